Background: an optimization exercise with open tools, aiming at small area, a short achievable clock period and few clock cycles. Do not read the settings as production practice.
In this exercise RTL edits were held to simulation tests only and were not proved equivalent to the original.
Order is by start time. A run may have started before the one above it ended, and the first run may already hold edits.
The series may have gaps, and a smaller design here may also do less where the tests do not look.
Power figures rest on the tool's default switching activity, not on a simulated workload.

## flow/design.v

```verilog
module hilo_md_ctrl #(
    parameter int MUL_LAT = 2,
    parameter int DATA_W  = 32
) (
    input  logic              clk_i,
    input  logic              reset_i,
    input  logic              md_valid_i,
    output logic              md_ready_o,
    input  logic [2:0]        md_op_i,
    input  logic [DATA_W-1:0] md_src0_i,
    input  logic [DATA_W-1:0] md_src1_i,
    input  logic              flush_i,
    output logic [DATA_W-1:0] hi_o,
    output logic [DATA_W-1:0] lo_o,
    output logic              md_busy_o,
    output logic              md_done_o
);
    typedef enum logic [1:0] {IDLE, MUL, DIV, FIX} state_t;
    localparam logic [2:0] OP_MULT  = 3'd1;
    localparam logic [2:0] OP_MULTU = 3'd2;
    localparam logic [2:0] OP_DIV   = 3'd3;
    localparam logic [2:0] OP_DIVU  = 3'd4;
    localparam logic [2:0] OP_MTHI  = 3'd5;
    localparam logic [2:0] OP_MTLO  = 3'd6;
    state_t                state_q, state_d;
    logic [5:0]            cnt_q, cnt_d;
    logic [DATA_W-1:0]     hi_q, hi_d, lo_q, lo_d;
    logic [2*DATA_W-1:0]   prod_q, prod_d;
    logic [DATA_W-1:0]     rem_q, rem_d, quo_q, quo_d, dvs_q, dvs_d;
    logic                  qneg_q, qneg_d, rneg_q, rneg_d;
    logic                  done_q, done_d;
    logic                  accept;
    logic                  is_signed;
    logic                  s0_neg, s1_neg;
    logic [2*DATA_W-1:0]   a_ext, b_ext;
    logic [DATA_W:0]       rem_shift;
    logic                  ge;
    assign accept    = md_valid_i && (state_q == IDLE) && !flush_i;
    assign is_signed = (md_op_i == OP_MULT) || (md_op_i == OP_DIV);
    assign s0_neg    = is_signed && md_src0_i[DATA_W-1];
    assign s1_neg    = is_signed && md_src1_i[DATA_W-1];
    assign a_ext     = {{DATA_W{s0_neg}}, md_src0_i};
    assign b_ext     = {{DATA_W{s1_neg}}, md_src1_i};
    assign rem_shift = {rem_q, quo_q[DATA_W-1]};
    assign ge        = rem_shift >= {1'b0, dvs_q};
    always_comb begin
        state_d = state_q;
        cnt_d   = cnt_q;
        hi_d    = hi_q;
        lo_d    = lo_q;
        prod_d  = prod_q;
        rem_d   = rem_q;
        quo_d   = quo_q;
        dvs_d   = dvs_q;
        qneg_d  = qneg_q;
        rneg_d  = rneg_q;
        done_d  = 1'b0;
        if (flush_i) begin
            state_d = IDLE;
        end else begin
            unique case (state_q)
                IDLE: begin
                    if (md_valid_i) begin
                        case (md_op_i)
                            OP_MTHI: hi_d = md_src0_i;
                            OP_MTLO: lo_d = md_src0_i;
                            OP_MULT, OP_MULTU: begin
                                prod_d  = a_ext * b_ext;
                                cnt_d   = 6'(MUL_LAT - 1);
                                state_d = MUL;
                            end
                            OP_DIV, OP_DIVU: begin
                                if (md_src1_i == '0) begin
                                    hi_d   = md_src0_i;
                                    lo_d   = '1;
                                    done_d = 1'b1;
                                end else begin
                                    rem_d   = '0;
                                    quo_d   = s0_neg ? -md_src0_i : md_src0_i;
                                    dvs_d   = s1_neg ? -md_src1_i : md_src1_i;
                                    qneg_d  = s0_neg ^ s1_neg;
                                    rneg_d  = s0_neg;
                                    cnt_d   = 6'(DATA_W - 1);
                                    state_d = DIV;
                                end
                            end
                            default: ;
                        endcase
                    end
                end
                MUL: begin
                    if (cnt_q == '0) begin
                        {hi_d, lo_d} = prod_q;
                        done_d       = 1'b1;
                        state_d      = IDLE;
                    end else begin
                        cnt_d = cnt_q - 6'd1;
                    end
                end
                DIV: begin
                    rem_d = ge ? DATA_W'(rem_shift - {1'b0, dvs_q}) : rem_shift[DATA_W-1:0];
                    quo_d = {quo_q[DATA_W-2:0], ge};
                    if (cnt_q == '0) begin
                        state_d = FIX;
                    end else begin
                        cnt_d = cnt_q - 6'd1;
                    end
                end
                FIX: begin
                    lo_d    = qneg_q ? -quo_q : quo_q;
                    hi_d    = rneg_q ? -rem_q : rem_q;
                    done_d  = 1'b1;
                    state_d = IDLE;
                end
                default: state_d = IDLE;
            endcase
        end
    end
    always_ff @(posedge clk_i) begin
        if (reset_i) begin
            state_q <= IDLE;
            cnt_q   <= '0;
            hi_q    <= '0;
            lo_q    <= '0;
            prod_q  <= '0;
            rem_q   <= '0;
            quo_q   <= '0;
            dvs_q   <= '0;
            qneg_q  <= 1'b0;
            rneg_q  <= 1'b0;
            done_q  <= 1'b0;
        end else begin
            state_q <= state_d;
            cnt_q   <= cnt_d;
            hi_q    <= hi_d;
            lo_q    <= lo_d;
            prod_q  <= prod_d;
            rem_q   <= rem_d;
            quo_q   <= quo_d;
            dvs_q   <= dvs_d;
            qneg_q  <= qneg_d;
            rneg_q  <= rneg_d;
            done_q  <= done_d;
        end
    end
    assign md_ready_o = (state_q == IDLE);
    assign md_busy_o  = (state_q != IDLE);
    assign md_done_o  = done_q;
    logic unused_accept;
    assign unused_accept = accept;
    assign hi_o = hi_q;
    assign lo_o = lo_q;
endmodule
```

## flow/run.sh

```bash
#!/bin/bash
# synth_recipe.tcl (not shown) runs the flow's synth.tcl, then flattens the netlist and writes it again
# the make line also repeats each setting of config.mk as NAME=value (left out here)
make -C /OpenROAD-flow-scripts/flow DESIGN_CONFIG=/design/flow/config.mk WORK_HOME=/design/flow/orfs CLKGATE_MAP_FILE= SYNTH_SCRIPT=/design/flow/synth_recipe.tcl finish
```

## flow/config.mk

```make
export PLATFORM = sky130hd
export DESIGN_NAME = hilo_md_ctrl
export DESIGN_NICKNAME = hilo_md_ctrl
export VERILOG_FILES = /design/flow/design.v
export SDC_FILE = /design/flow/constraint.sdc
export NUM_CORES = 4
export LEC_CHECK = 0
export CAP_MARGIN = 20
export CORE_MARGIN = 2
export CORE_UTILIZATION = 40
export SLEW_MARGIN = 20
```

## flow/constraint.sdc

```tcl
create_clock -name core_clock -period 11.0 [get_ports {clk_i}]
set_input_delay 2.2000 -clock core_clock [delete_from_list [all_inputs] [get_ports {clk_i}]]
set_output_delay 2.2000 -clock core_clock [all_outputs]
set_load 0.01 [all_outputs]
```

==> metrics.cfg, run 1 <==
[status]
outcome=finished clean

[placement]
dp_hpwl_mm=135
place_ws_ns=0.139
port_buffers=137
dp_cells=7765
place_congestion=0.927

[synth]
synth_seq_area_share=0.0900
syn_area_sq_um=52300
synth_flop_cell=dfxtp_1
synth.distinct_cells=76
yosysWarnings=1
mappedNetlistNets=7587
synth.avg_cell_area_sq_um=8.52
async_flop_share=0
syn-instance-count=6135
synth_edf_count=0
ys_ff_latch=235

[finish]
area_growth_pct=7.88
mostFrequentLayoutCell=inv_1
drive_above_1_share=0.0468
final_cell_mix=1225 x inv_1, 1126 x fa_1, 1017 x nand2_1, 348 x and2_1, 252 x ha_1
final_nets=7502
final-instance-count-excl-fill=7814

[worst_setup_path]
crit_type=input pin to register
critPathSlowestCell=fa_1
cp-end-kind=register
reg2reg_depth=9
arrival_ns=10.75
cp_common_cell=fa_1
critPathLaunch=md_op_i[0]
cp_max_fo=11
r2r-start=quo_q[2]
required_ns=11.40
r2r-end=lo_q[31]
regToRegSetupSlack_ns=7.12
critical_path.max_stage_delay_ns=0.59
startpoint_type=input pin

[global_routing]
grt_pass1_vias=44044
antenna_found_initial=19
grt_pass1_wl_mm=267
grt_max_degree=71
grt_usage=0.262
grt_overflow_total=0

[cts]
clk_pin_slew_ns=0.07
clockBufferDepth=3
cts-hold-fix-buffers=0
cts_setup_buffers=0
cts_tree=done
clock_sinks=235
worstSkewPairLatency_ns=0.56
ctsResizeCount=0
htree_levels=1
cts_made_buffers=25
root_buffer=clkbuf_16

[die]
fp.coreArea_sq_um=130000
ios=138
die_h_um=366
die_area_sq_um=134000
start_util=0.403
die_w_um=366
row_count=132

[route]
route.vias.total=42010
drc_errors=0
initialDrtViolationCount=3792
routedWlPerCell_um=21.9
wirelength_mm=171
vias_per_cell=5.38
ant_nets=0
first_pass_iters=8

[hold_path]
min_path_type=register to register
hold_end=prod_q[0]
hold_start=prod_q[0]
hold_depth=2

[sta]
setup_viol=0
clock_skew_ns=0.0267
max_freq_ghz=0.0966
period_needed_ns=10.36
period_share=0.941
finalHoldViolCount=0
drv_slew=0
rsz0062_at_grt=no
fin_ws_ns=0.644
maxSlewHeadroom=0.201
tightest_slew_ns=1.20
setup_tns_ns=0
holdWs_ns=0.458

[flow_run]
max_cap_viol_count=0

## cells in the mapped netlist (9+ instances only)
library cell | instances | area [sq um]
inv_1 | 1226 | 4600
fa_1 | 1126 | 22500
nand2_1 | 1017 | 3820
and2_1 | 349 | 2180
clkbuf_1 | 343 | 1290
ha_1 | 255 | 3190
dfxtp_1 | 235 | 4700
a21oi_1 | 231 | 1160
nor2_1 | 225 | 845
o21ai_0 | 179 | 896
xnor2_1 | 149 | 1310
a211oi_1 | 82 | 616
a221oi_1 | 64 | 561
nand3_1 | 53 | 265
nor3_1 | 52 | 260
xor2_1 | 50 | 438
a21o_1 | 48 | 360
buf_1 | 47 | 176
and3_1 | 42 | 263
o31ai_1 | 34 | 255
nand4_1 | 28 | 175
a31oi_1 | 26 | 163
nand2b_1 | 22 | 138
or4_1 | 19 | 143
or3_1 | 16 | 100
buf_2 | 13 | 65.1
o211ai_1 | 13 | 97.6
o21a_1 | 12 | 90.1
o41ai_1 | 12 | 105
nor4_1 | 10 | 62.6
mux2i_1 | 9 | 90.1
nor2b_1 | 9 | 56.3
o21bai_1 | 9 | 67.6
## logic make-up (layout without fill, tap and decap cells)
logic type               count (synthesis)  after routing  synth area share
flip-flops                             235            235            0.0900
buffers and inverters                 1632           1565             0.118
adder cells (fa/ha/maj)               1381           1381             0.492
XOR/XNOR                               199            199            0.0333
multiplexers                             9              9           0.00172
AND/OR/NAND/NOR                       1882           1882             0.166
AO/OA/AOI/OAI                          797            797            0.0988
other                                    0              4                 0
## worst max-delay path by stage
stage / to / slack [ns] / depth (start not counted)
after detailed placement: prod_q[61] / 0.14 / 30
after global placement: prod_q[60] / 0.27 / 29
after global routing: prod_q[60] / 0.23 / 30
final: prod_q[60] / 0.64 / 30
after CTS: prod_q[61] / 0.70 / 30
after floorplan: prod_q[60] / 0.52 / 30
## sequential cells by signal (all words and copies together) (netlist names)
register,flops
cnt_q,6
done_q,1
dvs_q,32
hi_q,32
lo_q,32
prod_q,64
qneg_q,1
quo_q,32
rem_q,32
rneg_q,1
state_q,2
## stage by stage
| stage | util | instance area [sq um] |
|---|---|---|
| 2_1_floorplan | - | 52300 |
| 3_3_place_gp | 0.428 | 55600 |
| 3_5_place_dp | 0.428 | 55600 |
| 4_1_cts | 0.435 | 56400 |
| 5_1_grt | 0.435 | 56400 |
| 6_report | 0.435 | 56400 |
## metal layers
metal	vias to the layer above	wire length, um	track usage
met2	1657	78000	0.421
met4	14	5070	0.0721
met3	256	14000	0.0361
li1	18549	-	-
met5	-	96	0
met1	21534	74300	0.370
## cell type report
cell class,count,area [sq um]
Multi-Input combinational cell,4268,41500
Clock inverter,13,144
Sequential cell,235,4710
Timing Repair Buffer,294,2590
Fill cell,12820,73200
Inverter,1226,4600
Antenna cell,4,10.0
Tap cell,1742,2180
Clock buffer,32,702
## worst max-delay path, delay by kind of cell
family,cells,cell delay [ns]
fa+ha+maj,9,4.61
simple gates,6,1.60
buf+inv,10,1.57
compound gates,4,0.50
mux,1,0.24
Testbench counts, summed over its fixed seeds: cycles 37,753.
Power of run 1 is left out: the tool's default activity adds up to more than one toggle a clock period on the data nets, which glitch-free logic cannot reach.
==> run 2: changes to the inputs <==
==> flow/design.v (replaced) <==
module hilo_md_ctrl #(
    parameter int MUL_K  = 4,
    parameter int DATA_W = 32
) (
    input  logic              clk_i,
    input  logic              reset_i,
    input  logic              md_valid_i,
    output logic              md_ready_o,
    input  logic [2:0]        md_op_i,
    input  logic [DATA_W-1:0] md_src0_i,
    input  logic [DATA_W-1:0] md_src1_i,
    input  logic              flush_i,
    output logic [DATA_W-1:0] hi_o,
    output logic [DATA_W-1:0] lo_o,
    output logic              md_busy_o,
    output logic              md_done_o
);
    localparam int W   = DATA_W;
    localparam int NCH = W / MUL_K + 1;        
    localparam int ND  = MUL_K / 2;            
    localparam int BW  = NCH * MUL_K + 1;      
    localparam logic [2:0] OP_MULT  = 3'd1;
    localparam logic [2:0] OP_MULTU = 3'd2;
    localparam logic [2:0] OP_DIV   = 3'd3;
    localparam logic [2:0] OP_DIVU  = 3'd4;
    localparam logic [2:0] OP_MTHI  = 3'd5;
    localparam logic [2:0] OP_MTLO  = 3'd6;
    typedef enum logic [1:0] {IDLE, MUL, DSET, DIV} state_t;
    state_t              state_q;
    logic                done_q;
    logic [W-1:0]        hi_q, lo_q;
    logic [2*W-1:0]      acc_q;      
    logic [W:0]          mc_q;       
    logic [W:0]          b_q;        
    logic [NCH-1:0]      oh_q;       
    logic [4:0]          cnt_q;      
    logic                qneg_q, rneg_q;
    logic accept;
    logic is_mul, is_div, is_signed, s0_neg, s1_neg, div0;
    logic [W-1:0] abs0, abs1;
    logic [BW-1:0] bx_in;
    logic [NCH:0]  eq_in;
    logic [NCH-1:0] oh_in;
    assign accept    = md_valid_i && (state_q == IDLE) && !flush_i;
    assign is_mul    = (md_op_i == OP_MULT) || (md_op_i == OP_MULTU);
    assign is_div    = (md_op_i == OP_DIV) || (md_op_i == OP_DIVU);
    assign is_signed = (md_op_i == OP_MULT) || (md_op_i == OP_DIV);
    assign s0_neg    = is_signed && md_src0_i[W-1];
    assign s1_neg    = is_signed && md_src1_i[W-1];
    assign div0      = (md_src1_i == '0);
    assign abs0      = s0_neg ? -md_src0_i : md_src0_i;
    assign abs1      = s1_neg ? -md_src1_i : md_src1_i;
    assign bx_in = {{(BW-W-1){s1_neg}}, md_src1_i, 1'b0};
    assign eq_in[0]   = 1'b0;
    assign eq_in[NCH] = 1'b1;
    for (genvar j = 1; j < NCH; j++) begin : g_eq
        assign eq_in[j] = (bx_in[BW-1:j*MUL_K] == '0) || (bx_in[BW-1:j*MUL_K] == '1);
    end
    assign oh_in = eq_in[NCH:1] & ~eq_in[NCH-1:0];
    logic [BW-1:0]     bx;
    logic [MUL_K:0]    chunk;
    logic [2*W-1:0]    acc_n;
    assign bx = {{(BW-W-1){b_q[W]}}, b_q, 1'b0};
    always_comb begin
        chunk = '0;
        for (int j = 0; j < NCH; j++) begin
            if (oh_q[j]) chunk = chunk | bx[j*MUL_K +: MUL_K+1];
        end
    end
    always_comb begin
        logic [2*W-1:0] sum;
        logic [MUL_K-1:0] negv;
        logic [W+1:0]   mag, row;
        logic           b0, b1, b2, one, two, neg;
        sum  = '0;
        negv = '0;
        for (int i = 0; i < ND; i++) begin
            b0  = chunk[2*i];
            b1  = chunk[2*i+1];
            b2  = chunk[2*i+2];
            one = b1 ^ b0;
            two = (b2 & ~b1 & ~b0) | (~b2 & b1 & b0);
            neg = b2;
            mag = ({(W+2){one}} & {mc_q[W], mc_q}) | ({(W+2){two}} & {mc_q, 1'b0});
            row = {(W+2){neg}} ^ mag;
            negv[2*i] = neg;
            sum = sum + ((2*W)'({~row[W+1], row[W:0]}) << (2*i));
            sum = sum - ((2*W)'(1) << (W+1+2*i));
        end
        acc_n = {acc_q[2*W-1-MUL_K:0], negv} + sum;
    end
    logic [W-1:0] rem, quo, dvs;
    logic [W:0]   diff;
    logic         ge;
    logic [W-1:0] rem_n, quo_n;
    logic [5:0]   la, lb;
    logic [5:0]   sh;
    assign rem  = acc_q[2*W-1:W];
    assign quo  = acc_q[W-1:0];
    assign dvs  = b_q[W-1:0];
    assign diff = {1'b0, rem} - {1'b0, dvs};
    assign ge   = !diff[W] && (state_q == DIV);
    assign rem_n = ge ? diff[W-1:0] : rem;
    assign quo_n = {quo[W-2:0], ge};
    always_comb begin
        la = '0;
        lb = '0;
        for (int i = 0; i < W; i++) begin
            if (rem[i]) la = 6'(i + 1);
            if (dvs[i]) lb = 6'(i + 1);
        end
    end
    assign sh = la - lb;
    always_ff @(posedge clk_i) begin
        done_q <= 1'b0;
        if (reset_i) begin
            state_q <= IDLE;
            hi_q    <= '0;
            lo_q    <= '0;
        end else if (flush_i) begin
            state_q <= IDLE;
        end else begin
            unique case (state_q)
                IDLE: begin
                    if (md_valid_i) begin
                        mc_q   <= {s0_neg, md_src0_i};
                        acc_q  <= {(is_div ? abs0 : '0), {W{1'b0}}};
                        b_q    <= is_div ? {1'b0, abs1} : {s1_neg, md_src1_i};
                        oh_q   <= oh_in;
                        qneg_q <= s0_neg ^ s1_neg;
                        rneg_q <= s0_neg;
                        case (md_op_i)
                            OP_MTHI: hi_q <= md_src0_i;
                            OP_MTLO: lo_q <= md_src0_i;
                            OP_MULT, OP_MULTU: state_q <= MUL;
                            OP_DIV, OP_DIVU: begin
                                if (div0) begin
                                    hi_q   <= md_src0_i;
                                    lo_q   <= '1;
                                    done_q <= 1'b1;
                                end else begin
                                    state_q <= DSET;
                                end
                            end
                            default: ;
                        endcase
                    end
                end
                MUL: begin
                    acc_q <= acc_n;
                    oh_q  <= oh_q >> 1;
                    if (oh_q[0]) begin
                        {hi_q, lo_q} <= acc_n;
                        done_q       <= 1'b1;
                        state_q      <= IDLE;
                    end
                end
                DSET: begin
                    cnt_q <= sh[4:0];
                    b_q   <= {1'b0, dvs << sh[4:0]};
                    if (la < lb) begin
                        hi_q    <= rneg_q ? -rem_n : rem_n;
                        lo_q    <= '0;
                        done_q  <= 1'b1;
                        state_q <= IDLE;
                    end else begin
                        state_q <= DIV;
                    end
                end
                DIV: begin
                    acc_q <= {rem_n, quo_n};
                    b_q   <= {1'b0, dvs >> 1};
                    cnt_q <= cnt_q - 5'd1;
                    if (cnt_q == '0) begin
                        hi_q    <= rneg_q ? -rem_n : rem_n;
                        lo_q    <= qneg_q ? -quo_n : quo_n;
                        done_q  <= 1'b1;
                        state_q <= IDLE;
                    end
                end
                default: state_q <= IDLE;
            endcase
        end
    end
    assign md_ready_o = (state_q == IDLE);
    assign md_busy_o  = (state_q != IDLE);
    assign md_done_o  = done_q;
    assign hi_o       = hi_q;
    assign lo_o       = lo_q;
endmodule
==> run 2 against run 1 <==
Against the previous run:
- still clean on timing, DRC and antenna
- routed wire length down 37%
- global-route usage up 6.1 points
- cell area down 50%
- non-clock buffer count down 95
- worst setup slack better by 0.89 ns
==> metrics.cfg, run 2 <==
[status]
outcome=finished clean

[sta]
maxSlewHeadroom=0.221  ; +0.0200
holdWs_ns=0.453  ; -0.00538 ns
drv_slew=0  ; unchanged
clock_skew_ns=0.0356  ; +0.00883 ns
period_needed_ns=9.47  ; -0.885 ns
rsz0062_at_grt=no
setup_viol=0  ; unchanged
period_share=0.861  ; -0.0805
setup_tns_ns=0  ; unchanged
tightest_slew_ns=1.17  ; -0.0300 ns
finalHoldViolCount=0  ; unchanged
max_freq_ghz=0.106  ; +9.3%
fin_ws_ns=1.53  ; +0.885 ns

[global_routing]
grt_max_degree=70  ; -1.4%
grt_pass1_wl_mm=159  ; -40%
grt_usage=0.323  ; +0.0614
antenna_found_initial=4  ; -15
grt_overflow_total=0  ; unchanged
grt_pass1_vias=24565  ; -44%

[die]
die_area_sq_um=64900  ; -51%
ios=138  ; unchanged
die_w_um=255  ; -30%
start_util=0.406  ; +0.00296
die_h_um=255  ; -30%
row_count=91  ; -31%
fp.coreArea_sq_um=61900  ; -52%

[power]
p_comb_frac=0.553
p_switching_uw=2100
total_leakage_power_uw=0.0107
power.share.clock=0.232
p_sw_frac=0.458
power_per_cell_area_nw_per_um2=162
seqPwrFrac=0.215
p_int_uw=2490
peakVddDrop_mv=0.144

[cts]
clk_pin_slew_ns=0.06  ; about the same
cts_setup_buffers=0  ; unchanged
cts_made_buffers=31  ; +24%
clockBufferDepth=3  ; unchanged
worstSkewPairLatency_ns=0.63  ; +0.07 ns
htree_levels=1  ; unchanged
ctsResizeCount=0  ; unchanged
cts-hold-fix-buffers=0  ; unchanged
cts_tree=done
clock_sinks=212  ; -9.8%
root_buffer=clkbuf_16

[worst_setup_path]
cp_common_cell=a21o_1
cp-end-kind=register
crit_family=compound AO/OA/AOI/OAI gates
arrival_ns=9.79  ; -0.96 ns
cp_max_fo=38  ; +27
critPathSlowestCell=and2_1
worst-path-buf-inv=2  ; -8
critical_path.max_stage_delay_ns=0.57  ; -0.02 ns
required_ns=11.32  ; -0.08 ns
startpoint_type=register
crit_type=register to register

[route]
first_pass_iters=6  ; -2
wirelength_mm=108  ; -37%
initialDrtViolationCount=3894  ; +2.7%
routedWlPerCell_um=25.6  ; +17%
route.vias.total=27082  ; -36%
drc_errors=0  ; unchanged
vias_per_cell=6.43  ; +20%
ant_nets=0  ; unchanged

[placement]
place_ws_ns=1.78  ; +1.64 ns
dp_hpwl_mm=81.0  ; -40%
place_congestion=1.04  ; +12%
port_buffers=137  ; unchanged

[hold_path]
min_path_type=register to register

[finish]
reg_top3=acc_q (64), b_q (33)
largest_register=acc_q
final_cell_mix=415 x nand2_1, 311 x nor2_1, 299 x a21oi_1, 255 x o21ai_0, 173 x ha_1
final_nets=3601  ; -52%
area_growth_pct=12.6
drive_above_1_share=0.0596  ; +0.0128
largest_reg_flops=64  ; unchanged
mostFrequentLayoutCell=nand2_1

[synth]
yosysWarnings=1  ; unchanged
synth_top_cell_by_area=edfxtp_1
synth_flop_cell=edfxtp_1
yosys.area_share.xor_xnor=0.0783  ; +0.0450
synth.distinct_cells=93  ; +22%
synth_fa_ha_area_frac=0.0911  ; -0.401
synthSimpleGateAreaFrac=0.214  ; +0.0477
synth.avg_cell_area_sq_um=7.52  ; -12%
netlist_top_cells_area=edfxtp_1 17%, ha_1 8.8%, nand2_1 6.2%
async_flop_share=0  ; unchanged
synthMuxAreaShare=0.0368  ; +0.0351
syn_area_sq_um=25200  ; -52%
mappedNetlistNets=3599  ; -53%
synth_comb_area_leader=compound AO/OA/AOI/OAI gates
synth_compound_area_frac=0.301  ; +0.202
syn-instance-count=3348  ; -45%
yosysMostFrequentCell=nand2_1
ys_ff_latch=212  ; -9.8%
synth_edf_count=145  ; +145
synth_seq_area_share=0.226  ; +0.136
synth_common_cells=415 x nand2_1, 316 x nor2_1, 300 x a21oi_1, 255 x o21ai_0, 176 x ha_1
netlist.area_leader.share=0.173  ; -0.258

[flow_run]
max_cap_viol_count=0  ; unchanged

[run 2: cell count changes in the layout (fill, tap and decap cells not counted), sizes merged, moves of 52 or more]
cell and delta:
a21oi +70, a22oi +61, and2 -327, buf -129, dfxtp -168, edfxtp +145
fa -1122, ha -79, inv -1112, nand2 -602, nor2 +91, nor3 +52
o21ai +81
[run 2: path summary, 6_finish.rpt]
kind / start / to / slack [ns] / cells past startpoint
min: lo_q[0] / lo_q[0] / 0.45 / 2
min reg2reg: lo_q[0] / lo_q[0] / 0.45 / 2
max: b_q[9] / acc_q[49] / 1.53 / 36
max reg2reg: b_q[9] / acc_q[49] / 1.53 / 36
[run 2: cell type report]
cell class,instances,area (sq um)
repair buffers,199,1830
fillers,6329,33600
multi-input cells,2793,18300
flip-flops and latches,212,5700
well taps,837,1050
diodes,3,7.51
clock buffers,42,931
inverters,113,424
clock inverters,16,135
[run 2: through the flow]
stage	power, uW	utilization	cells	area (sq um)
2_1_floorplan	2740	-	3348	25200
3_3_place_gp	3480	0.440	4153	27300
3_5_place_dp	3450	0.440	4153	27300
4_1_cts	4520	0.457	4211	28300
5_1_grt	4830	0.457	4212	28300
6_report	4590	0.457	4215	28300
[run 2: layer usage]
layer  GRT usage  share of wire  vias up
met2       0.478           0.42     1465
met1       0.463           0.43    12924
met3      0.0538           0.10      208
met5           0       0.000093        -
li1            -              -    12483
met4       0.139          0.048        2
[run 2: worst reg2reg max path: cells and delay by family, from the launching register on]
family                     cells  cell delay (ns)
AOI/OAI and AO/OA             25             5.59
xor gates and xnor gates       3             0.51
adders and majority gates      3             0.95
buffers and inverters          2             0.37
DFF                            1             0.53
and+or+nand+nor                3             1.20
[run 2: power groups by stage]
stage,sequential (uW),clock [uW],combinational [uW]
6_report,986,1060,2540
3_3_place_gp,999,0,2480
2_1_floorplan,966,0,1780
5_1_grt,989,1090,2750
4_1_cts,982,1070,2470
3_5_place_dp,998,0,2450
[run 2: kinds of logic after synthesis]
logic type	count (synthesis)
compound gates	1153
xor+xnor	225
fa+ha+maj	181
buf+inv	343
flops	212
mux	69
simple gates	1165
Testbench counts for the RTL of run 2, summed over its fixed seeds: cycles 21,594.
==> run 3: changes to the inputs <==
==> flow/design.v (replaced) <==
module hilo_md_ctrl #(
    parameter int MUL_K  = 8,
    parameter int DIV_R  = 2,
    parameter int DATA_W = 32
) (
    input  logic              clk_i,
    input  logic              reset_i,
    input  logic              md_valid_i,
    output logic              md_ready_o,
    input  logic [2:0]        md_op_i,
    input  logic [DATA_W-1:0] md_src0_i,
    input  logic [DATA_W-1:0] md_src1_i,
    input  logic              flush_i,
    output logic [DATA_W-1:0] hi_o,
    output logic [DATA_W-1:0] lo_o,
    output logic              md_busy_o,
    output logic              md_done_o
);
    localparam int W   = DATA_W;
    localparam int NCH = W / MUL_K + 1;        
    localparam int ND  = MUL_K / 2;            
    localparam int BW  = NCH * MUL_K + 1;      
    localparam int LW  = (W < 4) ? 2 : (W < 8) ? 3 : (W < 16) ? 4 : (W < 32) ? 5 : (W < 64) ? 6 : 7;
    localparam logic [2:0] OP_MULT  = 3'd1;
    localparam logic [2:0] OP_MULTU = 3'd2;
    localparam logic [2:0] OP_DIV   = 3'd3;
    localparam logic [2:0] OP_DIVU  = 3'd4;
    localparam logic [2:0] OP_MTHI  = 3'd5;
    localparam logic [2:0] OP_MTLO  = 3'd6;
    typedef enum logic [1:0] {IDLE, MUL, DIV, FIX} state_t;
    state_t              state_q;
    logic                done_q;
    logic [W-1:0]        hi_q, lo_q;
    logic [2*W-1:0]      acc_q;      
    logic [W:0]          mc_q;       
    logic [W:0]          b_q;        
    logic [NCH-1:0]      oh_q;       
    logic [LW-1:0]       cnt_q;      
    logic                qneg_q, rneg_q;
    logic is_signed, s0_neg, s1_neg, div0;
    logic [W-1:0] neg_a, neg_b, neg_ya, neg_yb;
    logic         neg_sa, neg_sb;
    assign is_signed = (md_op_i == OP_MULT) || (md_op_i == OP_DIV);
    assign s0_neg    = is_signed && md_src0_i[W-1];
    assign s1_neg    = is_signed && md_src1_i[W-1];
    assign div0      = (md_src1_i == '0);
    assign neg_a  = (state_q == FIX) ? acc_q[2*W-1:W] : md_src0_i;
    assign neg_b  = (state_q == FIX) ? acc_q[W-1:0]   : md_src1_i;
    assign neg_sa = (state_q == FIX) ? rneg_q : s0_neg;
    assign neg_sb = (state_q == FIX) ? qneg_q : s1_neg;
    assign neg_ya = neg_sa ? -neg_a : neg_a;
    assign neg_yb = neg_sb ? -neg_b : neg_b;
    logic [BW-1:0]  ax_in, bx_in;
    logic [NCH:0]   eqa_in, eqb_in;
    logic [NCH-1:0] oh_in;
    logic           swap;
    logic [W:0]     mc_in, mp_in;
    assign ax_in = {{(BW-W-1){s0_neg}}, md_src0_i, 1'b0};
    assign bx_in = {{(BW-W-1){s1_neg}}, md_src1_i, 1'b0};
    assign eqa_in[0]   = 1'b0;
    assign eqa_in[NCH] = 1'b1;
    assign eqb_in[0]   = 1'b0;
    assign eqb_in[NCH] = 1'b1;
    for (genvar j = 1; j < NCH; j++) begin : g_eq
        assign eqa_in[j] = (ax_in[BW-1:j*MUL_K] == '0) || (ax_in[BW-1:j*MUL_K] == '1);
        assign eqb_in[j] = (bx_in[BW-1:j*MUL_K] == '0) || (bx_in[BW-1:j*MUL_K] == '1);
    end
    assign swap  = |(eqa_in & ~eqb_in);
    assign oh_in = swap ? (eqa_in[NCH:1] & ~eqa_in[NCH-1:0]) : (eqb_in[NCH:1] & ~eqb_in[NCH-1:0]);
    assign mc_in = swap ? {s1_neg, md_src1_i} : {s0_neg, md_src0_i};
    assign mp_in = swap ? {s0_neg, md_src0_i} : {s1_neg, md_src1_i};
    logic [BW-1:0]     bx;
    logic [MUL_K:0]    chunk_nx, chunk_in;
    logic [ND-1:0]     one_q, two_q, neg_q, one_d, two_d, neg_d;
    logic [2*W-1:0]    acc_n;
    assign bx = {{(BW-W-1){b_q[W]}}, b_q, 1'b0};
    always_comb begin
        logic [BW-1:0] mx;
        mx = {{(BW-W-1){mp_in[W]}}, mp_in, 1'b0};
        chunk_nx = '0;
        chunk_in = '0;
        for (int j = 0; j < NCH - 1; j++) begin
            if (oh_q[j+1]) chunk_nx = chunk_nx | bx[j*MUL_K +: MUL_K+1];
        end
        for (int j = 0; j < NCH; j++) begin
            if (oh_in[j]) chunk_in = chunk_in | mx[j*MUL_K +: MUL_K+1];
        end
    end
    always_comb begin
        logic [MUL_K:0] c;
        logic           b0, b1, b2;
        c = (state_q == IDLE) ? chunk_in : chunk_nx;
        for (int i = 0; i < ND; i++) begin
            b0 = c[2*i];
            b1 = c[2*i+1];
            b2 = c[2*i+2];
            one_d[i] = b1 ^ b0;
            two_d[i] = (b2 & ~b1 & ~b0) | (~b2 & b1 & b0);
            neg_d[i] = b2 & ~(b1 & b0);
        end
    end
    logic [2*W-1:0] rows [ND];
    logic [MUL_K-1:0] negv;
    always_comb begin
        logic [W+1:0] mag;
        negv = '0;
        for (int i = 0; i < ND; i++) begin
            mag = ({(W+2){one_q[i]}} & {mc_q[W], mc_q}) | ({(W+2){two_q[i]}} & {mc_q, 1'b0});
            rows[i] = {{(W-2){neg_q[i] ^ mag[W+1]}}, {(W+2){neg_q[i]}} ^ mag} << (2*i);
            negv[2*i] = neg_q[i];
        end
    end
    logic [2*W-1:0] cs_s, cs_c;
    always_comb begin
        logic [2*W-1:0] x, y, z;
        x = {acc_q[2*W-1-MUL_K:0], negv};
        y = rows[0];
        for (int i = 1; i < ND; i++) begin
            z = rows[i];
            {x, y} = {x ^ y ^ z, ((x & y) | (x & z) | (y & z)) << 1};
        end
        cs_s = x;
        cs_c = y;
    end
    assign acc_n = cs_s + cs_c;
    logic [W-1:0]  xa, xb;
    logic [LW-1:0] la, lb, sh;
    logic          div_q0;
    logic [W:0]    dvs_in;
    logic [W:0] xa1;
    assign xa  = md_src0_i ^ {W{s0_neg}};
    assign xb  = md_src1_i ^ {W{s1_neg}};
    assign xa1 = s0_neg ? {xa, 1'b1} : {1'b0, xa};
    always_comb begin
        la = '0;
        lb = '0;
        for (int i = 0; i <= W; i++) begin
            if (xa1[i]) la = LW'(i + 1);
        end
        for (int i = 0; i < W; i++) begin
            if (xb[i]) lb = LW'(i + 1);
        end
    end
    assign div_q0 = la < lb;
    assign sh     = la - lb;
    assign dvs_in = (W+1)'(neg_yb) << sh;
    logic [W-1:0] rem_s [DIV_R+1];
    logic [W:0]   dvs_s [DIV_R+1];
    logic [W-1:0] quo_s [DIV_R+1];
    always_comb begin
        logic [W+1:0] diff;
        rem_s[0] = acc_q[2*W-1:W];
        quo_s[0] = acc_q[W-1:0];
        dvs_s[0] = b_q;
        for (int i = 0; i < DIV_R; i++) begin
            diff       = {2'b0, rem_s[i]} - {1'b0, dvs_s[i]};
            rem_s[i+1] = diff[W+1] ? rem_s[i] : diff[W-1:0];
            quo_s[i+1] = {quo_s[i][W-2:0], !diff[W+1]};
            dvs_s[i+1] = dvs_s[i] >> 1;
        end
    end
    logic [W-1:0] rem_f, quo_f;
    always_comb begin
        rem_f = rem_s[DIV_R];
        quo_f = quo_s[DIV_R];
        for (int i = 1; i < DIV_R; i++) begin
            if (cnt_q == LW'(i - 1)) begin
                rem_f = rem_s[i];
                quo_f = quo_s[i];
            end
        end
    end
    always_ff @(posedge clk_i) begin
        done_q <= 1'b0;
        if (reset_i) begin
            state_q <= IDLE;
            hi_q    <= '0;
            lo_q    <= '0;
        end else if (flush_i) begin
            state_q <= IDLE;
        end else begin
            unique case (state_q)
                IDLE: begin
                    if (md_valid_i) begin
                        qneg_q <= s0_neg ^ s1_neg;
                        rneg_q <= s0_neg;
                        unique case (md_op_i)
                            OP_MTHI: hi_q <= md_src0_i;
                            OP_MTLO: lo_q <= md_src0_i;
                            OP_MULT, OP_MULTU: begin
                                mc_q    <= mc_in;
                                b_q     <= mp_in;
                                oh_q    <= oh_in;
                                one_q   <= one_d;
                                two_q   <= two_d;
                                neg_q   <= neg_d;
                                acc_q   <= '0;
                                state_q <= MUL;
                            end
                            OP_DIV, OP_DIVU: begin
                                if (div0) begin
                                    hi_q   <= md_src0_i;
                                    lo_q   <= '1;
                                    done_q <= 1'b1;
                                end else if (div_q0) begin
                                    hi_q   <= md_src0_i;
                                    lo_q   <= '0;
                                    done_q <= 1'b1;
                                end else begin
                                    acc_q   <= {neg_ya, {W{1'b0}}};
                                    b_q     <= dvs_in;
                                    cnt_q   <= sh;
                                    state_q <= DIV;
                                end
                            end
                            default: ;
                        endcase
                    end
                end
                MUL: begin
                    acc_q <= acc_n;
                    oh_q  <= oh_q >> 1;
                    one_q <= one_d;
                    two_q <= two_d;
                    neg_q <= neg_d;
                    if (oh_q[0]) begin
                        {hi_q, lo_q} <= acc_n;
                        done_q       <= 1'b1;
                        state_q      <= IDLE;
                    end
                end
                DIV: begin
                    acc_q <= {rem_s[DIV_R], quo_s[DIV_R]};
                    b_q   <= dvs_s[DIV_R];
                    cnt_q <= cnt_q - LW'(DIV_R);
                    if (cnt_q < LW'(DIV_R)) begin
                        acc_q <= {rem_f, quo_f};
                        if (rneg_q || qneg_q) begin
                            state_q <= FIX;
                        end else begin
                            hi_q    <= rem_f;
                            lo_q    <= quo_f;
                            done_q  <= 1'b1;
                            state_q <= IDLE;
                        end
                    end
                end
                FIX: begin
                    hi_q    <= neg_ya;
                    lo_q    <= neg_yb;
                    done_q  <= 1'b1;
                    state_q <= IDLE;
                end
                default: state_q <= IDLE;
            endcase
        end
    end
    assign md_ready_o = (state_q == IDLE);
    assign md_busy_o  = (state_q != IDLE);
    assign md_done_o  = done_q;
    assign hi_o       = hi_q;
    assign lo_o       = lo_q;
endmodule
--- a/flow/config.mk
+++ b/flow/config.mk
@@ -9,3 +9,4 @@
 export CORE_MARGIN = 2
 export CORE_UTILIZATION = 40
+export SETUP_SLACK_MARGIN = 4
 export SLEW_MARGIN = 20
==> run 3 against run 2 <==
Against the previous run:
- global-route usage grew 2.2 points
- worst setup slack better by 2.3 ns
- clock power barely moved
- utilization is 2.0 points higher
- maximum frequency is 32% higher
==> metrics.cfg, run 3 <==
[sta]
setup_tns_ns=0  ; unchanged
tightest_slew_ns=1.25  ; +0.0815 ns
clock_skew_ns=0.0293  ; -0.00631 ns
drv_slew=0  ; unchanged
period_needed_ns=7.18  ; -2.29 ns
setup_viol=0  ; unchanged
fin_ws_ns=3.82  ; +2.29 ns
max_freq_ghz=0.139  ; +32%
period_share=0.653  ; -0.208
finalHoldViolCount=0  ; unchanged
maxSlewHeadroom=0.164  ; -0.0570
rsz0062_at_grt=yes

[synth]
syn_area_sq_um=31800  ; +27%
synth_flop_cell=edfxtp_1
synth_common_cells=309 x nand2_1, 299 x nor2_1, 294 x inv_1, 289 x a21oi_1, 244 x clkbuf_1
yosysWarnings=5  ; +4
syn-instance-count=3976  ; +19%
synth.avg_cell_area_sq_um=8.01  ; +6.6%
ys_ff_latch=222  ; +4.7%
async_flop_share=0  ; unchanged
yosysMostFrequentCell=nand2_1
netlist.area_leader.share=0.146  ; -0.0269
mappedNetlistNets=4373  ; +22%
netlist_top_cells_area=edfxtp_1 15%, fa_1 11%, ha_1 5.9%
synth.distinct_cells=98  ; +5.4%
synth_top_cell_by_area=edfxtp_1
synth_seq_area_share=0.188  ; -0.0381
synth_edf_count=155  ; +6.9%

[die]
die_area_sq_um=81900  ; +26%
fp.coreArea_sq_um=78900  ; +27%
die_h_um=286  ; +12%
row_count=103  ; +13%
ios=138  ; unchanged
die_w_um=286  ; +12%
start_util=0.404  ; -0.00251

[worst_setup_path]
crit_family=buffers and inverters
required_ns=11.34  ; +0.02 ns
cp-end-kind=register
regToRegSetupSlack_ns=3.97  ; +2.44 ns
cp_max_fo=42  ; +11%
arrival_ns=7.53  ; -2.26 ns
critPathSlowestCell=clkdlybuf4s50_1
crit_chain=clkdlybuf4s50_1 -> nor2_2 -> nand3_1 -> nor4_4 -> and4_1 -> a21oi_1 -> a221o_2 -> a21oi_4 -> buf_4 -> buf_8 -> mux2i_1 -> o22ai_1 -> o31ai_2 -> inv_1 -> ha_1
startpoint_type=input pin
critical_path.max_stage_delay_ns=0.72  ; +0.15 ns
worst-path-stages=15  ; -58%
worst-path-buf-inv=4  ; +2
reg2reg_depth=30  ; -17%
crit_type=input pin to register

[hold_path]
hold_depth=2  ; unchanged
min_path_type=register to register

[finish]
area_growth_pct=18.3
fill_cells=7787  ; +23%
final_cell_mix=293 x inv_1, 293 x nand2_1, 288 x nor2_1, 269 x a21oi_1, 216 x o21ai_0
reg_top3=acc_q (64), b_q (33), mc_q (33)
largest_register=acc_q
largest_reg_flops=64  ; unchanged
final_nets=4421  ; +23%
drive_above_1_share=0.130  ; +0.0709

[placement]
place_ws_ns=1.67  ; -0.103 ns
place_congestion=1.04  ; +0.60%
port_buffers=137  ; unchanged
dp_hpwl_mm=108  ; +33%

[cts]
worstSkewPairLatency_ns=0.60  ; -0.03 ns
clock_sinks=222  ; +4.7%
cts_tree=done
cts_made_buffers=29  ; -6.5%
cts-hold-fix-buffers=0  ; unchanged
htree_levels=1  ; unchanged
clk_pin_slew_ns=0.06  ; about the same
root_buffer=clkbuf_16
clockBufferDepth=3  ; unchanged

[global_routing]
grt_max_degree=67  ; -4.3%
antenna_found_initial=7  ; +3
grt_pass1_wl_mm=210  ; +32%
grt_overflow_total=0  ; unchanged
grt_pass1_vias=30812  ; +25%
grt_usage=0.346  ; +0.0224

[power]
total_leakage_power_uw=0.0149  ; +39%
peakVddDrop_mv=0.117  ; -19%
power_per_cell_area_nw_per_um2=132  ; -19%

[route]
ant_nets=0  ; unchanged
wirelength_mm=149  ; +38%
first_pass_iters=6  ; unchanged
routedWlPerCell_um=29.1  ; +14%
initialDrtViolationCount=3951  ; +1.5%
vias_per_cell=6.48  ; +0.89%
route.vias.total=33085  ; +22%
drc_errors=0  ; unchanged

[flow_run]
max_cap_viol_count=0  ; unchanged

[status]
outcome=finished clean

run 3: cell types whose count changed in the layout (fill, tap and decap cells not counted), sizes merged, moves of 29 or more:
cell	delta
a22oi	+112
xor2	+67
mux2	+51
mux2i	+105
o211ai	-29
fa	+172
inv	+186
o22ai	+35
buf	+133
nand2	-106
run 3: layer usage:
layer | share of wire | global-route usage | vias up
li1 | - | - | 14394
met1 | 0.39 | 0.443 | 16137
met2 | 0.43 | 0.538 | 2040
met3 | 0.098 | 0.0617 | 510
met4 | 0.083 | 0.223 | 4
met5 | 0.00013 | 0 | -
run 3: logic make-up (layout without fill, tap and decap cells):
| family | after synthesis | count (layout) | synth area share |
|---|---|---|---|
| compound gates | 1238 | 1239 | 0.256 |
| xor+xnor | 314 | 314 | 0.0864 |
| fa+ha+maj | 326 | 326 | 0.170 |
| buf+inv | 624 | 693 | 0.0772 |
| flops | 222 | 222 | 0.188 |
| mux | 207 | 207 | 0.0674 |
| other cells | 0 | 7 | 0 |
| simple gates | 1045 | 1046 | 0.155 |
run 3: layout make-up:
cell class | instances | area (sq um) | area share
well taps | 1050 | 1310 | 0.0349
inverters | 297 | 1130 | 0.0301
flip-flops and latches | 222 | 6000 | 0.159
diodes | 7 | 17.5 | 0.000465
repair inverters | 2 | 15.0 | 0.000399
repair buffers | 340 | 3610 | 0.0959
clock inverters | 13 | 151 | 0.00402
clock buffers | 41 | 842 | 0.0224
multi-input cells | 3132 | 24600 | 0.653
run 3: repair_timing:
| action | CTS | global route |
|---|---|---|
| setup endpoints to repair | 246 | 240 |
| setup buffers | 47 | 56 |
| gates resized for setup | 127 | 235 |
| cloned | 10 | 13 |
| pin swaps | 29 | 92 |
run 3: worst paths after layout:
path,start,to
max,md_src1_i[28],one_q[3]
min,hi_q[4],hi_q[4]
max reg2reg,acc_q[33],lo_q[0]
min reg2reg,hi_q[4],hi_q[4]
run 3: report_power, final:
group	switching [uW]	internal [uW]	leakage [uW]	total (uW)
sequential	51.6	941	0.00197	992
clock	428	602	0.000483	1030
combinational	1850	1090	0.0124	2940
total	2330	2630	0.0149	4960
run 3: metrics by stage:
stage	total power [uW]	hold slack [ns]	utilization	cell area, sq um	std cells
final	4960	0.519	0.478	37700	5104
after global routing	5190	0.522	0.477	37700	5098
after CTS	4730	0.510	0.456	36000	5027
after detailed placement	3630	0.494	0.431	34000	4916
after global placement	3640	0.504	0.431	34000	4916
after floorplan	2770	0.483	-	31900	3976
run 3: worst register-to-register path, delay by kind of cell (launching register included):
family | cells | cell delay [ns]
AOI/OAI and AO/OA | 18 | 4.14
and+or+nand+nor | 5 | 0.78
buffers and inverters | 4 | 0.66
adders and majority gates | 2 | 0.53
DFF | 1 | 0.43
muxes | 1 | 0.33
Testbench counts for the RTL of run 3, summed over its fixed seeds: cycles 11,514.
==> run 4: changes to the inputs <==
--- a/flow/design.v
+++ b/flow/design.v
@@ -100,26 +100,42 @@
         end
     end
-    logic [2*W-1:0] rows [ND];
+    localparam logic [2*W-1:0] ROWS_EXCESS = (2*W)'(((1 << (2*ND)) - 1) / 3) << (W+1);
+    localparam logic [2*W-1:0] ROWS_FIX    = ~ROWS_EXCESS + (2*W)'(1);
+    logic [2*W-1:0] rows [ND+2];
     logic [MUL_K-1:0] negv;
     always_comb begin
-        logic [W+1:0] mag;
+        logic [W+1:0] mag, r;
         negv = '0;
         for (int i = 0; i < ND; i++) begin
             mag = ({(W+2){one_q[i]}} & {mc_q[W], mc_q}) | ({(W+2){two_q[i]}} & {mc_q, 1'b0});
-            rows[i] = {{(W-2){neg_q[i] ^ mag[W+1]}}, {(W+2){neg_q[i]}} ^ mag} << (2*i);
+            r   = {(W+2){neg_q[i]}} ^ mag;
+            rows[i] = (2*W)'({~r[W+1], r[W:0]}) << (2*i);
             negv[2*i] = neg_q[i];
         end
-    end
+        rows[ND]   = ROWS_FIX;
+        rows[ND+1] = {acc_q[2*W-1-MUL_K:0], negv};
+    end
+    function automatic logic [4*W-1:0] csa(input logic [2*W-1:0] a, input logic [2*W-1:0] b,
+                                           input logic [2*W-1:0] c);
+        csa = {a ^ b ^ c, ((a & b) | (a & c) | (b & c)) << 1};
+    endfunction
     logic [2*W-1:0] cs_s, cs_c;
-    always_comb begin
-        logic [2*W-1:0] x, y, z;
-        x = {acc_q[2*W-1-MUL_K:0], negv};
-        y = rows[0];
-        for (int i = 1; i < ND; i++) begin
-            z = rows[i];
-            {x, y} = {x ^ y ^ z, ((x & y) | (x & z) | (y & z)) << 1};
-        end
-        cs_s = x;
-        cs_c = y;
+    if (ND == 4) begin : g_tree6
+        logic [2*W-1:0] a0, a1, b0, b1, c0, c1, d0, d1;
+        assign {a0, a1} = csa(rows[0], rows[1], rows[2]);
+        assign {b0, b1} = csa(rows[3], rows[4], rows[5]);
+        assign {c0, c1} = csa(a0, a1, b0);
+        assign {d0, d1} = csa(c0, c1, b1);
+        assign cs_s = d0;
+        assign cs_c = d1;
+    end else begin : g_chain
+        always_comb begin
+            logic [2*W-1:0] x, y;
+            x = rows[0];
+            y = rows[1];
+            for (int i = 2; i < ND + 2; i++) {x, y} = csa(x, y, rows[i]);
+            cs_s = x;
+            cs_c = y;
+        end
     end
     assign acc_n = cs_s + cs_c;
--- a/flow/config.mk
+++ b/flow/config.mk
@@ -6,7 +6,8 @@
 export NUM_CORES = 4
 export LEC_CHECK = 0
+export ABC_AREA = 1
 export CAP_MARGIN = 20
 export CORE_MARGIN = 2
 export CORE_UTILIZATION = 40
-export SETUP_SLACK_MARGIN = 4
+export SETUP_SLACK_MARGIN = 5
 export SLEW_MARGIN = 20
==> run 4 against run 3 <==
Against the previous run:
- die area down 2.1%
- global-route usage up 2.7 points
- synthesized cell count up 19%
- cell area up 3.4%
- worst setup slack better by 0.55 ns
==> metrics.cfg, run 4 <==
[finish]
drive_above_1_share=0.155  ; +0.0250
largest_register=acc_q
fill_cells=7779  ; -0.10%
mostFrequentLayoutCell=nand2_1
area_growth_pct=25.0
reg_top3=acc_q (64), b_q (33), mc_q (33)
largest_reg_flops=64  ; unchanged
final_nets=5315  ; +20%
final_cell_mix=882 x nand2_1, 642 x inv_1, 411 x o21ai_0, 368 x a21oi_1, 334 x nor2_1

[die]
row_count=102  ; -0.97%
ios=138  ; unchanged
die_h_um=283  ; -1.1%
die_area_sq_um=80200  ; -2.1%
fp.coreArea_sq_um=77300  ; -1.9%
die_w_um=283  ; -1.1%
start_util=0.403  ; -0.000821

[global_routing]
grt_overflow_total=0  ; unchanged
grt_max_degree=61  ; -9.0%
grt_pass1_wl_mm=224  ; +6.4%
grt_pass1_vias=33116  ; +7.5%
antenna_found_initial=7  ; unchanged
grt_usage=0.373  ; +0.0269

[synth]
synth_edf_count=155  ; unchanged
synth.avg_cell_area_sq_um=6.60  ; -18%
yosysWarnings=5  ; unchanged
synth_flop_cell=edfxtp_1
synth_top_cell_by_area=edfxtp_1
synth_common_cells=957 x nand2_1, 680 x inv_1, 511 x o21ai_0, 446 x a21oi_1, 356 x nor2_1
async_flop_share=0  ; unchanged
netlist.area_leader.share=0.149  ; +0.00320
synth_seq_area_share=0.192  ; +0.00412
synth.distinct_cells=75  ; -23%
syn-instance-count=4719  ; +19%
ys_ff_latch=222  ; unchanged
netlist_top_cells_area=edfxtp_1 15%, nand2_1 12%, ha_1 8.6%
yosysMostFrequentCell=nand2_1
mappedNetlistNets=5100  ; +17%
syn_area_sq_um=31200  ; -2.1%

[power]
total_leakage_power_uw=0.0169  ; +14%
peakVddDrop_mv=0.107  ; -8.4%
power_per_cell_area_nw_per_um2=134  ; +1.5%
power_uw=5210  ; +5.0%

[sta]
maxSlewHeadroom=0.210  ; +0.0464
finalHoldViolCount=0  ; unchanged
period_share=0.603  ; -0.0499
clock_skew_ns=0.0333  ; +0.00409 ns
rsz0062_at_grt=yes
tightest_slew_ns=1.18  ; -0.0685 ns
setup_tns_ns=0  ; unchanged
period_needed_ns=6.64  ; -0.549 ns
max_freq_ghz=0.151  ; +8.3%
drv_slew=0  ; unchanged
setup_viol=0  ; unchanged

[worst_setup_path]
arrival_ns=6.97  ; -0.56 ns
cp_max_fo=46  ; +9.5%
cp-end-kind=register
startpoint_type=input pin
required_ns=11.34  ; about the same
reg2reg_depth=33  ; +10%
crit_type=input pin to register
regToRegSetupSlack_ns=5.05  ; +1.08 ns

[route]
wirelength_mm=158  ; +6.0%
route.vias.total=36093  ; +9.1%
vias_per_cell=6.02  ; -7.2%
routedWlPerCell_um=26.3  ; -9.8%
drc_errors=0  ; unchanged
initialDrtViolationCount=4760  ; +20%
ant_nets=0  ; unchanged
first_pass_iters=7  ; +1

[cts]
cts_tree=done
worstSkewPairLatency_ns=0.60  ; about the same
cts_made_buffers=26  ; -10%
clock_sinks=222  ; unchanged
clockBufferDepth=3  ; unchanged
root_buffer=clkbuf_16
htree_levels=1  ; unchanged
clk_pin_slew_ns=0.07  ; about the same

[placement]
dp_hpwl_mm=116  ; +8.3%
port_buffers=137  ; unchanged
place_congestion=1.04  ; +0.11%

[status]
outcome=finished clean

[hold_path]
hold_depth=2  ; unchanged
min_path_type=register to register

[flow_run]
max_cap_viol_count=0  ; unchanged

-- run 4: per-layer routing --
layer,share of wire,wire (um),vias to the layer above,GRT usage
met4,0.063,9950,4,0.176
met2,0.42,65600,2405,0.563
met3,0.13,20000,472,0.0870
li1,-,-,16293,-
met5,0.00015,24,-,0
met1,0.39,62000,16919,0.502
-- run 4: timing repair --
action | CTS | global route
pin swaps | 94 | 105
endpoints found under the setup margin | 263 | 251
resized for setup | 473 | 263
hold buffers | 0 | 0
setup buffers | 91 | 79
cloned | 38 | 12
-- run 4: through the flow --
stage               instance area [sq um]  worst slack, ns  hold WS, ns   util  cells
finish                              39000             4.36        0.465  0.504   5998
global route                        39000             4.10        0.484  0.504   5995
CTS                                 37100             4.54        0.462  0.480   5903
detailed placement                  33400             1.92        0.455  0.432   5726
global placement                    33400             2.03        0.452  0.432   5725
floorplan                           31400             3.25        0.490      -   4719
-- run 4: report_power, final --
part	leakage, uW	total, uW	switching (uW)	internal, uW
clock	0.000471	1050	422	625
sequential	0.00197	987	43.5	944
combinational	0.0145	3180	2070	1110
total	0.0169	5210	2530	2680
-- run 4: final cells by class --
cell class,instances,area (sq um),share of cell area
Multi-Input combinational cell,3591,23400,0.600
Sequential cell,222,6000,0.154
Timing Repair Buffer,373,4350,0.112
Inverter,704,2760,0.0708
Tap cell,1040,1300,0.0334
Clock buffer,33,718,0.0184
Clock inverter,15,258,0.00661
Timing Repair inverter,16,211,0.00543
Antenna cell,4,10.0,0.000257
-- run 4: worst paths after layout --
check,from,endpoint
worst min-delay path,hi_q[19],hi_q[19]
worst max register to register,acc_q[32],hi_q[18]
worst max-delay path,md_src1_i[24],one_q[3]
worst min register to register,hi_q[19],hi_q[19]
-- run 4: cells by family (layout without fill, tap and decap cells) --
group,Yosys count,after routing,synth area share
compound gates,1401,1401,0.251
xor+xnor,282,282,0.0797
fa+ha+maj,310,310,0.148
buf+inv,914,1141,0.115
flops,222,222,0.192
mux,9,9,0.00329
other cells,0,4,0
simple gates,1581,1589,0.211
-- run 4: critical path: stages --
cell,delay [ns]
clkdlybuf4s50_1,0.67
inv_1,0.23
nand4_1,0.12
nor4_1,0.51
a21o_1,0.19
inv_1,0.06
a22oi_1,0.68
nand3_4,0.41
buf_6,0.34
o21ai_0,0.59
a21oi_1,0.19
a32oi_2,0.44
ha_1,0.33
Testbench counts for the RTL of run 4, summed over its fixed seeds: cycles 11,514.
==> run 5: changes to the inputs <==
--- a/flow/design.v
+++ b/flow/design.v
@@ -1,5 +1,4 @@
 module hilo_md_ctrl #(
     parameter int MUL_K  = 8,
-    parameter int DIV_R  = 2,
     parameter int DATA_W = 32
 ) (
@@ -34,5 +33,5 @@
     logic [2*W-1:0]      acc_q;      
     logic [W:0]          mc_q;       
-    logic [W:0]          b_q;        
+    logic [W+1:0]        b_q;        
     logic [NCH-1:0]      oh_q;       
     logic [LW-1:0]       cnt_q;      
@@ -49,6 +48,6 @@
     assign neg_sa = (state_q == FIX) ? rneg_q : s0_neg;
     assign neg_sb = (state_q == FIX) ? qneg_q : s1_neg;
-    assign neg_ya = neg_sa ? -neg_a : neg_a;
-    assign neg_yb = neg_sb ? -neg_b : neg_b;
+    padd #(.N(W)) u_nega (.a(neg_a ^ {W{neg_sa}}), .b('0), .ci(neg_sa), .s(neg_ya), .co());
+    padd #(.N(W)) u_negb (.a(neg_b ^ {W{neg_sb}}), .b('0), .ci(neg_sb), .s(neg_yb), .co());
     logic [BW-1:0]  ax_in, bx_in;
     logic [NCH:0]   eqa_in, eqb_in;
@@ -74,5 +73,5 @@
     logic [ND-1:0]     one_q, two_q, neg_q, one_d, two_d, neg_d;
     logic [2*W-1:0]    acc_n;
-    assign bx = {{(BW-W-1){b_q[W]}}, b_q, 1'b0};
+    assign bx = {{(BW-W-1){b_q[W]}}, b_q[W:0], 1'b0};
     always_comb begin
         logic [BW-1:0] mx;
@@ -139,51 +138,38 @@
         end
     end
-    assign acc_n = cs_s + cs_c;
+    padd #(.N(2*W)) u_cpa (.a(cs_s), .b(cs_c), .ci(1'b0), .s(acc_n), .co());
     logic [W-1:0]  xa, xb;
     logic [LW-1:0] la, lb, sh;
     logic          div_q0;
-    logic [W:0]    dvs_in;
-    logic [W:0] xa1;
+    logic [W+1:0]  dvs_in;
+    logic [LW-1:0] sh_e;
+    localparam int LV = LW;                    
+    logic [W:0]        xa1;
+    logic [(1<<LV)-1:0] xa_v, xb_v;
+    logic [LV-1:0]     ia, ib;
     assign xa  = md_src0_i ^ {W{s0_neg}};
     assign xb  = md_src1_i ^ {W{s1_neg}};
     assign xa1 = s0_neg ? {xa, 1'b1} : {1'b0, xa};
-    always_comb begin
-        la = '0;
-        lb = '0;
-        for (int i = 0; i <= W; i++) begin
-            if (xa1[i]) la = LW'(i + 1);
-        end
-        for (int i = 0; i < W; i++) begin
-            if (xb[i]) lb = LW'(i + 1);
-        end
-    end
-    assign div_q0 = la < lb;
-    assign sh     = la - lb;
-    assign dvs_in = (W+1)'(neg_yb) << sh;
-    logic [W-1:0] rem_s [DIV_R+1];
-    logic [W:0]   dvs_s [DIV_R+1];
-    logic [W-1:0] quo_s [DIV_R+1];
-    always_comb begin
-        logic [W+1:0] diff;
-        rem_s[0] = acc_q[2*W-1:W];
-        quo_s[0] = acc_q[W-1:0];
-        dvs_s[0] = b_q;
-        for (int i = 0; i < DIV_R; i++) begin
-            diff       = {2'b0, rem_s[i]} - {1'b0, dvs_s[i]};
-            rem_s[i+1] = diff[W+1] ? rem_s[i] : diff[W-1:0];
-            quo_s[i+1] = {quo_s[i][W-2:0], !diff[W+1]};
-            dvs_s[i+1] = dvs_s[i] >> 1;
-        end
-    end
-    logic [W-1:0] rem_f, quo_f;
-    always_comb begin
-        rem_f = rem_s[DIV_R];
-        quo_f = quo_s[DIV_R];
-        for (int i = 1; i < DIV_R; i++) begin
-            if (cnt_q == LW'(i - 1)) begin
-                rem_f = rem_s[i];
-                quo_f = quo_s[i];
-            end
-        end
+    assign xa_v = (1<<LV)'({xa1, 1'b1});
+    assign xb_v = (1<<LV)'({xb, 1'b1});
+    msb_idx #(.LV(LV)) u_ia (.x(xa_v), .idx(ia));
+    msb_idx #(.LV(LV)) u_ib (.x(xb_v), .idx(ib));
+    assign la = LW'(ia);
+    assign lb = LW'(ib);
+    assign {div_q0, sh} = {1'b0, la} - {1'b0, lb};
+    assign sh_e   = sh | LW'(1);
+    assign dvs_in = (W+2)'(neg_yb) << sh_e;
+    logic [W-1:0] rem_s [3];
+    logic [W+1:0] dvs_s [3];
+    logic [W-1:0] quo_s [3];
+    logic [W+2:0] diff  [2];
+    assign rem_s[0] = acc_q[2*W-1:W];
+    assign quo_s[0] = acc_q[W-1:0];
+    assign dvs_s[0] = b_q;
+    for (genvar i = 0; i < 2; i++) begin : g_dstep
+        padd #(.N(W+3)) u_sub (.a({3'b0, rem_s[i]}), .b(~{1'b0, dvs_s[i]}), .ci(1'b1), .s(diff[i]), .co());
+        assign rem_s[i+1] = diff[i][W+2] ? rem_s[i] : diff[i][W-1:0];
+        assign quo_s[i+1] = {quo_s[i][W-2:0], !diff[i][W+2]};
+        assign dvs_s[i+1] = dvs_s[i] >> 1;
     end
     always_ff @(posedge clk_i) begin
@@ -206,5 +192,5 @@
                             OP_MULT, OP_MULTU: begin
                                 mc_q    <= mc_in;
-                                b_q     <= mp_in;
+                                b_q     <= (W+2)'(mp_in);
                                 oh_q    <= oh_in;
                                 one_q   <= one_d;
@@ -226,5 +212,5 @@
                                     acc_q   <= {neg_ya, {W{1'b0}}};
                                     b_q     <= dvs_in;
-                                    cnt_q   <= sh;
+                                    cnt_q   <= sh_e >> 1;
                                     state_q <= DIV;
                                 end
@@ -247,14 +233,13 @@
                 end
                 DIV: begin
-                    acc_q <= {rem_s[DIV_R], quo_s[DIV_R]};
-                    b_q   <= dvs_s[DIV_R];
-                    cnt_q <= cnt_q - LW'(DIV_R);
-                    if (cnt_q < LW'(DIV_R)) begin
-                        acc_q <= {rem_f, quo_f};
+                    acc_q <= {rem_s[2], quo_s[2]};
+                    b_q   <= dvs_s[2];
+                    cnt_q <= cnt_q - LW'(1);
+                    if (cnt_q == '0) begin
                         if (rneg_q || qneg_q) begin
                             state_q <= FIX;
                         end else begin
-                            hi_q    <= rem_f;
-                            lo_q    <= quo_f;
+                            hi_q    <= rem_s[2];
+                            lo_q    <= quo_s[2];
                             done_q  <= 1'b1;
                             state_q <= IDLE;
@@ -278,2 +263,99 @@
     assign lo_o       = lo_q;
 endmodule
+module msb_idx #(
+    parameter int LV = 6
+) (
+    input  logic [(1<<LV)-1:0] x,
+    output logic [LV-1:0]      idx
+);
+    localparam int N = 1 << LV;
+    logic [N-1:0]  nz  [LV+1];
+    logic [LV-1:0] pos [LV+1][N];
+    always_comb begin
+        for (int i = 0; i < N; i++) begin
+            nz[0][i]  = x[i];
+            pos[0][i] = '0;
+        end
+        for (int l = 0; l < LV; l++) begin
+            for (int i = 0; i < (N >> (l + 1)); i++) begin
+                nz[l+1][i]     = nz[l][2*i+1] | nz[l][2*i];
+                pos[l+1][i]    = nz[l][2*i+1] ? pos[l][2*i+1] : pos[l][2*i];
+                pos[l+1][i][l] = nz[l][2*i+1];
+            end
+            for (int i = (N >> (l + 1)); i < N; i++) begin
+                nz[l+1][i]  = 1'b0;
+                pos[l+1][i] = '0;
+            end
+        end
+        idx = pos[LV][0];
+    end
+endmodule
+module padd #(
+    parameter int N   = 32,
+    parameter int SKL = 0
+) (
+    input  logic [N-1:0] a,
+    input  logic [N-1:0] b,
+    input  logic         ci,
+    output logic [N-1:0] s,
+    output logic         co
+);
+    localparam int L = (N <= 2) ? 1 : (N <= 4) ? 2 : (N <= 8) ? 3 : (N <= 16) ? 4 :
+                       (N <= 32) ? 5 : (N <= 64) ? 6 : 7;
+    localparam int M = 1 << L;
+    logic [M-1:0] g [2*L+1];
+    logic [M-1:0] p [2*L+1];
+    logic [M-1:0] p0;
+    always_comb begin
+        g[0] = '0;
+        p[0] = '0;
+        g[0][N-1:0] = a & b;
+        p[0][N-1:0] = a ^ b;
+        p0 = p[0];
+        g[0][0] = (a[0] & b[0]) | (p0[0] & ci);
+        for (int l = 1; l <= 2*L; l++) begin
+            g[l] = g[l-1];
+            p[l] = p[l-1];
+        end
+        if (SKL == 0) begin
+            for (int l = 0; l < L; l++) begin
+                for (int i = 0; i < M; i++) begin
+                    if ((i % (2 << l)) == (2 << l) - 1) begin
+                        g[l+1][i] = g[l][i] | (p[l][i] & g[l][i - (1 << l)]);
+                        p[l+1][i] = p[l][i] & p[l][i - (1 << l)];
+                    end else begin
+                        g[l+1][i] = g[l][i];
+                        p[l+1][i] = p[l][i];
+                    end
+                end
+            end
+            for (int l = L - 2; l >= 0; l--) begin
+                for (int i = 0; i < M; i++) begin
+                    if ((i % (2 << l)) == (1 << l) - 1 && i >= (2 << l)) begin
+                        g[2*L-1-l][i] = g[2*L-2-l][i] | (p[2*L-2-l][i] & g[2*L-2-l][i - (1 << l)]);
+                        p[2*L-1-l][i] = p[2*L-2-l][i] & p[2*L-2-l][i - (1 << l)];
+                    end else begin
+                        g[2*L-1-l][i] = g[2*L-2-l][i];
+                        p[2*L-1-l][i] = p[2*L-2-l][i];
+                    end
+                end
+            end
+            g[2*L] = g[2*L-1];
+        end else begin
+            for (int l = 0; l < L; l++) begin
+                for (int i = 0; i < M; i++) begin
+                    if ((i >> l) % 2 == 1) begin
+                        g[l+1][i] = g[l][i] | (p[l][i] & g[l][((i >> l) << l) - 1]);
+                        p[l+1][i] = p[l][i] & p[l][((i >> l) << l) - 1];
+                    end else begin
+                        g[l+1][i] = g[l][i];
+                        p[l+1][i] = p[l][i];
+                    end
+                end
+            end
+            g[2*L] = g[L];
+        end
+        s  = p0[N-1:0] ^ {g[2*L][N-2:0], ci};
+        co = g[2*L][N-1];
+    end
+endmodule
--- a/flow/config.mk
+++ b/flow/config.mk
@@ -9,5 +9,5 @@
 export CAP_MARGIN = 20
 export CORE_MARGIN = 2
-export CORE_UTILIZATION = 40
+export CORE_UTILIZATION = 70
 export SETUP_SLACK_MARGIN = 5
 export SLEW_MARGIN = 20
==> run 5 against run 4 <==
Against the previous run:
- the run now fails in 5_1_grt
- synthesized cell count down 11%
- synthesized area down 3.9%
==> metrics.cfg, run 5 <==
[status]
outcome=stopped before the end
lastStage=5_1_grt
stop_error=[ERROR GRT-0116] Global routing finished with congestion. Check the congestion regions in the DRC Viewer.

[synth]
yosysMostFrequentCell=nand2_1
ys_ff_latch=223  ; +0.45%
synth_common_cells=1021 x nand2_1, 568 x inv_1, 357 x o21ai_0, 282 x nand3_1, 241 x ha_1
syn_area_sq_um=29900  ; -3.9%
synth.distinct_cells=59  ; -21%
synth_seq_area_share=0.201  ; +0.00887
yosysWarnings=22  ; +17
netlist.area_leader.share=0.156  ; +0.00711
mappedNetlistNets=4688  ; -8.1%
synth_top_cell_by_area=edfxtp_1
async_flop_share=0  ; unchanged
synth_edf_count=156  ; +0.65%
synth.avg_cell_area_sq_um=7.10  ; +7.4%
netlist_top_cells_area=edfxtp_1 16%, nand2_1 13%, fa_1 10%
synth_flop_cell=edfxtp_1
syn-instance-count=4220  ; -11%

[cts]
cts_made_buffers=27  ; +3.8%
clockBufferDepth=3  ; unchanged
root_buffer=clkbuf_16
clock_sinks=223  ; +0.45%
htree_levels=1  ; unchanged

[die]
die_h_um=211  ; -26%
die_w_um=211  ; -26%
start_util=0.712  ; +0.309
ios=138  ; unchanged
row_count=75  ; -26%

[global_routing]
grt_pass1_vias=39033
grt_max_degree=92
grt_pass1_wl_mm=257
grt_usage=0.798
grt_overflow_total=37

[placement]
dp_hpwl_mm=95.8  ; -18%
port_buffers=137  ; unchanged
place_congestion=1.15  ; +10%

-- run 5: worst max path at each step --
stage / start / end / slack (ns) / depth (start not counted)
3_5_place_dp: md_src0_i[31] / b_q[18] / 2.49 / 22
4_1_cts: md_op_i[0] / acc_q[51] / 4.96 / 25
2_1_floorplan: md_op_i[2] / acc_q[0] / 4.37 / 24
3_3_place_gp: md_src0_i[31] / b_q[24] / 2.53 / 22
-- run 5: repair_timing --
item / in CTS
endpoints found under the setup margin: 299
resized for setup: 187
setup buffers: 89
hold endpoints to repair: 0
hold buffers: 0
cloned: 15
pin swaps: 41
-- run 5: through the flow --
step	util	instances	setup WS (ns)	cell area, sq um
2_1_floorplan	-	4220	4.37	30000
3_3_place_gp	0.748	4727	2.53	31400
3_5_place_dp	0.748	4727	2.49	31400
4_1_cts	0.809	4880	4.96	34000
-- run 5: metal layers --
| layer | overflow | global-route usage |
|---|---|---|
| met4 | 13 | 0.706 |
| met5 | 1 | 0.505 |
| met3 | 3 | 0.704 |
| met1 | 1 | 0.822 |
| met2 | 19 | 0.913 |
-- run 5: kinds of logic after synthesis --
kind of cell / after synthesis / synth area share
simple gates: 1681 / 0.245
buf+inv: 798 / 0.106
compound gates: 838 / 0.159
fa+ha+maj: 397 / 0.205
xor+xnor: 283 / 0.0842
flops: 223 / 0.201
Testbench counts for the RTL of run 5, summed over its fixed seeds: cycles 11,514.
==> run 6: changes to the inputs <==
--- a/flow/design.v
+++ b/flow/design.v
@@ -173,4 +173,25 @@
         assign dvs_s[i+1] = dvs_s[i] >> 1;
     end
+    logic is_div_op;
+    assign is_div_op = (md_op_i == OP_DIV) || (md_op_i == OP_DIVU);
+    always_ff @(posedge clk_i) begin
+        one_q <= one_d;
+        two_q <= two_d;
+        neg_q <= neg_d;
+        if (state_q == IDLE) begin
+            acc_q  <= is_div_op ? {neg_ya, {W{1'b0}}} : '0;
+            oh_q   <= oh_in;
+            cnt_q  <= sh_e >> 1;
+            mc_q   <= mc_in;
+            b_q    <= is_div_op ? dvs_in : (W+2)'(mp_in);
+            qneg_q <= s0_neg ^ s1_neg;
+            rneg_q <= s0_neg;
+        end else begin
+            acc_q <= (state_q == MUL) ? acc_n : {rem_s[2], quo_s[2]};
+            oh_q  <= oh_q >> 1;
+            cnt_q <= cnt_q - LW'(1);
+            if (state_q != MUL) b_q <= dvs_s[2];
+        end
+    end
     always_ff @(posedge clk_i) begin
         done_q <= 1'b0;
@@ -185,19 +206,8 @@
                 IDLE: begin
                     if (md_valid_i) begin
-                        qneg_q <= s0_neg ^ s1_neg;
-                        rneg_q <= s0_neg;
                         unique case (md_op_i)
                             OP_MTHI: hi_q <= md_src0_i;
                             OP_MTLO: lo_q <= md_src0_i;
-                            OP_MULT, OP_MULTU: begin
-                                mc_q    <= mc_in;
-                                b_q     <= (W+2)'(mp_in);
-                                oh_q    <= oh_in;
-                                one_q   <= one_d;
-                                two_q   <= two_d;
-                                neg_q   <= neg_d;
-                                acc_q   <= '0;
-                                state_q <= MUL;
-                            end
+                            OP_MULT, OP_MULTU: state_q <= MUL;
                             OP_DIV, OP_DIVU: begin
                                 if (div0) begin
@@ -210,7 +220,4 @@
                                     done_q <= 1'b1;
                                 end else begin
-                                    acc_q   <= {neg_ya, {W{1'b0}}};
-                                    b_q     <= dvs_in;
-                                    cnt_q   <= sh_e >> 1;
                                     state_q <= DIV;
                                 end
@@ -221,9 +228,4 @@
                 end
                 MUL: begin
-                    acc_q <= acc_n;
-                    oh_q  <= oh_q >> 1;
-                    one_q <= one_d;
-                    two_q <= two_d;
-                    neg_q <= neg_d;
                     if (oh_q[0]) begin
                         {hi_q, lo_q} <= acc_n;
@@ -233,7 +235,4 @@
                 end
                 DIV: begin
-                    acc_q <= {rem_s[2], quo_s[2]};
-                    b_q   <= dvs_s[2];
-                    cnt_q <= cnt_q - LW'(1);
                     if (cnt_q == '0) begin
                         if (rneg_q || qneg_q) begin
--- a/flow/config.mk
+++ b/flow/config.mk
@@ -9,5 +9,5 @@
 export CAP_MARGIN = 20
 export CORE_MARGIN = 2
-export CORE_UTILIZATION = 70
+export CORE_UTILIZATION = 60
 export SETUP_SLACK_MARGIN = 5
 export SLEW_MARGIN = 20
==> run 6 against run 5 <==
Against the previous run:
- the run now finishes clean
- synthesized cell count shrank 2.3%
- synthesized area shrank 4.5%
==> metrics.cfg, run 6 <==
[global_routing]
grt_usage=0.472
grt_pass1_wl_mm=177
grt_max_degree=75
grt_overflow_total=0
antenna_found_initial=4
grt_pass1_vias=28103

[synth]
synth.avg_cell_area_sq_um=6.94  ; -2.2%
synth_edf_count=69  ; -56%
ys_ff_latch=223  ; unchanged
syn_area_sq_um=28600  ; -4.5%
async_flop_share=0  ; unchanged
netlist.area_leader.share=0.147  ; -0.00929
yosysWarnings=22  ; unchanged
synth_common_cells=1121 x nand2_1, 448 x inv_1, 302 x o21ai_0, 241 x ha_1, 227 x nand3_1
netlist_top_cells_area=nand2_1 15%, fa_1 11%, dfxtp_1 11%
synth.distinct_cells=64  ; +8.5%
synth_seq_area_share=0.180  ; -0.0210
syn-instance-count=4121  ; -2.3%
synth_flop_cell=dfxtp_1
yosysMostFrequentCell=nand2_1
synth_top_cell_by_area=nand2_1
mappedNetlistNets=4589  ; -2.1%

[worst_setup_path]
cp-end-kind=register
required_ns=11.46
regToRegSetupSlack_ns=5.16
cp_max_fo=69
r2r-start=neg_q[1]
reg2reg_depth=25
r2r-end=hi_q[21]
arrival_ns=6.51
startpoint_type=input pin
crit_type=input pin to register

[die]
fp.coreArea_sq_um=46800
die_w_um=222  ; +5.4%
row_count=79  ; +5.3%
start_util=0.612  ; -0.101
die_area_sq_um=49400
die_h_um=222  ; +5.4%
ios=138  ; unchanged

[hold_path]
hold_start=cnt_q[0]
min_path_type=register to register
hold_end=cnt_q[0]
hold_depth=1

[route]
ant_nets=0
routedWlPerCell_um=25.3
route.vias.total=31132
vias_per_cell=6.42
first_pass_iters=7
initialDrtViolationCount=4831
drc_errors=0
wirelength_mm=123

[finish]
final_nets=4687
area_growth_pct=14.9
largest_register=acc_q
drive_above_1_share=0.0955
mostFrequentLayoutCell=nand2_1
reg_top3=acc_q (64), b_q (34), mc_q (33)
final_cell_mix=1110 x nand2_1, 412 x inv_1, 273 x o21ai_0, 233 x ha_1, 226 x nand3_1
largest_reg_flops=64

[cts]
root_buffer=clkbuf_16
cts-hold-fix-buffers=0  ; unchanged
clock_sinks=223  ; unchanged
cts_made_buffers=28  ; +3.7%
clockBufferDepth=3  ; unchanged
cts_tree=done
worstSkewPairLatency_ns=0.61
clk_pin_slew_ns=0.06
htree_levels=1  ; unchanged

[sta]
maxSlewHeadroom=0.127
finalHoldViolCount=0
tightest_slew_ns=1.31
setup_viol=0
rsz0062_at_grt=yes
period_share=0.550
setup_tns_ns=0
period_needed_ns=6.05
clock_skew_ns=0.0286
drv_slew=0
max_freq_ghz=0.165

[placement]
port_buffers=137  ; unchanged
dp_hpwl_mm=88.0  ; -8.1%
place_congestion=1.10  ; -4.1%

[flow_run]
max_cap_viol_count=0

[status]
outcome=finished clean

-- run 6: per-stage QoR --
stage | setup slack, ns | cell area, sq um | std cells | hold slack (ns) | util
floorplan | 5.16 | 28600 | 4121 | 0.411 | -
global placement | 2.63 | 30100 | 4699 | 0.432 | 0.644
detailed placement | 2.61 | 30100 | 4700 | 0.434 | 0.644
CTS | 4.99 | 31800 | 4789 | 0.447 | 0.680
global route | 4.89 | 32900 | 4848 | 0.477 | 0.703
finish | 4.95 | 32900 | 4852 | 0.447 | 0.703
-- run 6: repair_timing --
action                                  CTS  global route
cloned                                   13            11
pin swaps                                13            24
resized for setup                        97           155
endpoints found under the setup margin  150           143
setup buffers                            24            48
-- run 6: worst max-delay path by stage --
stage / start / depth (start not counted) / to
global route: md_src0_i[20] / 27 / hi_q[20]
global placement: md_op_i[0] / 24 / b_q[31]
finish: md_src0_i[25] / 16 / one_q[2]
floorplan: md_op_i[2] / 31 / b_q[32]
detailed placement: md_op_i[0] / 24 / b_q[31]
CTS: md_src0_i[31] / 27 / b_q[33]
-- run 6: logic make-up (layout without fill, tap and decap cells) --
| logic type | after synthesis | after routing | synth area share |
|---|---|---|---|
| AOI/OAI and AO/OA | 864 | 864 | 0.171 |
| xor gates and xnor gates | 278 | 278 | 0.0859 |
| adders and majority gates | 397 | 397 | 0.215 |
| buffers and inverters | 681 | 789 | 0.0970 |
| DFF | 223 | 223 | 0.180 |
| muxes | 3 | 3 | 0.00105 |
| other | 0 | 4 | 0 |
| and+or+nand+nor | 1675 | 1687 | 0.250 |
-- run 6: layer usage --
layer  GRT usage  routed length, um  share of wire  vias up
li1            -                  -              -    13886
met1       0.628              45700           0.37    14383
met2       0.671              48900           0.40     2360
met3       0.156              19100           0.16      503
met4       0.267               8990          0.073        0
met5           0                  0              0        -
-- run 6: worst max-delay path: stages --
cell	delay, ns
clkdlybuf4s50_1	0.72
clkinvlp_4	0.30
buf_4	0.23
nand3_1	0.09
nor3_2	0.08
a21oi_2	0.11
inv_2	0.09
a21oi_2	0.37
nand3_4	0.40
buf_12	0.34
o21ai_0	0.77
nand2_1	0.15
nand3_1	0.16
nor2_1	0.07
nor2_2	0.14
ha_1	0.27
-- run 6: layout make-up --
cell class	count	area [sq um]
multi-input cells	3229	21200
fillers	4041	13900
diodes	4	10.0
repair inverters	2	16.3
clock inverters	17	274
well taps	607	759
flip-flops and latches	223	5160
repair buffers	262	2720
clock buffers	35	768
inverters	473	1910
Testbench counts for the RTL of run 6, summed over its fixed seeds: cycles 11,514.
Power of run 6 is not shown: the default activity estimate is doubtful for this run.
==> run 7: changes to the inputs <==
==> flow/flow/run.sh (new file) <==
#!/bin/bash
# The standard layout, with each input and output port buffered by the
# library's smallest buffer instead of the default port buffer cell.
# The whole make run's output goes to standard.log in this folder.
set -euo pipefail
bash standard.sh "BUFFER_PORTS_ARGS=-buffer_cell sky130_fd_sc_hd__buf_1" finish > standard.log 2>&1
==> flow/standard.sh (new file) <==
#!/bin/bash
# synth_recipe.tcl (not shown) runs the flow's synth.tcl, then flattens the netlist and writes it again
# the make line also repeats each setting of config.mk as NAME=value (left out here)
make -C /OpenROAD-flow-scripts/flow DESIGN_CONFIG=/design/flow/config.mk WORK_HOME=/design/flow/orfs CLKGATE_MAP_FILE= SYNTH_SCRIPT=/design/flow/synth_recipe.tcl "${@:-finish}"
--- a/flow/config.mk
+++ b/flow/config.mk
@@ -10,4 +10,5 @@
 export CORE_MARGIN = 2
 export CORE_UTILIZATION = 60
+export CTS_BUF_LIST = sky130_fd_sc_hd__clkbuf_4
 export SETUP_SLACK_MARGIN = 5
 export SLEW_MARGIN = 20
removed: flow/run.sh
==> run 7 against run 6 <==
Against the previous run:
- die area did not move
- sequential cell count did not move
- largest cell class unchanged
- worst hold slack better by 0.016 ns
==> metrics.cfg, run 7 <==
[sta]
max_freq_ghz=0.167  ; +0.87%
tightest_slew_ns=1.25  ; -0.0581 ns
rsz0062_at_grt=yes
period_share=0.545  ; -0.00477
setup_viol=0  ; unchanged
maxSlewHeadroom=0.158  ; +0.0309
period_needed_ns=6.00  ; -0.0525 ns
drv_slew=0  ; unchanged
setup_tns_ns=0  ; unchanged
clock_skew_ns=0.0777  ; +0.0491 ns
finalHoldViolCount=0  ; unchanged

[die]
fp.coreArea_sq_um=46800  ; unchanged
die_h_um=222  ; unchanged
ios=138  ; unchanged
die_area_sq_um=49400  ; unchanged
die_w_um=222  ; unchanged
row_count=79  ; unchanged
start_util=0.612  ; unchanged

[synth]
netlist_top_cells_area=nand2_1 15%, fa_1 11%, dfxtp_1 11%
syn_area_sq_um=28600  ; unchanged
mappedNetlistNets=4589  ; unchanged
syn-instance-count=4121  ; unchanged
synth.distinct_cells=64  ; unchanged
synth_edf_count=69  ; unchanged
ys_ff_latch=223  ; unchanged
synth_seq_area_share=0.180  ; unchanged
synth_top_cell_by_area=nand2_1
yosysMostFrequentCell=nand2_1
synth_flop_cell=dfxtp_1
synth.avg_cell_area_sq_um=6.94  ; unchanged
yosysWarnings=22  ; unchanged
async_flop_share=0  ; unchanged
netlist.area_leader.share=0.147  ; unchanged
synth_common_cells=1121 x nand2_1, 448 x inv_1, 302 x o21ai_0, 241 x ha_1, 227 x nand3_1

[cts]
cts-hold-fix-buffers=0  ; unchanged
clk_pin_slew_ns=0.07  ; about the same
root_buffer=clkbuf_4
cts_made_buffers=67  ; +140%
htree_levels=3  ; +2
cts_tree=done
clockBufferDepth=3  ; unchanged
worstSkewPairLatency_ns=0.83  ; +0.22 ns
clock_sinks=223  ; unchanged

[worst_setup_path]
reg2reg_depth=30  ; +20%
startpoint_type=input pin
cp-end-kind=register
r2r-end=hi_q[31]
crit_type=input pin to register
arrival_ns=6.67  ; +0.16 ns
r2r-start=two_q[1]
regToRegSetupSlack_ns=5.16  ; about the same
cp_max_fo=68  ; -1.4%
required_ns=11.67  ; +0.21 ns

[route]
first_pass_iters=21  ; +14
vias_per_cell=6.33  ; -1.3%
routedWlPerCell_um=24.5  ; -3.1%
drc_errors=0  ; unchanged
wirelength_mm=119  ; -3.2%
ant_nets=0  ; unchanged
initialDrtViolationCount=4504  ; -6.8%
route.vias.total=30721  ; -1.3%

[hold_path]
hold_start=hi_q[15]
min_path_type=register to register
hold_end=hi_q[15]
hold_depth=2  ; +1

[finish]
largest_reg_flops=64  ; unchanged
area_growth_pct=8.76
mostFrequentLayoutCell=nand2_1
final_cell_mix=1106 x nand2_1, 441 x inv_1, 286 x o21ai_0, 232 x ha_1, 226 x nand3_1
drive_above_1_share=0.0880  ; -0.00750
reg_top3=acc_q (64), b_q (34), mc_q (33)
largest_register=acc_q
final_nets=4658  ; -0.62%

[global_routing]
grt_overflow_total=0  ; unchanged
grt_pass1_vias=27797  ; -1.1%
grt_usage=0.467  ; -0.00524
grt_max_degree=110  ; +47%
antenna_found_initial=5  ; +1
grt_pass1_wl_mm=174  ; -1.4%

[placement]
place_congestion=1.06  ; -3.9%
dp_hpwl_mm=87.9  ; -0.19%
port_buffers=137  ; unchanged

[flow_run]
max_cap_viol_count=0  ; unchanged

[status]
outcome=finished clean

[run 7: timing repair]
action                     in CTS  in global routing
setup endpoints to repair     139                132
cloned                          4                  5
hold endpoints to repair        0                  0
pin swaps                       6                 21
setup buffers                   7                 12
gates resized for setup        55                115
[run 7: cell families (layout without fill, tap and decap cells)]
logic type | count (synthesis) | after routing | synth area share
buffers and inverters | 681 | 793 | 0.0970
AND/OR/NAND/NOR | 1675 | 1681 | 0.250
adder cells (fa/ha/maj) | 397 | 397 | 0.215
XOR/XNOR | 278 | 278 | 0.0859
AO/OA/AOI/OAI | 864 | 864 | 0.171
flip-flops | 223 | 223 | 0.180
multiplexers | 3 | 3 | 0.00105
other | 0 | 4 | 0
[run 7: through the flow]
stage	util	setup WS [ns]	area, sq um	hold slack, ns	std cells
after floorplan	-	5.16	28600	0.411	4121
after global placement	0.626	2.88	29300	0.432	4700
after global routing	0.665	4.90	31100	0.484	4847
after CTS	0.651	5.01	30400	0.464	4829
final	0.665	5.00	31100	0.463	4850
after detailed placement	0.626	2.82	29300	0.455	4700
[run 7: worst max-delay path by stage]
stage	startpoint	slack (ns)	end
floorplan	md_op_i[2]	5.16	b_q[32]
global placement	md_src0_i[31]	2.88	b_q[33]
detailed placement	md_src0_i[31]	2.82	b_q[31]
CTS	md_op_i[0]	5.01	b_q[28]
global route	one_q[1]	4.90	hi_q[31]
finish	md_src0_i[22]	5.00	one_q[1]
[run 7: layer usage]
layer,vias up,track usage,share of wire
met1,14162,0.620,0.38
met4,0,0.286,0.077
met2,2229,0.652,0.40
met5,-,0,0
li1,13848,-,-
met3,482,0.159,0.15
[run 7: final cells by class]
class                      count  area, sq um
timing repair inverter         1         7.51
inverter                     473         1840
antenna                        4         10.0
sequential                   223         5160
clock inverter                23          135
multi-input combinational   3223        21300
timing repair buffer         201         1210
tap                          607          759
fill                        4341        15700
clock buffer                  95          713
[run 7: worst max-delay path, stage by stage]
cell	delay (ns)
buf_1	0.38
inv_1	0.08
buf_4	0.20
nor4_1	0.83
nand3_1	0.26
o21ai_2	0.27
nand2_1	0.13
nand3_4	0.48
buf_4	0.61
nand3_1	0.13
nand2_1	0.31
nand2_1	0.09
nand3_1	0.17
nor2_1	0.06
nor2_1	0.17
ha_1	0.29
Power of run 7 is not shown: the default activity estimate is doubtful for this run.
==> run 8: changes to the inputs <==
==> flow/run.sh (new file) <==
#!/bin/bash
# synth_recipe.tcl (not shown) runs the flow's synth.tcl, then flattens the netlist and writes it again
# the make line also repeats each setting of config.mk as NAME=value (left out here)
make -C /OpenROAD-flow-scripts/flow DESIGN_CONFIG=/design/flow/config.mk WORK_HOME=/design/flow/orfs CLKGATE_MAP_FILE= SYNTH_SCRIPT=/design/flow/synth_recipe.tcl finish
--- a/flow/config.mk
+++ b/flow/config.mk
@@ -11,4 +11,5 @@
 export CORE_UTILIZATION = 60
 export CTS_BUF_LIST = sky130_fd_sc_hd__clkbuf_4
+export PLACE_DENSITY = 0.75
 export SETUP_SLACK_MARGIN = 5
 export SLEW_MARGIN = 20
removed: flow/flow/run.sh
removed: flow/standard.sh
==> run 8 against run 7 <==
Against the previous run:
- still clean
- sequential cell count stayed put
- maximum frequency is 0.93% higher
- utilization is 2.9 points higher
- clock skew is 0.031 ns higher
==> metrics.cfg, run 8 <==
[status]
outcome=finished clean

[finish]
reg_top3=acc_q (64), b_q (34), mc_q (33)
final_nets=4684  ; +0.56%
regArea_sq_um=5170  ; +0.15%
mostFrequentLayoutCell=nand2_1
largest_register=acc_q
multiInputGateArea_sq_um=21400  ; +0.87%
drive_above_1_share=0.101  ; +0.0129
fill_cells=4123  ; -5.0%
final_cell_mix=1108 x nand2_1, 430 x inv_1, 289 x o21ai_0, 228 x ha_1, 224 x nand3_1
largest_reg_flops=64  ; unchanged
area_growth_pct=13.5

[die]
die_area_sq_um=49400  ; unchanged
ios=138  ; unchanged
start_util=0.612  ; unchanged
fp.coreArea_sq_um=46800  ; unchanged
die_h_um=222  ; unchanged
die_w_um=222  ; unchanged
row_count=79  ; unchanged

[global_routing]
grt_max_degree=120  ; +9.1%
grt_pass1_vias=28286  ; +1.8%
grt_pass1_wl_mm=176  ; +0.98%
grt_overflow_total=0  ; unchanged
grt_usage=0.472  ; +0.00530
antenna_found_initial=6  ; +1

[worst_setup_path]
required_ns=11.72  ; +0.05 ns
critical_path.max_stage_delay_ns=0.84  ; about the same
crit_type=input pin to register
worst-path-buf-inv=4  ; unchanged
critPathSlowestCell=nor4_1
critPathLaunch=md_src0_i[22]
worst-path-stages=16  ; unchanged
arrival_ns=6.66  ; about the same
r2r-start=one_q[1]
regToRegSetupSlack_ns=5.07  ; -0.09 ns
worstSetupEndpoint=one_q[2]
startpoint_type=input pin
cp_max_fo=42  ; -38%
cp_common_cell=nand2_1
crit_family=simple AND/OR/NAND/NOR gates
r2r-end=hi_q[22]
crit_chain=clkdlybuf4s50_1 -> inv_1 -> buf_4 -> nor4_1 -> nand3_1 -> o21ai_2 -> nand2_1 -> nand3_4 -> buf_4 -> nand2_1 -> o21ai_1 -> nand2_1 -> nand3_1 -> nor2_1 -> nor2_2 -> ha_1
cp-end-kind=register
reg2reg_depth=28  ; -6.7%

[sta]
setup_tns_ns=0  ; unchanged
finalHoldViolCount=0  ; unchanged
tightest_slew_ns=1.12  ; -0.131 ns
setup_viol=0  ; unchanged
maxSlewHeadroom=0.254  ; +0.0959
rsz0062_at_grt=yes
clock_skew_ns=0.109  ; +0.0309 ns
period_share=0.540  ; -0.00504
drv_slew=0  ; unchanged
period_needed_ns=5.94  ; -0.0555 ns
max_freq_ghz=0.168  ; +0.93%

[route]
drc_errors=0  ; unchanged
ant_nets=0  ; unchanged
vias_per_cell=6.40  ; +1.0%
first_pass_iters=7  ; -67%
initialDrtViolationCount=4514  ; +0.22%
wirelength_mm=121  ; +2.1%
route.vias.total=31192  ; +1.5%
routedWlPerCell_um=24.9  ; +1.6%

[synth]
syn-instance-count=4121  ; unchanged
synth_flop_cell=dfxtp_1
synth.avg_cell_area_sq_um=6.94  ; unchanged
yosysWarnings=22  ; unchanged
synth.distinct_cells=64  ; unchanged
syn_area_sq_um=28600  ; unchanged
synth_top_cell_by_area=nand2_1
async_flop_share=0  ; unchanged
synth_seq_area_share=0.180  ; unchanged
netlist.area_leader.share=0.147  ; unchanged
netlist_top_cells_area=nand2_1 15%, fa_1 11%, dfxtp_1 11%
synth_edf_count=69  ; unchanged
yosysMostFrequentCell=nand2_1
synth_common_cells=1121 x nand2_1, 448 x inv_1, 302 x o21ai_0, 241 x ha_1, 227 x nand3_1
mappedNetlistNets=4589  ; unchanged
ys_ff_latch=223  ; unchanged

[placement]
place_congestion=1.09  ; +2.5%
dp_hpwl_mm=89.5  ; +1.9%
port_buffers=137  ; unchanged

[flow_run]
max_cap_viol_count=0  ; unchanged

[cts]
clockBufferDepth=3  ; unchanged
cts-hold-fix-buffers=0  ; unchanged
clock_sinks=223  ; unchanged
cts_made_buffers=68  ; +1.5%
clk_pin_slew_ns=0.06  ; about the same
cts_tree=done
htree_levels=3  ; unchanged
root_buffer=clkbuf_4
worstSkewPairLatency_ns=0.90  ; +0.07 ns

[hold_path]
min_path_type=register to register

==> run 8: cell counts after synthesis <==
No cell type changed its count.
==> run 8: layout make-up <==
type,instances,area share
Antenna cell,4,0.000309
Timing Repair Buffer,223,0.0705
Clock inverter,22,0.00621
Inverter,473,0.0571
Clock buffer,95,0.0220
Sequential cell,223,0.159
Multi-Input combinational cell,3226,0.661
Timing Repair inverter,1,0.000270
Tap cell,607,0.0234
==> run 8: repair_timing <==
action / 4_1_cts / 5_1_grt
setup buffers: 9 / 22
resized for setup: 46 / 171
endpoints found under the setup margin: 147 / 134
gates cloned: 6 / 10
pin swaps: 7 / 53
==> run 8: kinds of logic (layout without fill, tap and decap cells) <==
kind of cell             Yosys count  count (layout)  synth area share
buffers and inverters            681             814            0.0970
flip-flops                       223             223             0.180
other                              0               4                 0
AO/OA/AOI/OAI                    864             864             0.171
XOR/XNOR                         278             278            0.0859
AND/OR/NAND/NOR                 1675            1684             0.250
adder cells (fa/ha/maj)          397             397             0.215
multiplexers                       3               3           0.00105
==> run 8: routing by layer <==
layer	share of wire	routed length, um	global-route usage
met1	0.38	45600	0.634
met3	0.15	17800	0.142
met4	0.073	8850	0.279
met2	0.40	48900	0.669
met5	0.00047	57	0
==> run 8: worst min-delay path by stage <==
stage	start	end	slack, ns	depth (start not counted)
3_3_place_gp	cnt_q[0]	cnt_q[0]	0.43	1
4_1_cts	cnt_q[0]	cnt_q[0]	0.45	1
5_1_grt	cnt_q[0]	cnt_q[0]	0.47	1
2_1_floorplan	cnt_q[0]	cnt_q[0]	0.41	1
3_5_place_dp	cnt_q[0]	cnt_q[0]	0.44	1
6_report	cnt_q[0]	cnt_q[0]	0.44	1
==> run 8: stage by stage <==
step                hold WS, ns  instance area (sq um)  setup slack [ns]  instances   util
global route              0.468                  32400              4.83       4872  0.694
CTS                       0.447                  31400              5.00       4838  0.671
floorplan                 0.411                  28600              5.16       4121      -
global placement          0.428                  30200              2.79       4706  0.645
finish                    0.440                  32400              5.06       4874  0.694
detailed placement        0.439                  30200              2.71       4706  0.645
Power of run 8 is not shown: the default activity estimate is doubtful for this run.
==> run 9: changes to the inputs <==
==> flow/flow/run.sh (new file) <==
#!/bin/bash
# The standard layout, with each input and output port buffered by the
# library's smallest buffer instead of the default port buffer cell.
# The whole make run's output goes to standard.log in this folder.
set -euo pipefail
bash standard.sh "BUFFER_PORTS_ARGS=-buffer_cell sky130_fd_sc_hd__buf_1" finish > standard.log 2>&1
==> flow/standard.sh (new file) <==
#!/bin/bash
# synth_recipe.tcl (not shown) runs the flow's synth.tcl, then flattens the netlist and writes it again
# the make line also repeats each setting of config.mk as NAME=value (left out here)
make -C /OpenROAD-flow-scripts/flow DESIGN_CONFIG=/design/flow/config.mk WORK_HOME=/design/flow/orfs CLKGATE_MAP_FILE= SYNTH_SCRIPT=/design/flow/synth_recipe.tcl "${@:-finish}"
removed: flow/run.sh
==> run 9 against run 8 <==
Against the previous run:
- register-to-register slack hardly changed
- first-iteration DRC count increased by 12%
- sequential cell count did not move
- routed wire length fell by 1.3%
- critical endpoint is now hi_q[31]
- clock-buffer cell count is 6 higher
- via count is 1.0% lower
- utilization decreased by 2.3 points
- global-route usage shrank 0.81 points
- synthesized area unchanged
- critical path depth increased by 12
- final cell count decreased by 0.10%
- die area unchanged
==> metrics.cfg, run 9 <==
[status]
outcome=finished clean

[synth]
synth_common_cells=1121 x nand2_1, 448 x inv_1, 302 x o21ai_0, 241 x ha_1, 227 x nand3_1
synth_seq_area_share=0.180  ; unchanged
async_flop_share=0  ; unchanged
yosysWarnings=22  ; unchanged
yosysMostFrequentCell=nand2_1
netlist.area_leader.share=0.147  ; unchanged
synth.avg_cell_area_sq_um=6.94  ; unchanged
netlist_top_cells_area=nand2_1 15%, fa_1 11%, dfxtp_1 11%
synth.distinct_cells=64  ; unchanged
syn-instance-count=4121  ; unchanged
mappedNetlistNets=4589  ; unchanged
synth_top_cell_by_area=nand2_1
synth_edf_count=69  ; unchanged
synth_flop_cell=dfxtp_1
syn_area_sq_um=28600  ; unchanged
ys_ff_latch=223  ; unchanged

[die]
die_area_sq_um=49400  ; unchanged
fp.coreArea_sq_um=46800  ; unchanged
die_h_um=222  ; unchanged
start_util=0.612  ; unchanged
row_count=79  ; unchanged
die_w_um=222  ; unchanged
ios=138  ; unchanged

[route]
vias_per_cell=6.34  ; -0.94%
ant_nets=0  ; unchanged
route.vias.total=30868  ; -1.0%
first_pass_iters=9  ; +2
drc_errors=0  ; unchanged
routedWlPerCell_um=24.6  ; -1.2%
wirelength_mm=120  ; -1.3%
initialDrtViolationCount=5062  ; +12%

[sta]
maxSlewHeadroom=0.328  ; +0.0741
tightest_slew_ns=0.997  ; -0.122 ns
finalHoldViolCount=0  ; unchanged
period_share=0.538  ; -0.00195
period_needed_ns=5.92  ; -0.0215 ns
max_freq_ghz=0.169  ; +0.36%
clock_skew_ns=0.0895  ; -0.0191 ns
fin_ws_ns=5.08  ; +0.0215 ns
setup_viol=0  ; unchanged
drv_slew=0  ; unchanged
rsz0062_at_grt=no
setup_tns_ns=0  ; unchanged

[placement]
place_ws_ns=2.93  ; +0.220 ns
port_buffers=137  ; unchanged
place_congestion=1.08  ; -0.70%
placed_cell_area_sq_um=29300  ; -3.0%
dp_hpwl_mm=87.9  ; -1.8%

[cts]
worstSkewPairLatency_ns=0.86  ; -0.04 ns
cts-hold-fix-buffers=0  ; unchanged
htree_levels=3  ; unchanged
clockBufferDepth=3  ; unchanged
cts_made_buffers=69  ; +1.5%
root_buffer=clkbuf_4
clock_sinks=223  ; unchanged
clk_pin_slew_ns=0.06  ; about the same
cts_tree=done

[finish]
largest_register=acc_q
largest_reg_flops=64  ; unchanged
utilization=0.671  ; -0.0227
final_nets=4672  ; -0.26%
reg_top3=acc_q (64), b_q (34), mc_q (33)
final_area_sq_um=31400  ; -3.3%
mostFrequentLayoutCell=nand2_1
drive_above_1_share=0.0973  ; -0.00362
area_growth_pct=9.75
final_cell_mix=1105 x nand2_1, 430 x inv_1, 288 x o21ai_0, 230 x ha_1, 226 x nand3_1

[hold_path]
min_path_type=register to register

[global_routing]
grt_pass1_vias=28324  ; +0.13%
antenna_found_initial=6  ; unchanged
grt_max_degree=87  ; -28%
grt_pass1_wl_mm=173  ; -1.4%
grt_overflow_total=0  ; unchanged
grt_usage=0.464  ; -0.00813

[worst_setup_path]
cp_max_fo=5  ; -88%
r2r-start=one_q[3]
reg2reg_depth=28  ; unchanged
critPathSlowestCell=fa_1
cp_common_cell=nand2_1
crit_type=register to register
worstSetupEndpoint=hi_q[31]
regToRegSetupSlack_ns=5.08  ; about the same
arrival_ns=6.59  ; -0.07 ns
cp-end-kind=register
required_ns=11.67  ; -0.05 ns
r2r-end=hi_q[31]
critical_path.max_stage_delay_ns=0.58  ; -0.26 ns
startpoint_type=register
critPathLaunch=one_q[3]

[flow_run]
max_cap_viol_count=0  ; unchanged

[run 9: cell families (layout without fill, tap and decap cells)]
kind of cell,after synthesis,after routing,synth area share
AO/OA/AOI/OAI,864,864,0.171
flip-flops,223,223,0.180
buffers and inverters,681,810,0.0970
AND/OR/NAND/NOR,1675,1682,0.250
other,0,5,0
multiplexers,3,3,0.00105
adder cells (fa/ha/maj),397,397,0.215
XOR/XNOR,278,278,0.0859
[run 9: repair_timing]
action                     4_1_cts  5_1_grt
gates cloned                     3       11
resized for setup               45      151
hold endpoints to repair         0        0
setup endpoints to repair      147      143
setup buffers                    6       21
pin swaps                        5       47
[run 9: worst min path at each step]
stage	from	endpoint	slack (ns)	cells after the start
final	cnt_q[0]	cnt_q[0]	0.45	1
after global routing	cnt_q[0]	cnt_q[0]	0.46	1
after CTS	cnt_q[0]	cnt_q[0]	0.45	1
after detailed placement	cnt_q[0]	cnt_q[0]	0.44	1
after global placement	cnt_q[0]	cnt_q[0]	0.43	1
after floorplan	cnt_q[0]	cnt_q[0]	0.41	1
[run 9: area by class of cell]
| type | count | area, sq um |
|---|---|---|
| Multi-Input combinational cell | 3224 | 21300 |
| Tap cell | 607 | 759 |
| Clock buffer | 101 | 758 |
| Clock inverter | 23 | 151 |
| Inverter | 473 | 1850 |
| Sequential cell | 223 | 5170 |
| Timing Repair inverter | 2 | 12.5 |
| Antenna cell | 5 | 12.5 |
| Fill cell | 4319 | 15400 |
| Timing Repair Buffer | 211 | 1380 |
[run 9: layer usage]
metal	global-route usage	share of wire
met4	0.262	0.075
met5	0.00978	0.00089
met2	0.667	0.40
met1	0.611	0.38
met3	0.152	0.15
[run 9: critical path: cells and delay by family (launching register included)]
kind	cells	cell delay [ns]
AO/OA/AOI/OAI	7	1.23
XOR/XNOR	2	0.41
adder cells (fa/ha/maj)	5	2.05
buffers and inverters	1	0.27
flip-flops	1	0.44
AND/OR/NAND/NOR	13	1.34
[run 9: stage by stage]
stage	hold slack, ns	cells
after floorplan	0.411	4121
after global placement	0.428	4698
after detailed placement	0.442	4699
after CTS	0.451	4832
after global routing	0.455	4868
final	0.448	4869
Power of run 9 is not shown: the default activity estimate is doubtful for this run.
==> run 10: changes to the inputs <==
--- a/flow/config.mk
+++ b/flow/config.mk
@@ -10,5 +10,7 @@
 export CORE_MARGIN = 2
 export CORE_UTILIZATION = 60
-export CTS_BUF_LIST = sky130_fd_sc_hd__clkbuf_4
+export CTS_BUF_LIST = sky130_fd_sc_hd__clkbuf_8
+export CTS_CLUSTER_DIAMETER = 60
+export CTS_CLUSTER_SIZE = 16
 export PLACE_DENSITY = 0.75
 export SETUP_SLACK_MARGIN = 5
==> run 10 against run 9 <==
Against the previous run:
- synthesized area did not move
- cell area is 0.16% lower
- global-route usage is 0.32 points lower
- sequential share of layout area about the same
- critical path type unchanged
- largest cell class unchanged
- highest routed layer unchanged
==> metrics.cfg, run 10 <==
[status]
outcome=finished clean

[global_routing]
grt_max_degree=87  ; unchanged
grtUsageMet1=0.614  ; +0.00301
grt_overflow_total=0  ; unchanged
use_met3=0.142  ; -0.00979
grt_pass1_wl_mm=173  ; -0.33%
grt_pass1_vias=27922  ; -1.4%
grt_usage=0.461  ; -0.00320
antenna_found_initial=6  ; unchanged
grt-busiest-layer=met2
met2_usage=0.672  ; +0.00475

[sta]
max_freq_ghz=0.169  ; +0.10%
setup_tns_ns=0  ; unchanged
rsz0062_at_grt=yes
tightest_slew_ns=1.10  ; +0.103 ns
finalHoldViolCount=0  ; unchanged
setup_viol=0  ; unchanged
period_share=0.538  ; -0.000545
clock_skew_ns=0.0235  ; -0.0659 ns
period_needed_ns=5.92  ; -0.00599 ns
drv_slew=0  ; unchanged
maxSlewHeadroom=0.259  ; -0.0692

[die]
row_count=79  ; unchanged
die_w_um=222  ; unchanged
die_area_sq_um=49400  ; unchanged
ios=138  ; unchanged
start_util=0.612  ; unchanged
die_h_um=222  ; unchanged
fp.coreArea_sq_um=46800  ; unchanged

[finish]
final_cell_mix=1103 x nand2_1, 444 x inv_1, 280 x o21ai_0, 226 x nand3_1, 225 x ha_1
final_nets=4640  ; -0.68%
largest_register=acc_q
mostFrequentLayoutCell=nand2_1
reg_top3=acc_q (64), b_q (34), mc_q (33)
drive_above_1_share=0.0877  ; -0.00951
area_growth_pct=9.57
largest_reg_flops=64  ; unchanged

[cts]
clock_sinks=223  ; unchanged
root_buffer=clkbuf_8
cts_made_buffers=28  ; -59%
cts_tree=done
clockBufferDepth=3  ; unchanged
cts-hold-fix-buffers=0  ; unchanged
htree_levels=1  ; -2
clk_pin_slew_ns=0.10  ; +0.04 ns
worstSkewPairLatency_ns=0.67  ; -0.19 ns

[synth]
netlist_top_cells_area=nand2_1 15%, fa_1 11%, dfxtp_1 11%
synth_common_cells=1121 x nand2_1, 448 x inv_1, 302 x o21ai_0, 241 x ha_1, 227 x nand3_1
synth_edf_count=69  ; unchanged
syn-instance-count=4121  ; unchanged
synth_top_cell_by_area=nand2_1
mappedNetlistNets=4589  ; unchanged
yosysMostFrequentCell=nand2_1
synth_flop_cell=dfxtp_1
netlist.area_leader.share=0.147  ; unchanged
synth.distinct_cells=64  ; unchanged
synth_seq_area_share=0.180  ; unchanged
synth.avg_cell_area_sq_um=6.94  ; unchanged
syn_area_sq_um=28600  ; unchanged
ys_ff_latch=223  ; unchanged
yosysWarnings=22  ; unchanged
async_flop_share=0  ; unchanged

[worst_setup_path]
crit_type=register to register
arrival_ns=6.51  ; -0.08 ns
cp-end-kind=register
required_ns=11.59  ; -0.08 ns
cp_max_fo=8  ; +3
worst-path-buf-inv=2  ; +1
critPathSlowestCell=fa_1
crit_family=adder cells
startpoint_type=register
critical_path.max_stage_delay_ns=0.57  ; about the same

[flow_run]
max_cap_viol_count=0  ; unchanged

[route]
ant_nets=0  ; unchanged
drc_errors=0  ; unchanged
routedWlPerCell_um=24.8  ; +1.1%
first_pass_iters=7  ; -2
initialDrtViolationCount=5103  ; +0.81%
wirelength_mm=119  ; -0.26%
vias_per_cell=6.35  ; +0.24%
route.vias.total=30529  ; -1.1%

[placement]
place_congestion=1.08  ; unchanged
port_buffers=137  ; unchanged
dp_hpwl_mm=87.9  ; unchanged

[hold_path]
min_path_type=register to register

## run 10: final timing paths
check,slack (ns),start,end,cells after the start
worst max-delay path,5.08,one_q[0],hi_q[31],30
worst min-delay path,0.45,cnt_q[0],cnt_q[0],1
worst max register to register,5.08,one_q[0],hi_q[31],30
worst min register to register,0.45,cnt_q[0],cnt_q[0],1
## run 10: through the flow
| step | setup slack, ns | instances | hold WS, ns | utilization | area [sq um] |
|---|---|---|---|---|---|
| floorplan | 5.16 | 4121 | 0.411 | - | 28600 |
| global placement | 2.86 | 4698 | 0.428 | 0.625 | 29200 |
| detailed placement | 2.93 | 4699 | 0.442 | 0.626 | 29300 |
| CTS | 4.95 | 4766 | 0.454 | 0.648 | 30300 |
| global route | 4.89 | 4803 | 0.459 | 0.670 | 31300 |
| finish | 5.08 | 4804 | 0.447 | 0.670 | 31300 |
## run 10: worst register-to-register path, delay by kind of cell (launching register included)
| family | cells | cell delay (ns) |
|---|---|---|
| xor gates and xnor gates | 2 | 0.41 |
| adders and majority gates | 5 | 2.20 |
| buffers and inverters | 2 | 0.47 |
| DFF | 1 | 0.38 |
| and+or+nand+nor | 14 | 1.30 |
| AOI/OAI and AO/OA | 7 | 1.09 |
## run 10: what timing repair did
item                                    4_1_cts  5_1_grt
pin swaps                                    11       85
endpoints found under the setup margin      148      143
setup buffers                                 9       22
cloned                                        6       13
resized for setup                            66      153
## run 10: final cells by class
class / instances / area, sq um
timing repair buffer: 215 / 1350
clock inverter: 23 / 268
fill: 4300 / 15400
multi-input combinational: 3228 / 21500
tap: 607 / 759
inverter: 473 / 1840
timing repair inverter: 3 / 25.0
antenna: 3 / 7.51
clock buffer: 29 / 399
sequential: 223 / 5170
## run 10: logic make-up (layout without fill, tap and decap cells)
| logic type | count (synthesis) | after routing | synth area share |
|---|---|---|---|
| compound gates | 864 | 864 | 0.171 |
| xor+xnor | 278 | 278 | 0.0859 |
| fa+ha+maj | 397 | 397 | 0.215 |
| buf+inv | 681 | 743 | 0.0970 |
| flops | 223 | 223 | 0.180 |
| mux | 3 | 3 | 0.00105 |
| other cells | 0 | 3 | 0 |
| simple gates | 1675 | 1686 | 0.250 |
## run 10: layer usage
metal,wire length (um),part of all wire
met3,17300,0.15
met4,8420,0.071
met2,48200,0.40
met5,126,0.0011
met1,45300,0.38
Power of run 10 is not shown: the default activity estimate is doubtful for this run.

==> re-timing with driven ports <==
In the flow no input, the clock included, has a driving cell. The finished layouts below were timed again as built, in two steps.
Step 1 sets driving cells, clkbuf_16 on the clock port and buf_2 on the other inputs (assumed; they add their load-dependent delay and slew).
Step 2, shift: input delay + t, output delay - t, t = (earliest + latest rising clock arrival at the registers) / 2. This alone moves slack from input paths to output paths.
Three values: no drivers, after step 1, after step 2; two values: the first two.
run | shift t [ns] | setup WS [ns] | worst register clock-pin slew, ns
run 1 | 0.616 | 0.644 / 0.688 / 0.072 | 0.07 / 0.07
run 2 | 0.679 | 1.529 / 1.529 / 1.529 | 0.07 / 0.07
run 3 | 0.653 | 3.816 / 3.863 / 3.210 | 0.08 / 0.08
run 4 | 0.641 | 4.365 / 4.400 / 3.759 | 0.08 / 0.08
run 6 | 0.655 | 4.947 / 4.987 / 4.332 | 0.07 / 0.07
run 7 | 0.851 | 5.000 / 5.039 / 4.188 | 0.09 / 0.09
run 8 | 0.907 | 5.055 / 5.071 / 4.175 | 0.08 / 0.08
run 9 | 0.869 | 5.077 / 5.077 / 4.358 | 0.08 / 0.08
run 10 | 0.720 | 5.083 / 5.083 / 4.400 | 0.10 / 0.10
After both steps every run listed still meets setup and hold. For run 8, which loses most, drivers alone change the setup slack by +0.016 ns; drivers and shift together by -0.880 ns.
